Source: an optimization exercise on an open RTL-to-GDS flow (aim: small area, a short achievable clock period and few clock cycles). Production flows keep margins and buffers that such runs may drop.
RTL that was checked went through simulation tests only; none was proved equivalent to the original.
The runs stand in the order in which they began. Some may have run side by side, so a run need not build on the results above it, and the first need not be the original design.
Some runs may be left out. An edit can pass the tests and still lose a function that they never use.
Function not checked in run 2: the RTL went through the layout flow alone.
Power is estimated from default activity; no workload was simulated.

==> design/flow/run.sh <==
#!/bin/bash
# synth_recipe.tcl (not shown) runs the flow's synth.tcl, then flattens the netlist and writes it again
# the make line also repeats each setting of config.mk as NAME=value (left out here)
make -C /OpenROAD-flow-scripts/flow DESIGN_CONFIG=/design/flow/config.mk WORK_HOME=/design/flow/orfs CLKGATE_MAP_FILE= SYNTH_SCRIPT=/design/flow/synth_recipe.tcl finish
==> design/flow/config.mk <==
export PLATFORM = sky130hd
export DESIGN_NAME = fir_top
export DESIGN_NICKNAME = fir_top
export VERILOG_FILES = /design/flow/design.v
export SDC_FILE = /design/flow/constraint.sdc
export NUM_CORES = 4
export LEC_CHECK = 0
export CAP_MARGIN = 20
export CORE_MARGIN = 2
export CORE_UTILIZATION = 40
export SETUP_SLACK_MARGIN = 0.3
export SLEW_MARGIN = 20
==> design/flow/constraint.sdc <==
create_clock -name core_clock -period 10.0 [get_ports {clk}]
set_input_delay 2.0000 -clock core_clock [delete_from_list [all_inputs] [get_ports {clk}]]
set_output_delay 2.0000 -clock core_clock [all_outputs]
set_load 0.01 [all_outputs]
==> design/flow/design.v <==
package fir_pkg;
    typedef logic signed [16-1:0] sample_t;
    typedef logic signed [(2 * 16)-1:0]    acc_t;
    typedef struct packed {
        sample_t re;
        sample_t im;
    } cplx_sample_t;
    typedef struct packed {
        acc_t re;
        acc_t im;
    } cplx_acc_t;
    typedef struct packed {
        cplx_sample_t data;
        logic         last;    
    } in_beat_t;
    typedef struct packed {
        cplx_acc_t data;
        logic      last;       
    } out_beat_t;
    typedef enum logic {
        SEQ_STREAM,            
        SEQ_FLUSH              
    } seq_state_t;
endpackage
`timescale 1ns/1ns
module frame_sequencer (
    input  logic         clk,
    input  logic         rst,
    input  logic         in_valid,
    output logic         in_ready,
    input  fir_pkg::in_beat_t     in_beat,
    output fir_pkg::cplx_sample_t push_sample,
    output fir_pkg::cplx_sample_t mirror_sample,
    output logic         advance,
    output logic         push_valid,
    output logic         push_last
);
    localparam int MIRROR_TAP = (2 * 4 - 1) - 1;
    localparam int CNT_W      = $clog2((((2 * 4 - 1) - 1) + (4 + 4)));
    fir_pkg::seq_state_t       state;
    logic [CNT_W-1:0] flush_cnt;
    logic             accept;
    logic             flush_push;
    logic             flush_done;
    logic [MIRROR_TAP:0][2*16-1:0] delay_line;    
    assign in_ready   = (state == fir_pkg::SEQ_STREAM);    
    assign accept     = in_valid && in_ready;
    assign flush_push = (state == fir_pkg::SEQ_FLUSH) && (flush_cnt < CNT_W'(((2 * 4 - 1) - 1)));
    assign flush_done = (state == fir_pkg::SEQ_FLUSH) && (flush_cnt == CNT_W'((((2 * 4 - 1) - 1) + (4 + 4)) - 1));
    assign advance     = accept || (state == fir_pkg::SEQ_FLUSH);
    assign push_valid  = accept || flush_push;
    assign push_last   = (state == fir_pkg::SEQ_FLUSH) && (flush_cnt == CNT_W'(((2 * 4 - 1) - 1) - 1));
    assign push_sample = accept ? in_beat.data : '0;     
    always_ff @(posedge clk) begin
        if (rst) begin
            state     <= fir_pkg::SEQ_STREAM;
            flush_cnt <= '0;
        end else begin
            case (state)
                fir_pkg::SEQ_STREAM: begin
                    flush_cnt <= '0;
                    if (accept && in_beat.last) begin
                        state <= fir_pkg::SEQ_FLUSH;
                    end
                end
                fir_pkg::SEQ_FLUSH: begin
                    if (flush_done) begin
                        state     <= fir_pkg::SEQ_STREAM;
                        flush_cnt <= '0;
                    end else begin
                        flush_cnt <= flush_cnt + 1'b1;
                    end
                end
                default: begin
                    state     <= fir_pkg::SEQ_STREAM;
                    flush_cnt <= '0;
                end
            endcase
        end
    end
    always_ff @(posedge clk) begin
        if (rst) begin
            for (int i = 0; i <= MIRROR_TAP; i++) begin
                delay_line[i] <= '0;
            end
        end else if (advance) begin
            delay_line[0] <= push_sample;
            for (int i = 1; i <= MIRROR_TAP; i++) begin
                delay_line[i] <= delay_line[i-1];
            end
        end
    end
    assign mirror_sample = delay_line[MIRROR_TAP];
endmodule
`timescale 1ns/1ns
module systolic_tap (
    input  logic         clk,
    input  logic         rst,
    input  logic         advance,
    input  fir_pkg::cplx_sample_t coef,
    input  fir_pkg::cplx_sample_t sample_in,
    input  fir_pkg::cplx_sample_t mirror_in,
    input  fir_pkg::cplx_acc_t    casc_in,
    output fir_pkg::cplx_sample_t sample_out,
    output fir_pkg::cplx_acc_t    casc_out
);
    typedef logic signed [16:0] preadd_t;
    fir_pkg::cplx_sample_t sample_d1;
    fir_pkg::cplx_sample_t sample_d2;
    fir_pkg::cplx_sample_t mirror_q;
    preadd_t      pre_re;
    preadd_t      pre_im;
    fir_pkg::cplx_acc_t    mult_q;
    fir_pkg::cplx_acc_t    casc_q;
    localparam int SW = 16;
    localparam int AW = (2 * 16);
    function automatic logic [AW-1:0] sx_pre(input logic [SW:0] v);
        sx_pre = {{(AW-SW-1){v[SW]}}, v};
    endfunction
    function automatic logic [AW-1:0] sx_coef(input logic [SW-1:0] v);
        sx_coef = {{(AW-SW){v[SW-1]}}, v};
    endfunction
    always_ff @(posedge clk) begin
        if (rst) begin
            sample_d1 <= '0;
            sample_d2 <= '0;
            mirror_q  <= '0;
            pre_re    <= '0;
            pre_im    <= '0;
            mult_q    <= '0;
            casc_q    <= '0;
        end else if (advance) begin
            sample_d1 <= sample_in;
            sample_d2 <= sample_d1;               
            mirror_q  <= mirror_in;
            pre_re <= {sample_d2.re[16-1], sample_d2.re}
                    + {mirror_q.re[16-1], mirror_q.re};
            pre_im <= {sample_d2.im[16-1], sample_d2.im}
                    + {mirror_q.im[16-1], mirror_q.im};
            mult_q.re <= sx_pre(pre_re) * sx_coef(coef.re)
                       - sx_pre(pre_im) * sx_coef(coef.im);
            mult_q.im <= sx_pre(pre_re) * sx_coef(coef.im)
                       + sx_pre(pre_im) * sx_coef(coef.re);
            casc_q.re <= mult_q.re + casc_in.re;
            casc_q.im <= mult_q.im + casc_in.im;
        end
    end
    assign sample_out = sample_d2;
    assign casc_out   = casc_q;
endmodule
`timescale 1ns/1ns
module tap_chain (
    input  logic         clk,
    input  logic         rst,
    input  logic         advance,
    input  fir_pkg::cplx_sample_t push_sample,
    input  fir_pkg::cplx_sample_t mirror_sample,
    output fir_pkg::cplx_acc_t    chain_result
);
    localparam int TAPS = 4;
    localparam int CS_W = 2 * 16;     
    localparam int CA_W = 2 * (2 * 16);        
    logic [TAPS-1:0][CS_W-1:0] coef_tbl;
    logic [TAPS:0][CS_W-1:0]   sample_link;      
    logic [TAPS:0][CA_W-1:0]   casc_link;
    assign coef_tbl[0] = {fir_pkg::sample_t'((-8)), fir_pkg::sample_t'((-33))};
    assign coef_tbl[1] = {fir_pkg::sample_t'((22)), fir_pkg::sample_t'((38))};
    assign coef_tbl[2] = {fir_pkg::sample_t'((-50)), fir_pkg::sample_t'((-41))};
    assign coef_tbl[3] = {fir_pkg::sample_t'((-20)), fir_pkg::sample_t'((-8))};
    assign sample_link[0] = push_sample;
    assign casc_link[0]   = '0;            
    for (genvar k = 0; k < TAPS; k++) begin : g_tap
        logic [CS_W-1:0] tap_mirror;
        assign tap_mirror = (k == TAPS - 1) ? '0 : mirror_sample;
        systolic_tap u_tap (
            .clk        (clk),
            .rst        (rst),
            .advance    (advance),
            .coef       (coef_tbl[k]),
            .sample_in  (sample_link[k]),
            .mirror_in  (tap_mirror),
            .casc_in    (casc_link[k]),
            .sample_out (sample_link[k+1]),
            .casc_out   (casc_link[k+1])
        );
    end
    assign chain_result = casc_link[TAPS];
endmodule
`timescale 1ns/1ns
module output_framer (
    input  logic      clk,
    input  logic      rst,
    input  logic      advance,
    input  logic      push_valid,
    input  logic      push_last,
    input  fir_pkg::cplx_acc_t chain_result,
    output logic      out_valid,
    output fir_pkg::out_beat_t out_beat
);
    localparam int DEPTH = (4 + 4);
    logic [DEPTH-1:0] valid_pipe;
    logic [DEPTH-1:0] last_pipe;
    always_ff @(posedge clk) begin
        if (rst) begin
            valid_pipe <= '0;
            last_pipe  <= '0;
        end else if (advance) begin
            valid_pipe <= {valid_pipe[DEPTH-2:0], push_valid};
            last_pipe  <= {last_pipe[DEPTH-2:0], push_last};
        end else begin
            valid_pipe[DEPTH-1] <= 1'b0;    
            last_pipe[DEPTH-1]  <= 1'b0;
        end
    end
    assign out_valid = valid_pipe[DEPTH-1];
    assign out_beat  = {chain_result, last_pipe[DEPTH-1]};
endmodule
`timescale 1ns/1ns
module fir_top (
    input  logic      clk,
    input  logic      rst,
    input  logic      in_valid,
    output logic      in_ready,
    input  logic [32:0] in_beat,     
    output logic      out_valid,
    output logic [64:0] out_beat     
);
    fir_pkg::in_beat_t  in_beat_s;
    fir_pkg::out_beat_t out_beat_s;
    assign in_beat_s = fir_pkg::in_beat_t'(in_beat);
    assign out_beat  = out_beat_s;
    fir_pkg::cplx_sample_t push_sample;
    fir_pkg::cplx_sample_t mirror_sample;
    logic         advance;
    logic         push_valid;
    logic         push_last;
    fir_pkg::cplx_acc_t    chain_result;
    frame_sequencer u_frame_sequencer (
        .clk           (clk),
        .rst           (rst),
        .in_valid      (in_valid),
        .in_ready      (in_ready),
        .in_beat       (in_beat_s),
        .push_sample   (push_sample),
        .mirror_sample (mirror_sample),
        .advance       (advance),
        .push_valid    (push_valid),
        .push_last     (push_last)
    );
    tap_chain u_tap_chain (
        .clk           (clk),
        .rst           (rst),
        .advance       (advance),
        .push_sample   (push_sample),
        .mirror_sample (mirror_sample),
        .chain_result  (chain_result)
    );
    output_framer u_output_framer (
        .clk           (clk),
        .rst           (rst),
        .advance       (advance),
        .push_valid    (push_valid),
        .push_last     (push_last),
        .chain_result  (chain_result),
        .out_valid     (out_valid),
        .out_beat      (out_beat_s)
    );
endmodule
==> metrics.yaml, run 1 <==
outcome:
  status: "complete, no violations"
synth:
  seq_area_frac_synth: 0.149
  synth_edf_count: 0
  ys.flop_type: "dfxtp_1"
  syn_nets: 17700
  ys_types: 99
  synth-seq-cells: 916
  yosysWarnings: 3
  netlist_instances: 14300
  async_flop_share: 0
  synth_area_um2: 123000
  avgSynthCellArea_um2: 8.59
sta:
  period_minus_slack_ps: 9290
  slew-limit-headroom: 0.136
  hold_viol: 0
  finalCritPeriodShare: 0.929
  setup_slack_ps: 713
  fin_tns_setup_ps: 0
  rsz0062_at_grt: "true"
  max_freq_ghz: 0.108
  fin_skew_ps: 77.2
  tightest_slew_ps: 1290
  drv_slew: 0
  setup_viol: 0
pwr:
  irDropWorstVdd_uv: 221
  comb_power_share: 0.516
  leakagePower_nw: 66.7
  p_int_mw: 10.1
  p_per_area_nw_per_um2: 133
  clkPwrFrac: 0.239
  switchingPower_mw: 7.50
  switching_share: 0.425
  power_frac_seq: 0.245
route:
  met2_length_mm: 170
  num_vias: 94000
  wl_met1_mm: 166
  via_per_inst: 5.09
  drtIter0Drc: 6111
  drc_errors: 0
  wire_per_inst_um: 20.0
  met3_length_mm: 17.3
  drt-total-wl_mm: 369
  topRoutingLayerUsed: "met5"
  firstDrtPassIters: 5
  ant_nets: 0
clocking:
  ctsHoldBuffers: 0
  cts_buffer_depth: 3
  clock_latency_ps: 810
  cts_tree: "built"
  cts_buffers: 110
  clk_pin_slew_worst_paths_ps: 70
  clock_sinks: 916
  clockRootBuffer: "clkbuf_16"
  htree_levels: 3
die:
  die_w_um: 558
  dieArea_um2: 312000
  start_util: 0.402
  fp.dieH_um: 558
  boundaryPins: 103
  row_count: 203
  core_area_um2: 306000
layout:
  nets: 17700
  area_growth_pct: 7.82
  drive_gt1_frac: 0.0268
  finalNonFillerCells: 18500
  final_area_um2: 133000
critical_path:
  reg2reg_from: "u_tap_chain.g_tap[3].u_tap.pre_im[6]$_SDFFE_PP0N_"
  crit_start: "u_tap_chain.g_tap[3].u_tap.pre_im[6]$_SDFFE_PP0N_"
  crit_path_end_kind: "register"
  worstPathArrival_ps: 10020
  path_class: "reg -> reg"
  critPathMaxStageDelay_ps: 610
  critPathMostFrequentCell: "inv_1"
  required_ps: 10740
  cp-start-kind: "register"
  crit_path_max_fanout: 7
  critPathSlowestCell: "fa_2"
run:
  cap_viol_max_count: 0
grt:
  grt_max_degree: 173
  overflow: 0
  grt_pass1_wl_mm: 566
  antenna_found_initial: 13
  grt_pass1_vias: 93900
  grt_use_total: 0.237
placement:
  dp_cells: 18300
  dp_hpwl_mm: 313
  dpl_cell_area_um2: 129000
  pre_cts_ws_ps: 426
  port_buffers: 102
  gp_congestion: 0.978
worst_hold_path:
  min_from: "u_frame_sequencer.delay_line[142]$_SDFFE_PP0N_"
  holdCritPathClass: "reg -> reg"
[repair_timing]
action                                  in CTS  in global routing
gates resized for setup                      0                 18
endpoints found under the setup margin       0                  5
hold endpoints to repair                     0                  0
setup buffers                                0                  4
[layout make-up]
class / count / area [um2]
timing repair buffer: 191 / 1820
clock inverter: 51 / 693
clock buffer: 146 / 3030
inverter: 3006 / 11300
antenna: 3 / 7.51
multi-input combinational: 10100 / 92200
sequential: 916 / 18400
fill: 30800 / 173000
tap: 4100 / 5130
[power by group through the flow]
stage / combinational [mW] / sequential [mW] / clock, mW
CTS: 9.14 / 4.32 / 4.30
global route: 10.1 / 4.34 / 4.43
floorplan: 6.66 / 4.23 / 0
finish: 9.11 / 4.32 / 4.22
global placement: 9.04 / 4.39 / 0
detailed placement: 9.08 / 4.40 / 0
[kinds of logic (layout without fill, tap and decap cells)]
family / count (synthesis) / in the layout / share of synthesized area
mux: 44 / 44 / 0.00362
compound gates: 2796 / 2796 / 0.139
buf+inv: 3314 / 3394 / 0.101
flops: 916 / 916 / 0.149
other cells: 0 / 3 / 0
simple gates: 3002 / 3002 / 0.106
fa+ha+maj: 3325 / 3325 / 0.436
xor+xnor: 902 / 902 / 0.0647
[cells in the mapped netlist (16+ instances only)]
library cell | instances | share of area
nand4_1 | 30 | 0.0015
o31a_1 | 24 | 0.0017
o21ai_0 | 455 | 0.019
a21o_1 | 288 | 0.018
a21oi_1 | 1243 | 0.051
and2_1 | 37 | 0.0019
or3_1 | 61 | 0.0031
nor2_1 | 579 | 0.018
o21ai_1 | 21 | 0.00086
xnor2_1 | 642 | 0.046
nor2b_1 | 122 | 0.0062
a21boi_0 | 44 | 0.0027
buf_1 | 19 | 0.00058
a211oi_1 | 127 | 0.0078
o41ai_1 | 17 | 0.0012
fa_1 | 1598 | 0.26
o21a_1 | 142 | 0.0087
o21bai_1 | 73 | 0.0045
dfxtp_1 | 916 | 0.15
o31ai_1 | 45 | 0.0027
nand3_1 | 121 | 0.0049
a31oi_1 | 63 | 0.0032
clkbuf_1 | 288 | 0.0088
ha_1 | 1725 | 0.18
inv_1 | 3004 | 0.092
nand2_1 | 1630 | 0.050
nor3_1 | 153 | 0.0062
a22o_1 | 18 | 0.0013
mux2i_1 | 40 | 0.0033
xor2_1 | 256 | 0.018
a211o_1 | 28 | 0.0020
nand2b_1 | 110 | 0.0056
nor4_1 | 16 | 0.00081
o211ai_1 | 24 | 0.0015
and3_1 | 55 | 0.0028
or2_2 | 38 | 0.0019
[registers in the layout, summed over array words and instances, names as in the netlist]
register                          cells
u_frame_sequencer.state               1
u_tap_chain.g_tap.u_tap.mirror_q     32
u_output_framer.valid_pipe            8
u_tap_chain.g_tap.u_tap.pre_re       67
u_frame_sequencer.delay_line        224
u_output_framer.last_pipe             8
u_tap_chain.g_tap.u_tap.casc_q      256
u_frame_sequencer.flush_cnt           4
u_tap_chain.g_tap.u_tap.pre_im       67
u_tap_chain.g_tap.u_tap.mult_q      249
[final timing paths]
| path | endpoint | slack [ps] | depth (start not counted) |
|---|---|---|---|
| worst min register to register | u_frame_sequencer.delay_line[174]$_SDFFE_PP0N_ | 410 | 2 |
| worst max-delay path | u_tap_chain.g_tap[3].u_tap.mult_q[31]$_SDFFE_PP0N_ | 710 | 37 |
| worst max register to register | u_tap_chain.g_tap[3].u_tap.mult_q[31]$_SDFFE_PP0N_ | 710 | 37 |
| worst min-delay path | u_frame_sequencer.delay_line[174]$_SDFFE_PP0N_ | 410 | 2 |
[per-stage QoR]
stage | power, mW | hold WS (ps) | utilization
after floorplan | 10.9 | 425 | -
after global placement | 13.4 | 435 | 0.421
after detailed placement | 13.5 | 442 | 0.421
after CTS | 17.8 | 403 | 0.433
after global routing | 18.9 | 451 | 0.433
final | 17.6 | 413 | 0.433
[placed cells by master, fill, tap and decap left out, types with 73 or more instances in the layout]
cell,count
a21o_1,288
nor2b_1,122
nor2_1,576
nand2_1,1628
clkdlybuf4s50_1,100
ha_1,1725
nand2b_1,110
fa_1,1597
clkbuf_16,110
nand3_1,121
dfxtp_1,906
o21bai_1,73
buf_4,79
o21a_1,142
xnor2_1,641
xor2_1,256
a21oi_1,1242
nor3_1,152
a211oi_1,127
inv_1,2999
o21ai_0,454
[worst max-delay path, delay by kind of cell, from the launching register on]
| kind | cells | cell delay (ps) |
|---|---|---|
| fa+ha+maj | 10 | 4370 |
| compound gates | 11 | 2280 |
| simple gates | 6 | 1260 |
| buf+inv | 8 | 660 |
| flops | 1 | 380 |
| xor+xnor | 2 | 290 |
[layer usage]
metal | vias to the layer above | GRT usage
li1 | 45900 | -
met4 | 4 | 0.0887
met5 | - | 0
met2 | 1975 | 0.392
met3 | 413 | 0.0269
met1 | 45800 | 0.319
Testbench counts, summed over its fixed seeds: cycles 6,704.
==> run 2: too many edits to list; what changed since run 1 <==
design/flow/design.v: 268 -> 1400 lines; modules unchanged: 0
  frame_sequencer: edited, 69 -> 56 lines
  systolic_tap: edited, 55 -> 9 lines
  tap_chain: edited, 37 -> 1210 lines, shown in part
  output_framer: edited, 28 -> 51 lines
  fir_top: edited, 50 -> 45 lines
==> module frame_sequencer as of run 2 <==
module frame_sequencer (
    input  logic             clk,
    input  logic             rst,
    input  logic             in_valid,
    output logic             in_ready,
    input  logic [32:0]      in_beat,      
    output logic [31:0]      x0,           
    output logic [6:1][31:0] hist,         
    output logic             push_valid,   
    output logic             push_last     
);
    logic [2:0] flush_cnt;    
    logic       quiet;        
    logic       accept;
    logic       advance;
    logic       moved;        
    assign in_ready = (flush_cnt == 3'd0);
    assign accept   = in_valid && in_ready;
    assign advance  = accept || (flush_cnt != 3'd0);
    always_ff @(posedge clk) begin
        if (rst) begin
            flush_cnt <= 3'd1;
            quiet     <= 1'b1;
        end else if (flush_cnt != 3'd0) begin
            if (flush_cnt == 3'd6) begin
                flush_cnt <= 3'd0;
                quiet     <= 1'b0;
            end else begin
                flush_cnt <= flush_cnt + 3'd1;
            end
        end else if (accept && in_beat[0]) begin
            flush_cnt <= 3'd1;
        end
    end
    always_ff @(posedge clk) begin
        if (rst) begin
            push_valid <= 1'b0;
            push_last  <= 1'b0;
        end else begin
            push_valid <= advance && !quiet;
            push_last  <= (flush_cnt == 3'd6) && !quiet;
        end
    end
    always_ff @(posedge clk) begin
        x0    <= in_ready ? in_beat[32:1] : 32'd0;
        moved <= advance;
    end
    always_ff @(posedge clk) begin
        if (moved) begin
            hist[1] <= x0;
            for (int k = 2; k < 7; k++) begin
                hist[k] <= hist[k-1];
            end
        end
    end
endmodule
==> module systolic_tap as of run 2 <==
module systolic_tap (
    input  logic [31:0] a,           
    input  logic [31:0] b,           
    output logic [16:0] sum_re,
    output logic [16:0] sum_im
);
    assign sum_re = {a[31], a[31:16]} + {b[31], b[31:16]};
    assign sum_im = {a[15], a[15:0]}  + {b[15], b[15:0]};
endmodule
==> module tap_chain, changes in run 2, first 42 of 1244 lines <==
@@ -1,37 +1,1210 @@
 module tap_chain (
-    input  logic         clk,
-    input  logic         rst,
-    input  logic         advance,
-    input  fir_pkg::cplx_sample_t push_sample,
-    input  fir_pkg::cplx_sample_t mirror_sample,
-    output fir_pkg::cplx_acc_t    chain_result
+    input  logic                clk,
+    input  logic [31:0]         x0,       
+    input  logic [6:1][31:0]    hist,     
+    input  logic [31:0]         center,   
+    output logic [1:0][24:0] re_rows,
+    output logic [1:0][24:0] im_rows
 );
-    localparam int TAPS = 4;
-    localparam int CS_W = 2 * 16;     
-    localparam int CA_W = 2 * (2 * 16);        
-    logic [TAPS-1:0][CS_W-1:0] coef_tbl;
-    logic [TAPS:0][CS_W-1:0]   sample_link;      
-    logic [TAPS:0][CA_W-1:0]   casc_link;
-    assign coef_tbl[0] = {fir_pkg::sample_t'((-8)), fir_pkg::sample_t'((-33))};
-    assign coef_tbl[1] = {fir_pkg::sample_t'((22)), fir_pkg::sample_t'((38))};
-    assign coef_tbl[2] = {fir_pkg::sample_t'((-50)), fir_pkg::sample_t'((-41))};
-    assign coef_tbl[3] = {fir_pkg::sample_t'((-20)), fir_pkg::sample_t'((-8))};
-    assign sample_link[0] = push_sample;
-    assign casc_link[0]   = '0;            
-    for (genvar k = 0; k < TAPS; k++) begin : g_tap
-        logic [CS_W-1:0] tap_mirror;
-        assign tap_mirror = (k == TAPS - 1) ? '0 : mirror_sample;
-        systolic_tap u_tap (
-            .clk        (clk),
-            .rst        (rst),
-            .advance    (advance),
-            .coef       (coef_tbl[k]),
-            .sample_in  (sample_link[k]),
-            .mirror_in  (tap_mirror),
-            .casc_in    (casc_link[k]),
-            .sample_out (sample_link[k+1]),
-            .casc_out   (casc_link[k+1])
-        );
+    logic [2:0][16:0] pre_re, pre_im;
==> module output_framer as of run 2 <==
module output_framer #(
    parameter int ROWS = 2
) (
    input  logic                    clk,
    input  logic                    rst,
    input  logic                    push_valid,
    input  logic                    push_last,
    input  logic [ROWS-1:0][24:0]   re_rows,
    input  logic [ROWS-1:0][24:0]   im_rows,
    output logic                    out_valid,
    output logic [64:0]             out_beat
);
    logic [ROWS-1:0][24:0] re_rows_q, im_rows_q;
    logic [24:0]           re_sum, im_sum;
    logic                  valid_p, last_p;     
    logic                  valid_q, last_q;     
    logic [24:0]           re_q, im_q;
    logic                  last_o;
    always_comb begin
        re_sum = '0;
        im_sum = '0;
        for (int r = 0; r < ROWS; r++) begin
            re_sum = re_sum + re_rows_q[r];
            im_sum = im_sum + im_rows_q[r];
        end
    end
    always_ff @(posedge clk) begin
        re_rows_q <= re_rows;
        im_rows_q <= im_rows;
        re_q      <= re_sum;
        im_q      <= im_sum;
    end
    always_ff @(posedge clk) begin
        if (rst) begin
            valid_p   <= 1'b0;
            last_p    <= 1'b0;
            valid_q   <= 1'b0;
            last_q    <= 1'b0;
            out_valid <= 1'b0;
            last_o    <= 1'b0;
        end else begin
            valid_p   <= push_valid;
            last_p    <= push_last;
            valid_q   <= valid_p;
            last_q    <= last_p;
            out_valid <= valid_q;
            last_o    <= last_q;
        end
    end
    assign out_beat = {{7{re_q[24]}}, re_q, {7{im_q[24]}}, im_q, last_o};
endmodule
==> module fir_top as of run 2 <==
module fir_top (
    input  logic      clk,
    input  logic      rst,
    input  logic      in_valid,
    output logic      in_ready,
    input  logic [32:0] in_beat,     
    output logic      out_valid,
    output logic [64:0] out_beat     
);
    localparam int ROWS = 2;
    logic [31:0]           x0;
    logic [6:1][31:0]      hist;
    logic                  push_valid;
    logic                  push_last;
    logic [ROWS-1:0][24:0] re_rows, im_rows;
    frame_sequencer u_frame_sequencer (
        .clk        (clk),
        .rst        (rst),
        .in_valid   (in_valid),
        .in_ready   (in_ready),
        .in_beat    (in_beat),
        .x0         (x0),
        .hist       (hist),
        .push_valid (push_valid),
        .push_last  (push_last)
    );
    tap_chain u_tap_chain (
        .clk     (clk),
        .x0      (x0),
        .hist    (hist),
        .center  (hist[4]),
        .re_rows (re_rows),
        .im_rows (im_rows)
    );
    output_framer #(.ROWS(ROWS)) u_output_framer (
        .clk        (clk),
        .rst        (rst),
        .push_valid (push_valid),
        .push_last  (push_last),
        .re_rows    (re_rows),
        .im_rows    (im_rows),
        .out_valid  (out_valid),
        .out_beat   (out_beat)
    );
endmodule
==> run 2 against run 1 <==
Largest cell class unchanged; critical endpoint is now u_output_framer.re_rows_q[38]$_DFF_P_; hold slack got worse by 3.3 ps; fmax is 130% higher; clock skew decreased by 50 ps; critical path depth decreased by 26; non-clock buffer count down 84; utilization increased by 2.1 points.
==> metrics.yaml, run 2 <==
sta:
  rsz0062_at_grt: "false"
  fin_skew_ps: 27.4
  fin_tns_setup_ps: 0
  setup_viol: 0
  slew-limit-headroom: 0.320
  finalCritPeriodShare: 0.407
  max_freq_ghz: 0.245
  hold_viol: 0
  period_minus_slack_ps: 4070
  drv_slew: 0
  tightest_slew_ps: 1020
critical_path:
  crit_start: "u_tap_chain.pre_re_q[40]$_DFF_P_"
  crit_path_max_fanout: 5
  worstPathArrival_ps: 4580
  required_ps: 10500
  path_class: "reg -> reg"
  crit_path_end_kind: "register"
  reg2reg_from: "u_tap_chain.pre_re_q[40]$_DFF_P_"
  cp-start-kind: "register"
die:
  boundaryPins: 103
  die_w_um: 288
  fp.dieH_um: 288
  core_area_um2: 80300
  row_count: 104
  start_util: 0.403
  dieArea_um2: 83100
clocking:
  htree_levels: 2
  cts_setup_buffers: 0
  cts_resized: 0
  cts_tree: "built"
  clock_sinks: 485
  cts_buffers: 55
  cts_buffer_depth: 3
  clockRootBuffer: "clkbuf_16"
  clock_latency_ps: 640
  ctsHoldBuffers: 0
  clk_pin_slew_worst_paths_ps: 70
route:
  met2_length_mm: 36.1
  drc_errors: 0
  firstDrtPassIters: 6
  drt-total-wl_mm: 79.6
  met3_length_mm: 5.38
  topRoutingLayerUsed: "met4"
  drtIter0Drc: 1502
  via_per_inst: 4.76
  num_vias: 19100
  ant_nets: 0
  wl_met1_mm: 36.4
  wire_per_inst_um: 19.9
layout:
  drive_gt1_frac: 0.0475
  reg.largest.list: "u_frame_sequencer.hist (192), u_tap_chain.pre_im_q (51), u_tap_chain.pre_re_q (51)"
  nets: 3629
  regMostFlops: "u_frame_sequencer.hist"
  final_common_cell: "inv_1"
  largest_reg_flops: 192
  area_growth_pct: 12.9
  diodes: 0
  final_cell_mix: "inv_1, fa_1, dfxtp_1"
run:
  cap_viol_max_count: 0
grt:
  antenna_found_initial: 0
  grt_pass1_vias: 20700
  grt_max_degree: 78
  grt_pass1_wl_mm: 122
  grt_use_total: 0.197
  overflow: 0
synth:
  synth_edf_count: 192
  synth_area_leaders: "fa_1, dfxtp_1, edfxtp_1, inv_1, ha_1"
  yosysTopAreaCell: "fa_1"
  synth_common_cells: "inv_1, fa_1, dfxtp_1, edfxtp_1, ha_1"
  synth_top_area_frac: 0.322
  post-synth-top-count-cell: "inv_1"
  synth_area_um2: 32300
  synth-seq-cells: 485
  yosysWarnings: 3
  avgSynthCellArea_um2: 11.7
  netlist_instances: 2770
  seq_area_frac_synth: 0.360
  ys.flop_type: "dfxtp_1"
  ys_types: 76
  async_flop_share: 0
  syn_nets: 3498
placement:
  gp_congestion: 0.932
  port_buffers: 102
  dp_hpwl_mm: 65.9
worst_hold_path:
  min_from: "u_frame_sequencer.hist[90]$_DFFE_PP_"
  holdCritPathClass: "reg -> reg"
outcome:
  status: "complete, no violations"
## run 2: final timing paths
check	to	slack (ps)	depth (start not counted)
setup reg to reg	u_output_framer.re_rows_q[38]$_DFF_P_	5930	11
hold reg to reg	u_frame_sequencer.hist[122]$_DFFE_PP_	410	0
setup / recovery	u_output_framer.re_rows_q[38]$_DFF_P_	5930	11
hold / removal	u_frame_sequencer.hist[122]$_DFFE_PP_	410	0
## run 2: logic make-up (layout without fill, tap and decap cells)
family / Yosys count / after routing / synth area share
simple gates: 347 / 347 / 0.0543
buf+inv: 778 / 956 / 0.0924
compound gates: 367 / 367 / 0.0772
fa+ha+maj: 692 / 692 / 0.389
mux: 6 / 6 / 0.00190
flops: 485 / 485 / 0.360
xor+xnor: 95 / 95 / 0.0257
## run 2: cell type report
| type | count | area (um2) |
|---|---|---|
| Fill cell | 7290 | 43800 |
| Multi-Input combinational cell | 1507 | 17700 |
| Sequential cell | 485 | 11600 |
| Inverter | 745 | 2800 |
| Clock buffer | 69 | 1520 |
| Tap cell | 1060 | 1330 |
| Timing Repair Buffer | 107 | 1060 |
| Clock inverter | 35 | 434 |
## run 2: per-layer routing
| metal | track usage | vias to the layer above |
|---|---|---|
| met5 | 0 | - |
| met4 | 0.0462 | 0 |
| li1 | - | 8867 |
| met2 | 0.317 | 548 |
| met1 | 0.276 | 9577 |
| met3 | 0.0392 | 101 |
## run 2: worst max-delay path: stages (launching register included)
cell     delay [ps]
dfxtp_1         590
inv_1           250
fa_1            590
inv_1            80
fa_1            480
inv_1            50
fa_1            480
inv_1            60
fa_1            380
fa_1            510
inv_1            50
fa_1            420
## run 2: stage by stage
stage	setup WS, ps	std cells	instance area [um2]	util	hold slack [ps]
detailed placement	5890	3904	34500	0.430	405
global placement	5920	3904	34500	0.430	400
global route	5720	4008	36500	0.454	412
finish	5930	4008	36500	0.454	410
floorplan	4950	2770	32300	-	331
CTS	5870	4008	36500	0.454	406
Power of run 2 is left out: the tool's default activity adds up to more than one toggle a clock period on the data nets, which glitch-free logic cannot reach.
==> run 3, diff against run 2 <==
--- a/design/flow/design.v
+++ b/design/flow/design.v
@@ -40,14 +40,15 @@
     logic       advance;
     logic       moved;        
-    assign in_ready = (flush_cnt == 3'd0);
     assign accept   = in_valid && in_ready;
-    assign advance  = accept || (flush_cnt != 3'd0);
+    assign advance  = accept || !in_ready;
     always_ff @(posedge clk) begin
         if (rst) begin
             flush_cnt <= 3'd1;
+            in_ready  <= 1'b0;
             quiet     <= 1'b1;
-        end else if (flush_cnt != 3'd0) begin
+        end else if (!in_ready) begin
             if (flush_cnt == 3'd6) begin
                 flush_cnt <= 3'd0;
+                in_ready  <= 1'b1;
                 quiet     <= 1'b0;
             end else begin
@@ -56,4 +57,5 @@
         end else if (accept && in_beat[0]) begin
             flush_cnt <= 3'd1;
+            in_ready  <= 1'b0;
         end
     end
@@ -96,6 +98,6 @@
     input  logic [6:1][31:0]    hist,     
     input  logic [31:0]         center,   
-    output logic [1:0][24:0] re_rows,
-    output logic [1:0][24:0] im_rows
+    output logic [2:0][24:0] re_rows,
+    output logic [2:0][24:0] im_rows
 );
     logic [2:0][16:0] pre_re, pre_im;
@@ -618,48 +620,4 @@
     wire tr_s249 = ar2[16] ^ tr_c186 ^ tr_c226;
     wire tr_c249 = (ar2[16] & tr_c186) | (ar2[16] & tr_c226) | (tr_c186 & tr_c226);
-    wire tr_s250 = ai2[1] ^ tr_s228;
-    wire tr_c250 = ai2[1] & tr_s228;
-    wire tr_s251 = tr_c228 ^ tr_s132 ^ tr_s229;
-    wire tr_c251 = (tr_c228 & tr_s132) | (tr_c228 & tr_s229) | (tr_s132 & tr_s229);
-    wire tr_s252 = tr_c229 ^ tr_s191 ^ tr_s230;
-    wire tr_c252 = (tr_c229 & tr_s191) | (tr_c229 & tr_s230) | (tr_s191 & tr_s230);
-    wire tr_s253 = tr_s193 ^ tr_c230 ^ tr_s231;
-    wire tr_c253 = (tr_s193 & tr_c230) | (tr_s193 & tr_s231) | (tr_c230 & tr_s231);
-    wire tr_s254 = tr_c231 ^ tr_s195 ^ tr_s232;
-    wire tr_c254 = (tr_c231 & tr_s195) | (tr_c231 & tr_s232) | (tr_s195 & tr_s232);
-    wire tr_s255 = tr_c232 ^ tr_s197 ^ tr_s233;
-    wire tr_c255 = (tr_c232 & tr_s197) | (tr_c232 & tr_s233) | (tr_s197 & tr_s233);
-    wire tr_s256 = tr_s199 ^ tr_c233 ^ tr_s234;
-    wire tr_c256 = (tr_s199 & tr_c233) | (tr_s199 & tr_s234) | (tr_c233 & tr_s234);
-    wire tr_s257 = tr_s201 ^ tr_c234 ^ tr_s235;
-    wire tr_c257 = (tr_s201 & tr_c234) | (tr_s201 & tr_s235) | (tr_c234 & tr_s235);
-    wire tr_s258 = tr_s203 ^ tr_c235 ^ tr_s236;
-    wire tr_c258 = (tr_s203 & tr_c235) | (tr_s203 & tr_s236) | (tr_c235 & tr_s236);
-    wire tr_s259 = tr_s205 ^ tr_c236 ^ tr_s237;
-    wire tr_c259 = (tr_s205 & tr_c236) | (tr_s205 & tr_s237) | (tr_c236 & tr_s237);
-    wire tr_s260 = tr_s207 ^ tr_c237 ^ tr_s238;
-    wire tr_c260 = (tr_s207 & tr_c237) | (tr_s207 & tr_s238) | (tr_c237 & tr_s238);
-    wire tr_s261 = tr_s209 ^ tr_c238 ^ tr_s239;
-    wire tr_c261 = (tr_s209 & tr_c238) | (tr_s209 & tr_s239) | (tr_c238 & tr_s239);
-    wire tr_s262 = tr_s211 ^ tr_c239 ^ tr_s240;
-    wire tr_c262 = (tr_s211 & tr_c239) | (tr_s211 & tr_s240) | (tr_c239 & tr_s240);
-    wire tr_s263 = tr_s213 ^ tr_c240 ^ tr_s241;
-    wire tr_c263 = (tr_s213 & tr_c240) | (tr_s213 & tr_s241) | (tr_c240 & tr_s241);
-    wire tr_s264 = tr_s215 ^ tr_c241 ^ tr_s242;
-    wire tr_c264 = (tr_s215 & tr_c241) | (tr_s215 & tr_s242) | (tr_c241 & tr_s242);
-    wire tr_s265 = tr_s217 ^ tr_c242 ^ tr_s243;
-    wire tr_c265 = (tr_s217 & tr_c242) | (tr_s217 & tr_s243) | (tr_c242 & tr_s243);
-    wire tr_s266 = tr_s219 ^ tr_c243 ^ tr_s244;
-    wire tr_c266 = (tr_s219 & tr_c243) | (tr_s219 & tr_s244) | (tr_c243 & tr_s244);
-    wire tr_s267 = tr_s221 ^ tr_c244 ^ tr_s245;
-    wire tr_c267 = (tr_s221 & tr_c244) | (tr_s221 & tr_s245) | (tr_c244 & tr_s245);
-    wire tr_s268 = tr_s223 ^ tr_c245 ^ tr_s246;
-    wire tr_c268 = (tr_s223 & tr_c245) | (tr_s223 & tr_s246) | (tr_c245 & tr_s246);
-    wire tr_s269 = tr_s225 ^ tr_c246 ^ tr_s247;
-    wire tr_c269 = (tr_s225 & tr_c246) | (tr_s225 & tr_s247) | (tr_c246 & tr_s247);
-    wire tr_s270 = tr_s227 ^ tr_c247 ^ tr_s248;
-    wire tr_c270 = (tr_s227 & tr_c247) | (tr_s227 & tr_s248) | (tr_c247 & tr_s248);
-    wire tr_s271 = tr_s249 ^ tr_c227 ^ tr_c248;
-    wire tr_c271 = (tr_s249 & tr_c227) | (tr_s249 & tr_c248) | (tr_c227 & tr_c248);
     wire ti_s0 = 1'b1 ^ ~ai0[1] ^ ~ar0[4];
     wire ti_c0 = (1'b1 & ~ai0[1]) | (1'b1 & ~ar0[4]) | (~ai0[1] & ~ar0[4]);
@@ -1156,148 +1114,154 @@
     wire ti_s246 = ai2[16] ^ ti_c183 ^ ti_c223;
     wire ti_c246 = (ai2[16] & ti_c183) | (ai2[16] & ti_c223) | (ti_c183 & ti_c223);
-    wire ti_s247 = ~ar2[1] ^ ti_s225;
-    wire ti_c247 = ~ar2[1] & ti_s225;
-    wire ti_s248 = ti_c225 ^ ti_s129 ^ ti_s226;
-    wire ti_c248 = (ti_c225 & ti_s129) | (ti_c225 & ti_s226) | (ti_s129 & ti_s226);
-    wire ti_s249 = ti_c226 ^ ti_s188 ^ ti_s227;
-    wire ti_c249 = (ti_c226 & ti_s188) | (ti_c226 & ti_s227) | (ti_s188 & ti_s227);
-    wire ti_s250 = ti_c227 ^ ti_s228 ^ ti_s190;
-    wire ti_c250 = (ti_c227 & ti_s228) | (ti_c227 & ti_s190) | (ti_s228 & ti_s190);
-    wire ti_s251 = ti_c228 ^ ti_s192 ^ ti_s229;
-    wire ti_c251 = (ti_c228 & ti_s192) | (ti_c228 & ti_s229) | (ti_s192 & ti_s229);
-    wire ti_s252 = ti_c229 ^ ti_s194 ^ ti_s230;
-    wire ti_c252 = (ti_c229 & ti_s194) | (ti_c229 & ti_s230) | (ti_s194 & ti_s230);
-    wire ti_s253 = ti_s196 ^ ti_c230 ^ ti_s231;
-    wire ti_c253 = (ti_s196 & ti_c230) | (ti_s196 & ti_s231) | (ti_c230 & ti_s231);
-    wire ti_s254 = ti_s198 ^ ti_c231 ^ ti_s232;
-    wire ti_c254 = (ti_s198 & ti_c231) | (ti_s198 & ti_s232) | (ti_c231 & ti_s232);
-    wire ti_s255 = ti_s200 ^ ti_c232 ^ ti_s233;
-    wire ti_c255 = (ti_s200 & ti_c232) | (ti_s200 & ti_s233) | (ti_c232 & ti_s233);
-    wire ti_s256 = ti_s202 ^ ti_c233 ^ ti_s234;
-    wire ti_c256 = (ti_s202 & ti_c233) | (ti_s202 & ti_s234) | (ti_c233 & ti_s234);
-    wire ti_s257 = ti_s204 ^ ti_c234 ^ ti_s235;
-    wire ti_c257 = (ti_s204 & ti_c234) | (ti_s204 & ti_s235) | (ti_c234 & ti_s235);
-    wire ti_s258 = ti_s206 ^ ti_c235 ^ ti_s236;
-    wire ti_c258 = (ti_s206 & ti_c235) | (ti_s206 & ti_s236) | (ti_c235 & ti_s236);
-    wire ti_s259 = ti_s208 ^ ti_c236 ^ ti_s237;
-    wire ti_c259 = (ti_s208 & ti_c236) | (ti_s208 & ti_s237) | (ti_c236 & ti_s237);
-    wire ti_s260 = ti_s210 ^ ti_c237 ^ ti_s238;
-    wire ti_c260 = (ti_s210 & ti_c237) | (ti_s210 & ti_s238) | (ti_c237 & ti_s238);
-    wire ti_s261 = ti_s212 ^ ti_c238 ^ ti_s239;
-    wire ti_c261 = (ti_s212 & ti_c238) | (ti_s212 & ti_s239) | (ti_c238 & ti_s239);
-    wire ti_s262 = ti_s214 ^ ti_c239 ^ ti_s240;
-    wire ti_c262 = (ti_s214 & ti_c239) | (ti_s214 & ti_s240) | (ti_c239 & ti_s240);
-    wire ti_s263 = ti_s216 ^ ti_c240 ^ ti_s241;
-    wire ti_c263 = (ti_s216 & ti_c240) | (ti_s216 & ti_s241) | (ti_c240 & ti_s241);
-    wire ti_s264 = ti_s218 ^ ti_c241 ^ ti_s242;
-    wire ti_c264 = (ti_s218 & ti_c241) | (ti_s218 & ti_s242) | (ti_c241 & ti_s242);
-    wire ti_s265 = ti_s220 ^ ti_c242 ^ ti_s243;
-    wire ti_c265 = (ti_s220 & ti_c242) | (ti_s220 & ti_s243) | (ti_c242 & ti_s243);
-    wire ti_s266 = ti_s222 ^ ti_c243 ^ ti_s244;
-    wire ti_c266 = (ti_s222 & ti_c243) | (ti_s222 & ti_s244) | (ti_c243 & ti_s244);
-    wire ti_s267 = ti_s245 ^ ti_c222 ^ ti_c244;
-    wire ti_c267 = (ti_s245 & ti_c222) | (ti_s245 & ti_c244) | (ti_c222 & ti_c244);
-    wire ti_s268 = ti_s246 ^ ti_c224 ^ ti_c245;
-    wire ti_c268 = (ti_s246 & ti_c224) | (ti_s246 & ti_c245) | (ti_c224 & ti_c245);
     assign re_rows[0][0] = ai0[0];
     assign re_rows[1][0] = ai2[0];
-    assign re_rows[0][1] = tr_s250;
-    assign re_rows[1][1] = tr_s187;
-    assign re_rows[0][2] = tr_c250;
-    assign re_rows[1][2] = tr_s251;
-    assign re_rows[0][3] = tr_c251;
-    assign re_rows[1][3] = tr_s252;
-    assign re_rows[0][4] = tr_c252;
-    assign re_rows[1][4] = tr_s253;
-    assign re_rows[0][5] = tr_c253;
-    assign re_rows[1][5] = tr_s254;
-    assign re_rows[0][6] = tr_c254;
-    assign re_rows[1][6] = tr_s255;
-    assign re_rows[0][7] = tr_c255;
-    assign re_rows[1][7] = tr_s256;
-    assign re_rows[0][8] = tr_c256;
-    assign re_rows[1][8] = tr_s257;
-    assign re_rows[0][9] = tr_c257;
-    assign re_rows[1][9] = tr_s258;
-    assign re_rows[0][10] = tr_c258;
-    assign re_rows[1][10] = tr_s259;
-    assign re_rows[0][11] = tr_c259;
-    assign re_rows[1][11] = tr_s260;
-    assign re_rows[0][12] = tr_c260;
-    assign re_rows[1][12] = tr_s261;
-    assign re_rows[0][13] = tr_c261;
-    assign re_rows[1][13] = tr_s262;
-    assign re_rows[0][14] = tr_c262;
-    assign re_rows[1][14] = tr_s263;
-    assign re_rows[0][15] = tr_c263;
-    assign re_rows[1][15] = tr_s264;
-    assign re_rows[0][16] = tr_c264;
-    assign re_rows[1][16] = tr_s265;
-    assign re_rows[0][17] = tr_c265;
-    assign re_rows[1][17] = tr_s266;
-    assign re_rows[0][18] = tr_c266;
-    assign re_rows[1][18] = tr_s267;
-    assign re_rows[0][19] = tr_c267;
-    assign re_rows[1][19] = tr_s268;
-    assign re_rows[0][20] = tr_c268;
-    assign re_rows[1][20] = tr_s269;
-    assign re_rows[0][21] = tr_c269;
-    assign re_rows[1][21] = tr_s270;
-    assign re_rows[0][22] = tr_c270;
-    assign re_rows[1][22] = tr_s271;
-    assign re_rows[0][23] = tr_c271;
-    assign re_rows[1][23] = tr_c249;
+    assign re_rows[2][0] = 1'b0;
+    assign re_rows[0][1] = tr_s228;
+    assign re_rows[1][1] = ai2[1];
+    assign re_rows[2][1] = tr_s187;
+    assign re_rows[0][2] = tr_c228;
+    assign re_rows[1][2] = tr_s229;
+    assign re_rows[2][2] = tr_s132;
+    assign re_rows[0][3] = tr_c229;
+    assign re_rows[1][3] = tr_s230;
+    assign re_rows[2][3] = tr_s191;
+    assign re_rows[0][4] = tr_c230;
+    assign re_rows[1][4] = tr_s231;
+    assign re_rows[2][4] = tr_s193;
+    assign re_rows[0][5] = tr_c231;
+    assign re_rows[1][5] = tr_s232;
+    assign re_rows[2][5] = tr_s195;
+    assign re_rows[0][6] = tr_c232;
+    assign re_rows[1][6] = tr_s233;
+    assign re_rows[2][6] = tr_s197;
+    assign re_rows[0][7] = tr_c233;
+    assign re_rows[1][7] = tr_s234;
+    assign re_rows[2][7] = tr_s199;
+    assign re_rows[0][8] = tr_c234;
+    assign re_rows[1][8] = tr_s235;
+    assign re_rows[2][8] = tr_s201;
+    assign re_rows[0][9] = tr_c235;
+    assign re_rows[1][9] = tr_s236;
+    assign re_rows[2][9] = tr_s203;
+    assign re_rows[0][10] = tr_c236;
+    assign re_rows[1][10] = tr_s237;
+    assign re_rows[2][10] = tr_s205;
+    assign re_rows[0][11] = tr_c237;
+    assign re_rows[1][11] = tr_s238;
+    assign re_rows[2][11] = tr_s207;
+    assign re_rows[0][12] = tr_c238;
+    assign re_rows[1][12] = tr_s239;
+    assign re_rows[2][12] = tr_s209;
+    assign re_rows[0][13] = tr_c239;
+    assign re_rows[1][13] = tr_s240;
+    assign re_rows[2][13] = tr_s211;
+    assign re_rows[0][14] = tr_c240;
+    assign re_rows[1][14] = tr_s241;
+    assign re_rows[2][14] = tr_s213;
+    assign re_rows[0][15] = tr_c241;
+    assign re_rows[1][15] = tr_s242;
+    assign re_rows[2][15] = tr_s215;
+    assign re_rows[0][16] = tr_c242;
+    assign re_rows[1][16] = tr_s243;
+    assign re_rows[2][16] = tr_s217;
+    assign re_rows[0][17] = tr_c243;
+    assign re_rows[1][17] = tr_s244;
+    assign re_rows[2][17] = tr_s219;
+    assign re_rows[0][18] = tr_c244;
+    assign re_rows[1][18] = tr_s245;
+    assign re_rows[2][18] = tr_s221;
+    assign re_rows[0][19] = tr_c245;
+    assign re_rows[1][19] = tr_s246;
+    assign re_rows[2][19] = tr_s223;
+    assign re_rows[0][20] = tr_c246;
+    assign re_rows[1][20] = tr_s247;
+    assign re_rows[2][20] = tr_s225;
+    assign re_rows[0][21] = tr_c247;
+    assign re_rows[1][21] = tr_s248;
+    assign re_rows[2][21] = tr_s227;
+    assign re_rows[0][22] = tr_c248;
+    assign re_rows[1][22] = tr_s249;
+    assign re_rows[2][22] = tr_c227;
+    assign re_rows[0][23] = tr_c249;
+    assign re_rows[1][23] = 1'b0;
+    assign re_rows[2][23] = 1'b0;
     assign re_rows[0][24] = 1'b1;
     assign re_rows[1][24] = 1'b0;
+    assign re_rows[2][24] = 1'b0;
     assign im_rows[0][0] = ~ar0[0];
     assign im_rows[1][0] = ~ar2[0];
-    assign im_rows[0][1] = ti_s247;
-    assign im_rows[1][1] = ti_s184;
-    assign im_rows[0][2] = ti_c247;
-    assign im_rows[1][2] = ti_s248;
-    assign im_rows[0][3] = ti_c248;
-    assign im_rows[1][3] = ti_s249;
-    assign im_rows[0][4] = ti_c249;
-    assign im_rows[1][4] = ti_s250;
-    assign im_rows[0][5] = ti_c250;
-    assign im_rows[1][5] = ti_s251;
-    assign im_rows[0][6] = ti_c251;
-    assign im_rows[1][6] = ti_s252;
-    assign im_rows[0][7] = ti_c252;
-    assign im_rows[1][7] = ti_s253;
-    assign im_rows[0][8] = ti_c253;
-    assign im_rows[1][8] = ti_s254;
-    assign im_rows[0][9] = ti_c254;
-    assign im_rows[1][9] = ti_s255;
-    assign im_rows[0][10] = ti_c255;
-    assign im_rows[1][10] = ti_s256;
-    assign im_rows[0][11] = ti_c256;
-    assign im_rows[1][11] = ti_s257;
-    assign im_rows[0][12] = ti_c257;
-    assign im_rows[1][12] = ti_s258;
-    assign im_rows[0][13] = ti_c258;
-    assign im_rows[1][13] = ti_s259;
-    assign im_rows[0][14] = ti_c259;
-    assign im_rows[1][14] = ti_s260;
-    assign im_rows[0][15] = ti_c260;
-    assign im_rows[1][15] = ti_s261;
-    assign im_rows[0][16] = ti_c261;
-    assign im_rows[1][16] = ti_s262;
-    assign im_rows[0][17] = ti_c262;
-    assign im_rows[1][17] = ti_s263;
-    assign im_rows[0][18] = ti_c263;
-    assign im_rows[1][18] = ti_s264;
-    assign im_rows[0][19] = ti_c264;
-    assign im_rows[1][19] = ti_s265;
-    assign im_rows[0][20] = ti_c265;
-    assign im_rows[1][20] = ti_s266;
-    assign im_rows[0][21] = ti_c266;
-    assign im_rows[1][21] = ti_s267;
-    assign im_rows[0][22] = ti_c267;
-    assign im_rows[1][22] = ti_s268;
-    assign im_rows[0][23] = ti_c268;
-    assign im_rows[1][23] = ti_c246;
+    assign im_rows[2][0] = 1'b0;
+    assign im_rows[0][1] = ti_s225;
+    assign im_rows[1][1] = ~ar2[1];
+    assign im_rows[2][1] = ti_s184;
+    assign im_rows[0][2] = ti_c225;
+    assign im_rows[1][2] = ti_s226;
+    assign im_rows[2][2] = ti_s129;
+    assign im_rows[0][3] = ti_c226;
+    assign im_rows[1][3] = ti_s227;
+    assign im_rows[2][3] = ti_s188;
+    assign im_rows[0][4] = ti_c227;
+    assign im_rows[1][4] = ti_s228;
+    assign im_rows[2][4] = ti_s190;
+    assign im_rows[0][5] = ti_c228;
+    assign im_rows[1][5] = ti_s229;
+    assign im_rows[2][5] = ti_s192;
+    assign im_rows[0][6] = ti_c229;
+    assign im_rows[1][6] = ti_s230;
+    assign im_rows[2][6] = ti_s194;
+    assign im_rows[0][7] = ti_c230;
+    assign im_rows[1][7] = ti_s231;
+    assign im_rows[2][7] = ti_s196;
+    assign im_rows[0][8] = ti_c231;
+    assign im_rows[1][8] = ti_s232;
+    assign im_rows[2][8] = ti_s198;
+    assign im_rows[0][9] = ti_c232;
+    assign im_rows[1][9] = ti_s233;
+    assign im_rows[2][9] = ti_s200;
+    assign im_rows[0][10] = ti_c233;
+    assign im_rows[1][10] = ti_s234;
+    assign im_rows[2][10] = ti_s202;
+    assign im_rows[0][11] = ti_c234;
+    assign im_rows[1][11] = ti_s235;
+    assign im_rows[2][11] = ti_s204;
+    assign im_rows[0][12] = ti_c235;
+    assign im_rows[1][12] = ti_s236;
+    assign im_rows[2][12] = ti_s206;
+    assign im_rows[0][13] = ti_c236;
+    assign im_rows[1][13] = ti_s237;
+    assign im_rows[2][13] = ti_s208;
+    assign im_rows[0][14] = ti_c237;
+    assign im_rows[1][14] = ti_s238;
+    assign im_rows[2][14] = ti_s210;
+    assign im_rows[0][15] = ti_c238;
+    assign im_rows[1][15] = ti_s239;
+    assign im_rows[2][15] = ti_s212;
+    assign im_rows[0][16] = ti_c239;
+    assign im_rows[1][16] = ti_s240;
+    assign im_rows[2][16] = ti_s214;
+    assign im_rows[0][17] = ti_c240;
+    assign im_rows[1][17] = ti_s241;
+    assign im_rows[2][17] = ti_s216;
+    assign im_rows[0][18] = ti_c241;
+    assign im_rows[1][18] = ti_s242;
+    assign im_rows[2][18] = ti_s218;
+    assign im_rows[0][19] = ti_c242;
+    assign im_rows[1][19] = ti_s243;
+    assign im_rows[2][19] = ti_s220;
+    assign im_rows[0][20] = ti_c243;
+    assign im_rows[1][20] = ti_s244;
+    assign im_rows[2][20] = ti_s222;
+    assign im_rows[0][21] = ti_c244;
+    assign im_rows[1][21] = ti_s245;
+    assign im_rows[2][21] = ti_c222;
+    assign im_rows[0][22] = ti_c245;
+    assign im_rows[1][22] = ti_s246;
+    assign im_rows[2][22] = ti_c224;
+    assign im_rows[0][23] = ti_c246;
+    assign im_rows[1][23] = 1'b0;
+    assign im_rows[2][23] = 1'b0;
     assign im_rows[0][24] = 1'b1;
     assign im_rows[1][24] = 1'b0;
+    assign im_rows[2][24] = 1'b0;
 endmodule
 `timescale 1ns/1ns
@@ -1363,5 +1327,5 @@
     output logic [64:0] out_beat     
 );
-    localparam int ROWS = 2;
+    localparam int ROWS = 3;
     logic [31:0]           x0;
     logic [6:1][31:0]      hist;
--- a/design/flow/config.mk
+++ b/design/flow/config.mk
@@ -9,4 +9,6 @@
 export CORE_MARGIN = 2
 export CORE_UTILIZATION = 40
+export CTS_BUF_LIST = sky130_fd_sc_hd__clkbuf_4 sky130_fd_sc_hd__clkbuf_8
+export CTS_CLUSTER_SIZE = 30
 export SETUP_SLACK_MARGIN = 0.3
 export SLEW_MARGIN = 20
==> run 3 against run 2 <==
Register-to-register slack better by 340 ps; final cell count down 2.1%; synthesized cell count down 5.7%; setup slack better by 340 ps; wire length up 2.5%; sequential share of layout area up 2.3 points; die area down 0.36%; critical path depth unchanged; utilization up 0.16 points; still clean on timing, DRC and antenna; hold slack worse by 2.1 ps.
==> metrics.yaml, run 3 <==
sta:
  setup_viol: 0
  rsz0062_at_grt: "false"
  fin_tns_setup_ps: 0
  hold_viol: 0
  setup_slack_ps: 6260
  period_minus_slack_ps: 3740
  tightest_slew_ps: 1030
  slew-limit-headroom: 0.312
  max_freq_ghz: 0.268
  fin_skew_ps: 37.0
  drv_slew: 0
  finalCritPeriodShare: 0.374
route:
  num_vias: 18600
  drt-total-wl_mm: 81.6
  firstDrtPassIters: 5
  wire_per_inst_um: 20.8
  drc_errors: 0
  drtIter0Drc: 1384
  via_per_inst: 4.74
  ant_nets: 0
synth:
  synth_area_um2: 32200
  synth_edf_count: 192
  yosysWarnings: 3
  synth_top_area_frac: 0.325
  synth_area_leaders: "fa_1, dfxtp_1, edfxtp_1, inv_1, ha_1"
  synth-seq-cells: 528
  post-synth-top-count-cell: "inv_1"
  ys.flop_type: "dfxtp_1"
  yosysTopAreaCell: "fa_1"
  syn_nets: 3339
  seq_area_frac_synth: 0.388
  ys_types: 60
  async_flop_share: 0
  avgSynthCellArea_um2: 12.3
  synth_common_cells: "inv_1, fa_1, dfxtp_1, edfxtp_1, ha_1"
  netlist_instances: 2611
die:
  dieArea_um2: 82800
  fp.dieH_um: 288
  boundaryPins: 103
  die_w_um: 288
  core_area_um2: 80200
  row_count: 104
  start_util: 0.402
layout:
  final_common_cell: "inv_1"
  drive_gt1_frac: 0.0633
  finalNonFillerCells: 3923
  largest_reg_flops: 192
  final_cell_mix: "inv_1, fa_1, dfxtp_1"
  regMostFlops: "u_frame_sequencer.hist"
  reg.largest.list: "u_frame_sequencer.hist (192), u_output_framer.im_rows_q (69), u_output_framer.re_rows_q (69)"
  final_util: 0.456
  regArea_um2: 12500
  nets: 3511
  area_growth_pct: 13.5
  multiInputGateArea_um2: 17000
  nFillCells: 7364
grt:
  antenna_found_initial: 2
  grt_pass1_vias: 20800
  overflow: 0
  grt_use_total: 0.202
  grt_pass1_wl_mm: 123
  grt_max_degree: 74
pwr:
  irDropWorstVdd_uv: 173
  p_per_area_nw_per_um2: 299
  leakagePower_nw: 16.7
critical_path:
  path_class: "reg -> reg"
  worstPathArrival_ps: 4310
  reg2reg_from: "u_output_framer.im_rows_q[1]$_DFF_P_"
  crit_start: "u_output_framer.im_rows_q[1]$_DFF_P_"
  crit_path_end_kind: "register"
  crit_path_max_fanout: 5
  cp-start-kind: "register"
  required_ps: 10570
clocking:
  htree_levels: 3
  cts_setup_buffers: 0
  cts_buffers: 90
  clockRootBuffer: "clkbuf_8"
  clk_pin_slew_worst_paths_ps: 70
  cts_resized: 0
  clock_latency_ps: 710
  cts_buffer_depth: 3
  clock_sinks: 528
  ctsHoldBuffers: 0
  cts_tree: "built"
run:
  cap_viol_max_count: 0
outcome:
  status: "complete, no violations"
placement:
  gp_congestion: 0.924
  pre_cts_ws_ps: 6280
  port_buffers: 102
  dp_cells: 3751
  dp_hpwl_mm: 67.2
worst_hold_path:
  min_from: "u_frame_sequencer.hist[76]$_DFFE_PP_"
  holdCritPathClass: "reg -> reg"
==> run 3: cell count changes after synthesis, sizes merged, moves of 9 or more <==
cell	change
xnor2	+19
o211ai	-9
nor2	-34
a21oi	-18
dfxtp	+43
inv	-63
nand2	-35
nor3	-18
a21boi	-9
o21a	+10
==> run 3: final cells by class <==
class / instances / area share
clock buffers: 134 / 0.0457
clock inverters: 35 / 0.0121
diodes: 3 / 0.000205
repair buffers: 106 / 0.0288
flip-flops and latches: 528 / 0.342
inverters: 682 / 0.0700
well taps: 1060 / 0.0363
multi-input cells: 1375 / 0.465
==> run 3: report_power, final <==
| part | total, mW | switching [mW] | leakage [nW] | internal, mW |
|---|---|---|---|---|
| Clock | 2.26 | 0.939 | 1.10 | 1.32 |
| Combinational | 5.65 | 3.18 | 10.5 | 2.48 |
| Sequential | 3.03 | 0.280 | 5.13 | 2.75 |
| Total | 10.9 | 4.40 | 16.7 | 6.54 |
==> run 3: cells by family (layout without fill, tap and decap cells) <==
family	after synthesis	in the layout	share of synthesized area
flops	528	528	0.388
fa+ha+maj	692	692	0.391
xor+xnor	114	114	0.0310
simple gates	238	238	0.0388
other cells	0	3	0
mux	1	1	0.000350
compound gates	330	330	0.0670
buf+inv	708	957	0.0843
==> run 3: final timing paths <==
check                                          endpoint  slack (ps)  cells past startpoint
setup / recovery       u_output_framer.im_q[21]$_DFF_P_        6260                     11
hold / removal    u_frame_sequencer.hist[108]$_DFFE_PP_         410                      0
setup reg to reg       u_output_framer.im_q[21]$_DFF_P_        6260                     11
hold reg to reg   u_frame_sequencer.hist[108]$_DFFE_PP_         410                      0
==> run 3: stage by stage <==
step / hold WS [ps] / total power [mW] / area (um2)
CTS: 395 / 11.1 / 36500
finish: 408 / 10.9 / 36500
detailed placement: 405 / 8.78 / 34400
global route: 406 / 11.9 / 36500
global placement: 400 / 8.66 / 34400
floorplan: 331 / 6.90 / 32200
==> run 3: critical path, cell delays in order, from the launching register on <==
cell      delay [ps]
dfxtp_1          320
fa_1             480
ha_1             230
fa_1             420
a21o_1           180
a21oi_1          270
o21ai_0          180
a41oi_1          520
a21oi_1          290
a311oi_1         460
o21ai_1          130
xor2_1           150
==> run 3: metal layers <==
| layer | vias up | routed length, um | share of wire | track usage |
|---|---|---|---|---|
| met1 | 9494 | 37800 | 0.46 | 0.286 |
| met4 | 2 | 1650 | 0.020 | 0.0569 |
| met5 | - | 7 | 0.000086 | 0 |
| li1 | 8464 | - | - | - |
| met3 | 113 | 5020 | 0.062 | 0.0357 |
| met2 | 510 | 37100 | 0.46 | 0.320 |
Testbench counts for the RTL of run 3, summed over its fixed seeds: cycles 5,205.
==> run 4, diff against run 3 <==
--- a/design/flow/config.mk
+++ b/design/flow/config.mk
@@ -9,6 +9,4 @@
 export CORE_MARGIN = 2
 export CORE_UTILIZATION = 40
-export CTS_BUF_LIST = sky130_fd_sc_hd__clkbuf_4 sky130_fd_sc_hd__clkbuf_8
-export CTS_CLUSTER_SIZE = 30
 export SETUP_SLACK_MARGIN = 0.3
 export SLEW_MARGIN = 20
==> run 4 against run 3 <==
Hold slack improved by 1.7 ps; sequential share of layout area barely moved; clock power rose by 5%; synthesized cell count did not move; utilization rose by 0.064 points; final cell count fell by 1.6%; setup slack got worse by 23 ps; critical endpoint is now u_output_framer.re_q[17]$_DFF_P_; largest power group unchanged.
==> metrics.yaml, run 4 <==
pwr:
  p_int_mw: 6.67
  power_frac_seq: 0.274
  clkPwrFrac: 0.214
  switching_share: 0.397
  comb_power_share: 0.512
  leakagePower_nw: 16.7
  irDropWorstVdd_uv: 168
  p_per_area_nw_per_um2: 302
  switchingPower_mw: 4.38
placement:
  dp_cells: 3751
  dp_hpwl_mm: 67.2
  gp_congestion: 0.924
  port_buffers: 102
  pre_cts_ws_ps: 6280
sta:
  tightest_slew_ps: 1030
  setup_slack_ps: 6240
  hold_viol: 0
  setup_viol: 0
  slew-limit-headroom: 0.312
  max_freq_ghz: 0.266
  period_minus_slack_ps: 3760
  fin_tns_setup_ps: 0
  rsz0062_at_grt: "false"
  finalCritPeriodShare: 0.376
  fin_skew_ps: 33.2
  drv_slew: 0
critical_path:
  critPathSlowestCell: "fa_1"
  worstPathArrival_ps: 4250
  crit_family: "compound AO/OA/AOI/OAI gates"
  path_buf_inv: 0
  reg2reg_from: "u_output_framer.re_rows_q[1]$_DFF_P_"
  crit_path_end_kind: "register"
  cp-start-kind: "register"
  path_cells: "fa_1 > ha_1 > fa_1 > a211oi_2 > nor2_1 > o311a_1 > o21ai_2 > a21oi_2 > a221o_1 > a2111oi_2 > nor4_1"
  r2r_end: "u_output_framer.re_q[17]$_DFF_P_"
  critPathMostFrequentCell: "fa_1"
  crit_path_max_fanout: 6
  critPathMaxStageDelay_ps: 480
  path_class: "reg -> reg"
  required_ps: 10490
  rr_worst_depth: 11
  reg2reg_slack_ps: 6240
synth:
  synth_common_cells: "inv_1, fa_1, dfxtp_1, edfxtp_1, ha_1"
  async_flop_share: 0
  netlist_instances: 2611
  post-synth-top-count-cell: "inv_1"
  synth_top_area_frac: 0.325
  ys_types: 60
  yosysTopAreaCell: "fa_1"
  synth_area_leaders: "fa_1, dfxtp_1, edfxtp_1, inv_1, ha_1"
  synth-seq-cells: 528
  synth_area_um2: 32200
  syn_nets: 3339
  ys.flop_type: "dfxtp_1"
  synth_edf_count: 192
  avgSynthCellArea_um2: 12.3
  seq_area_frac_synth: 0.388
  yosysWarnings: 3
clocking:
  clk_pin_slew_worst_paths_ps: 70
  cts_buffer_depth: 3
  ctsHoldBuffers: 0
  clock_latency_ps: 640
  cts_tree: "built"
  clockRootBuffer: "clkbuf_16"
  cts_setup_buffers: 0
  htree_levels: 2
  clock_sinks: 528
  cts_buffers: 58
  cts_resized: 0
route:
  drtIter0Drc: 1506
  drc_errors: 0
  ant_nets: 0
  wl_met1_mm: 37.7
  num_vias: 18500
  firstDrtPassIters: 5
  drt-total-wl_mm: 80.6
  met3_length_mm: 4.40
  topRoutingLayerUsed: "met4"
  met2_length_mm: 37.0
  via_per_inst: 4.78
  wire_per_inst_um: 20.9
layout:
  reg.largest.list: "u_frame_sequencer.hist (192), u_output_framer.im_rows_q (69), u_output_framer.re_rows_q (69)"
  area_growth_pct: 13.7
  final_common_cell: "inv_1"
  nets: 3479
  regMostFlops: "u_frame_sequencer.hist"
  drive_gt1_frac: 0.0432
  final_cell_mix: "inv_1, fa_1, dfxtp_1"
  diodes: 0
  finalNonFillerCells: 3860
  largest_reg_flops: 192
grt:
  overflow: 0
  grt_max_degree: 74
  grt_use_total: 0.199
  grt_pass1_vias: 20600
  antenna_found_initial: 1
  grt_pass1_wl_mm: 122
worst_hold_path:
  min_from: "u_frame_sequencer.hist[70]$_DFFE_PP_"
  holdCritPathClass: "reg -> reg"
  whs_path_depth: 0
  hold_end: "u_frame_sequencer.hist[102]$_DFFE_PP_"
die:
  start_util: 0.402
  fp.dieH_um: 288
  dieArea_um2: 82800
  core_area_um2: 80200
  die_w_um: 288
  boundaryPins: 103
  row_count: 104
run:
  cap_viol_max_count: 0
outcome:
  status: "complete, no violations"
run 4: cell families after synthesis:
logic type | synth area share
simple gates | 0.0388
flops | 0.388
fa+ha+maj | 0.391
compound gates | 0.0670
mux | 0.000350
buf+inv | 0.0843
xor+xnor | 0.0310
run 4: how the worst max path moves through the flow:
stage / depth (start not counted) / endpoint / startpoint
global placement: 10 / u_output_framer.re_q[22]$_DFF_P_ / u_output_framer.re_rows_q[33]$_DFF_P_
detailed placement: 11 / u_output_framer.im_q[21]$_DFF_P_ / u_output_framer.im_rows_q[1]$_DFF_P_
global route: 11 / u_output_framer.re_q[17]$_DFF_P_ / u_output_framer.re_rows_q[1]$_DFF_P_
finish: 11 / u_output_framer.re_q[17]$_DFF_P_ / u_output_framer.re_rows_q[1]$_DFF_P_
CTS: 11 / u_output_framer.re_q[17]$_DFF_P_ / u_output_framer.re_rows_q[1]$_DFF_P_
floorplan: 0 / u_frame_sequencer.hist[0]$_DFFE_PP_ / u_frame_sequencer.moved$_DFF_P_
run 4: metrics by stage:
step / hold slack, ps / area, um2 / utilization / total power, mW
after floorplan: 331 / 32200 / - / 6.90
after global placement: 400 / 34400 / 0.430 / 8.66
after detailed placement: 405 / 34400 / 0.430 / 8.78
after CTS: 414 / 36600 / 0.457 / 11.2
after global routing: 424 / 36600 / 0.457 / 12.0
final: 409 / 36600 / 0.457 / 11.0
run 4: per-layer routing:
| layer | GRT usage | up-vias |
|---|---|---|
| met1 | 0.288 | 9513 |
| met2 | 0.320 | 487 |
| met3 | 0.0285 | 95 |
| met4 | 0.0437 | 0 |
| met5 | 0 | - |
| li1 | - | 8368 |
run 4: final cells by class:
| cell class | instances | area [um2] |
|---|---|---|
| inverter | 682 | 2560 |
| sequential | 528 | 12500 |
| clock inverter | 35 | 504 |
| tap | 1060 | 1330 |
| timing repair buffer | 106 | 1050 |
| clock buffer | 74 | 1670 |
| multi-input combinational | 1375 | 17000 |
| fill | 7334 | 43600 |
run 4: worst reg2reg max path, delay by kind of cell, from the launching register on:
family / cells / cell delay, ps
AO/OA/AOI/OAI: 6 / 1890
adder cells (fa/ha/maj): 3 / 1190
flip-flops: 1 / 320
AND/OR/NAND/NOR: 2 / 240
run 4: power groups by stage:
stage	clock [mW]	sequential [mW]	combinational [mW]
2_1_floorplan	0	3.04	3.85
3_3_place_gp	0	3.07	5.58
3_5_place_dp	0	3.08	5.69
4_1_cts	2.43	3.04	5.72
5_1_grt	2.50	3.08	6.38
6_report	2.37	3.03	5.65
==> run 5, diff against run 4 <==
--- a/design/flow/design.v
+++ b/design/flow/design.v
@@ -89,6 +89,70 @@
     output logic [16:0] sum_im
 );
-    assign sum_re = {a[31], a[31:16]} + {b[31], b[31:16]};
-    assign sum_im = {a[15], a[15:0]}  + {b[15], b[15:0]};
+    preadd17 u_re (.a({a[31], a[31:16]}), .b({b[31], b[31:16]}), .y(sum_re));
+    preadd17 u_im (.a({a[15], a[15:0]}),  .b({b[15], b[15:0]}),  .y(sum_im));
+endmodule
+module preadd17 (
+    input  logic [16:0] a,
+    input  logic [16:0] b,
+    output logic [16:0] y
+);
+    logic [16:0] g0, p0;
+    assign g0 = a & b;
+    assign p0 = a ^ b;
+    wire gg0 = g0[1] | (p0[1] & g0[0]);
+    wire gg1 = g0[3] | (p0[3] & g0[2]);
+    wire pp1 = p0[3] & p0[2];
+    wire gg2 = g0[5] | (p0[5] & g0[4]);
+    wire pp2 = p0[5] & p0[4];
+    wire gg3 = g0[7] | (p0[7] & g0[6]);
+    wire pp3 = p0[7] & p0[6];
+    wire gg4 = g0[9] | (p0[9] & g0[8]);
+    wire pp4 = p0[9] & p0[8];
+    wire gg5 = g0[11] | (p0[11] & g0[10]);
+    wire pp5 = p0[11] & p0[10];
+    wire gg6 = g0[13] | (p0[13] & g0[12]);
+    wire pp6 = p0[13] & p0[12];
+    wire gg7 = g0[15] | (p0[15] & g0[14]);
+    wire pp7 = p0[15] & p0[14];
+    wire gg8 = gg1 | (pp1 & gg0);
+    wire gg9 = gg3 | (pp3 & gg2);
+    wire pp9 = pp3 & pp2;
+    wire gg10 = gg5 | (pp5 & gg4);
+    wire pp10 = pp5 & pp4;
+    wire gg11 = gg7 | (pp7 & gg6);
+    wire pp11 = pp7 & pp6;
+    wire gg12 = gg9 | (pp9 & gg8);
+    wire gg13 = gg11 | (pp11 & gg10);
+    wire pp13 = pp11 & pp10;
+    wire gg14 = gg13 | (pp13 & gg12);
+    wire gg15 = gg10 | (pp10 & gg12);
+    wire gg16 = gg2 | (pp2 & gg8);
+    wire gg17 = gg4 | (pp4 & gg12);
+    wire gg18 = gg6 | (pp6 & gg15);
+    wire gg19 = g0[2] | (p0[2] & gg0);
+    wire gg20 = g0[4] | (p0[4] & gg8);
+    wire gg21 = g0[6] | (p0[6] & gg16);
+    wire gg22 = g0[8] | (p0[8] & gg12);
+    wire gg23 = g0[10] | (p0[10] & gg17);
+    wire gg24 = g0[12] | (p0[12] & gg15);
+    wire gg25 = g0[14] | (p0[14] & gg18);
+    wire gg26 = g0[16] | (p0[16] & gg14);
+    assign y[0] = p0[0];
+    assign y[1] = p0[1] ^ g0[0];
+    assign y[2] = p0[2] ^ gg0;
+    assign y[3] = p0[3] ^ gg19;
+    assign y[4] = p0[4] ^ gg8;
+    assign y[5] = p0[5] ^ gg20;
+    assign y[6] = p0[6] ^ gg16;
+    assign y[7] = p0[7] ^ gg21;
+    assign y[8] = p0[8] ^ gg12;
+    assign y[9] = p0[9] ^ gg22;
+    assign y[10] = p0[10] ^ gg17;
+    assign y[11] = p0[11] ^ gg23;
+    assign y[12] = p0[12] ^ gg15;
+    assign y[13] = p0[13] ^ gg24;
+    assign y[14] = p0[14] ^ gg18;
+    assign y[15] = p0[15] ^ gg25;
+    assign y[16] = p0[16] ^ gg14;
 endmodule
 `timescale 1ns/1ns
==> run 5 against run 4 <==
Flip-flop and latch count unchanged; hold slack got worse by 25 ps; clock skew decreased by 9.1 ps; register-to-register slack improved by 50 ps; clock power fell by about 10%; fmax grew 1.5%; area after synthesis down 0.87%; sequential power about the same; utilization about the same; non-clock buffer count down 1; critical path type unchanged.
==> metrics.yaml, run 5 <==
sta:
  tightest_slew_ps: 1090
  slew-limit-headroom: 0.274
  max_freq_ghz: 0.270
  hold_viol: 0
  setup_viol: 0
  fin_skew_ps: 24.1
  fin_tns_setup_ps: 0
  hold_slack_ps: 385
  finalCritPeriodShare: 0.370
  period_minus_slack_ps: 3700
  rsz0062_at_grt: "false"
  drv_slew: 0
synth:
  post-synth-top-count-cell: "inv_1"
  avgSynthCellArea_um2: 12.7
  synth-seq-cells: 528
  ys_types: 58
  netlist_instances: 2507
  syn_nets: 3271
  async_flop_share: 0
  synth_top_area_frac: 0.354
  synth_area_leaders: "fa_1, dfxtp_1, edfxtp_1, inv_1, ha_1"
  seq_area_frac_synth: 0.391
  yosysTopAreaCell: "fa_1"
  yosysWarnings: 3
  synth_common_cells: "inv_1, fa_1, dfxtp_1, edfxtp_1, ha_1"
  synth_edf_count: 192
  ys.flop_type: "dfxtp_1"
  synth_area_um2: 31900
critical_path:
  cp-start-kind: "register"
  reg2reg_slack_ps: 6300
  path_class: "reg -> reg"
  required_ps: 10490
  critPathSlowestCell: "dfxtp_1"
  critPathMaxStageDelay_ps: 710
  reg2reg_from: "u_tap_chain.pre_re_q[43]$_DFF_P_"
  path_depth: 10
  crit_family: "adder cells"
  r2r_end: "u_output_framer.re_rows_q[36]$_DFF_P_"
  path_cells: "inv_1 > fa_1 > inv_1 > fa_1 > inv_1 > fa_1 > inv_1 > fa_1 > inv_1 > fa_1"
  rr_worst_depth: 10
  crit_path_max_fanout: 5
  crit_path_end_kind: "register"
  worstPathArrival_ps: 4200
  crit_start: "u_tap_chain.pre_re_q[43]$_DFF_P_"
  path_buf_inv: 5
worst_hold_path:
  hold_end: "u_output_framer.re_rows_q[0]$_DFF_P_"
  whs_path_depth: 0
  holdCritPathClass: "reg -> reg"
  min_from: "u_tap_chain.pre_im_q[0]$_DFF_P_"
grt:
  grt_pass1_vias: 19400
  grt_pass1_wl_mm: 120
  grt_use_total: 0.201
  antenna_found_initial: 1
  grt_max_degree: 85
  overflow: 0
placement:
  dp_cells: 3639
  dpl_cell_area_um2: 34100
  gp_congestion: 0.915
  dp_hpwl_mm: 67.3
  port_buffers: 102
clocking:
  htree_levels: 2
  clockRootBuffer: "clkbuf_16"
  cts_tree: "built"
  ctsHoldBuffers: 0
  clock_latency_ps: 630
  cts_resized: 0
  clk_pin_slew_worst_paths_ps: 60
  cts_buffers: 57
  clock_sinks: 528
  cts_setup_buffers: 0
  cts_buffer_depth: 3
die:
  row_count: 103
  fp.dieH_um: 286
  die_w_um: 286
  core_area_um2: 79000
  start_util: 0.404
  dieArea_um2: 82100
  boundaryPins: 103
layout:
  final_area_um2: 36100
  multiInputGateArea_um2: 16600
  regMostFlops: "u_frame_sequencer.hist"
  largest_reg_flops: 192
  nets: 3412
  regArea_um2: 12500
  final_cell_mix: "inv_1, fa_1, dfxtp_1"
  diodes: 0
  final_common_cell: "inv_1"
  area_growth_pct: 12.9
  finalNonFillerCells: 3746
  reg.largest.list: "u_frame_sequencer.hist (192), u_output_framer.im_rows_q (69), u_output_framer.re_rows_q (69)"
  nFillCells: 7066
  drive_gt1_frac: 0.0453
pwr:
  irDropWorstVdd_uv: 164
  p_per_area_nw_per_um2: 311
  leakagePower_nw: 16.7
route:
  num_vias: 17400
  drtIter0Drc: 1166
  via_per_inst: 4.64
  ant_nets: 0
  wire_per_inst_um: 21.4
  drt-total-wl_mm: 80.2
  drc_errors: 0
  firstDrtPassIters: 5
outcome:
  status: "complete, no violations"
run:
  cap_viol_max_count: 0
[run 5: changes by cell type after synthesis, moves of 9 or more]
cell | previous run | this run
xor2_1 | 27 | 43
o21bai_1 | 16 | 4
a21o_1 | 52 | 36
nor2b_1 | 24 | 15
fa_1 | 522 | 564
o21ai_0 | 70 | 44
xnor2_1 | 87 | 38
nand2_1 | 36 | 46
nor2_1 | 58 | 27
a21oi_1 | 87 | 76
inv_1 | 682 | 719
o21a_1 | 26 | 13
[run 5: routing by layer]
| metal | up-vias | share of wire | GRT usage |
|---|---|---|---|
| li1 | 7865 | - | - |
| met4 | 2 | 0.019 | 0.0428 |
| met1 | 8978 | 0.48 | 0.295 |
| met5 | - | 0.00010 | 0 |
| met2 | 464 | 0.44 | 0.303 |
| met3 | 89 | 0.069 | 0.0475 |
[run 5: cells by family (layout without fill, tap and decap cells)]
kind of cell    after synthesis  after routing  share of synthesized area
fa+ha+maj                   728            728                      0.418
buf+inv                     743            932                     0.0891
flops                       528            528                      0.391
xor+xnor                     81             81                     0.0222
compound gates              231            231                     0.0468
simple gates                196            196                     0.0326
[run 5: metrics by stage]
stage	power, mW	setup WS (ps)	util
finish	11.2	6300	0.456
global route	12.2	6160	0.456
CTS	11.4	6220	0.456
detailed placement	9.19	6270	0.432
global placement	9.09	6310	0.432
floorplan	7.07	4950	-
[run 5: worst max path at each step]
stage,end
finish,u_output_framer.re_rows_q[36]$_DFF_P_
global route,u_output_framer.re_rows_q[36]$_DFF_P_
detailed placement,u_output_framer.re_rows_q[39]$_DFF_P_
floorplan,u_frame_sequencer.hist[0]$_DFFE_PP_
global placement,u_output_framer.re_rows_q[36]$_DFF_P_
CTS,out_beat[29]
[run 5: final cells by class]
| class | count | share of cell area |
|---|---|---|
| tap | 1050 | 0.0364 |
| clock buffer | 78 | 0.0456 |
| sequential | 528 | 0.347 |
| inverter | 720 | 0.0750 |
| multi-input combinational | 1236 | 0.460 |
| clock inverter | 29 | 0.00739 |
| timing repair buffer | 105 | 0.0289 |
[run 5: worst register-to-register path: stages, from the launching register on]
cell and delay, ps:
dfxtp_1 710, inv_1 270, fa_1 640, inv_1 80
fa_1 480, inv_1 50, fa_1 470, inv_1 50
fa_1 350, inv_1 80, fa_1 410
[run 5: power by group]
| group | switching, mW | internal (mW) |
|---|---|---|
| logic | 3.49 | 2.53 |
| clock network | 0.895 | 1.23 |
| registers | 0.289 | 2.76 |
| total | 4.68 | 6.53 |

==> afterwards: timing with drivers on the ports <==
Ports are ideal in the flow. The routed layouts listed here were re-timed in OpenROAD.
Step 1, drivers: a clkbuf_16 drives clk and a buf_2 each remaining input, both assumed.
Step 2 moves the port delays by t, midway between the first and last clock arrival at a register: inputs arrive t later, outputs are due t later. That takes back most of the time a late clock gives input paths.
a / b / c = no drivers / after step 1 / after step 2; a / b = the first two.
| run | t (ns) | setup slack, ns | hold slack, ns | worst setup path at the end | slew at the worst register clock pin (ns) |
|---|---|---|---|---|---|
| run 1 | 0.852 | 0.713 / 0.713 / 0.713 | 0.413 / 0.413 / 0.413 | register to register | 0.07 / 0.07 |
| run 2 | 0.691 | 5.926 / 5.911 / 5.926 | 0.410 / 0.410 / 0.410 | register to register | 0.07 / 0.07 |
| run 3 | 0.758 | 6.263 / 6.206 / 6.263 | 0.408 / 0.408 / 0.408 | register to register | 0.07 / 0.07 |
| run 4 | 0.687 | 6.240 / 6.240 / 6.240 | 0.409 / 0.409 / 0.409 | register to register | 0.07 / 0.07 |
| run 5 | 0.677 | 6.295 / 6.254 / 6.295 | 0.385 / 0.385 / 0.385 | register to register | 0.08 / 0.08 |
After both steps setup and hold are still met in every run listed.
